This design comes from an exercise in tuning for small area on the open sky130 flow, not from production work. Only simulation tests tie the RTL to the original design; equivalence was not proved. Runs are listed by start time; runs that overlapped did not see each other's results, and the first one shown may already differ from the original design. The series may have gaps, and a smaller design here may also do less where the tests do not look. Power is estimated from default activity; no workload was simulated.

===== flow/config.mk =====
export PLATFORM = sky130hd
export DESIGN_NAME = m_reg_read
export DESIGN_NICKNAME = m_reg_read
export VERILOG_FILES = /design/flow/design.v
export SDC_FILE = /design/flow/constraint.sdc
export NUM_CORES = 4
export LEC_CHECK = 0
export CAP_MARGIN = 20
export CORE_MARGIN = 2
export CORE_UTILIZATION = 40
export SLEW_MARGIN = 20

===== flow/constraint.sdc =====
create_clock -name core_clock -period 5.5 [get_ports {clk}]
set_input_delay 1.1000 -clock core_clock [delete_from_list [all_inputs] [get_ports {clk}]]
set_output_delay 1.1000 -clock core_clock [all_outputs]
set_load 0.01 [all_outputs]

===== flow/design.v =====
module m_reg_read #(
  parameter int XLEN      = 32,
  parameter int PAYLOAD_W = 32,
  parameter int BYPASS    = 1
) (
  input  logic                 clk,
  input  logic                 rst_n,
  input  logic                 in_valid,
  output logic                 in_ready,
  input  logic [4:0]           in_rd,
  input  logic [4:0]           in_rs,
  input  logic [4:0]           in_rq,
  input  logic                 in_rd_we,
  input  logic [PAYLOAD_W-1:0] in_payload,
  output logic                 out_valid,
  input  logic                 out_ready,
  output logic [4:0]           out_rd,
  output logic                 out_rd_we,
  output logic [XLEN-1:0]      out_rs_val,
  output logic [XLEN-1:0]      out_rq_val,
  output logic [PAYLOAD_W-1:0] out_payload,
  input  logic                 wb_valid,
  input  logic [4:0]           wb_rd,
  input  logic [XLEN-1:0]      wb_data,
  input  logic                 flush
);
  logic [31:0][XLEN-1:0] rf;
  logic [31:0]           sb, sb_nxt;
  logic                  vld_q;
  logic [4:0]            rd_q;
  logic                  rd_we_q;
  logic [XLEN-1:0]       rs_val_q, rq_val_q;
  logic [PAYLOAD_W-1:0]  pay_q;
  logic                  hazard, accept, wb_en, flush_clr;
  logic [XLEN-1:0]       rs_val, rq_val;
  function automatic logic byp_hit(input logic [4:0] idx, input logic v, input logic [4:0] wr);
    byp_hit = (BYPASS != 0) && v && (wr == idx);
  endfunction
  function automatic logic pend(input logic [31:0] s, input logic [4:0] idx,
                                input logic v, input logic [4:0] wr);
    pend = s[idx] && (idx != 5'd0) && !byp_hit(idx, v, wr);
  endfunction
  assign wb_en     = wb_valid && (wb_rd != 5'd0);
  assign flush_clr = flush && vld_q && rd_we_q && (rd_q != 5'd0);
  assign hazard = pend(sb, in_rs, wb_valid, wb_rd)
                | pend(sb, in_rq, wb_valid, wb_rd)
                | (in_rd_we & pend(sb, in_rd, wb_valid, wb_rd));
  assign in_ready = !hazard && !flush && (!vld_q || out_ready);
  assign accept   = in_valid && in_ready;
  always_comb begin
    rs_val = rf[in_rs];
    rq_val = rf[in_rq];
    if (byp_hit(in_rs, wb_valid, wb_rd)) rs_val = wb_data;
    if (byp_hit(in_rq, wb_valid, wb_rd)) rq_val = wb_data;
    if (in_rs == 5'd0) rs_val = '0;
    if (in_rq == 5'd0) rq_val = '0;
  end
  always_comb begin
    sb_nxt = sb;
    if (wb_en)     sb_nxt[wb_rd] = 1'b0;
    if (flush_clr) sb_nxt[rd_q]  = 1'b0;
    if (accept && in_rd_we && (in_rd != 5'd0)) sb_nxt[in_rd] = 1'b1;
    sb_nxt[0] = 1'b0;
  end
  always_ff @(posedge clk or negedge rst_n) begin
    if (!rst_n) begin
      rf <= '0;
      sb <= '0;
    end else begin
      if (wb_en) rf[wb_rd] <= wb_data;
      sb <= sb_nxt;
    end
  end
  always_ff @(posedge clk or negedge rst_n) begin
    if (!rst_n) begin
      vld_q    <= 1'b0;
      rd_q     <= '0;
      rd_we_q  <= 1'b0;
      rs_val_q <= '0;
      rq_val_q <= '0;
      pay_q    <= '0;
    end else if (flush) begin
      vld_q <= 1'b0;
    end else if (accept) begin
      vld_q    <= 1'b1;
      rd_q     <= in_rd;
      rd_we_q  <= in_rd_we;
      rs_val_q <= rs_val;
      rq_val_q <= rq_val;
      pay_q    <= in_payload;
    end else if (out_ready) begin
      vld_q <= 1'b0;
    end
  end
  assign out_valid   = vld_q;
  assign out_rd      = rd_q;
  assign out_rd_we   = rd_we_q;
  assign out_rs_val  = rs_val_q;
  assign out_rq_val  = rq_val_q;
  assign out_payload = pay_q;
endmodule

===== flow/run.sh =====
#!/bin/bash
# synth_recipe.tcl (not shown) runs the flow's synth.tcl, then flattens the netlist and writes it again
# the make line also repeats each setting of config.mk as NAME=value (left out here)
make -C /OpenROAD-flow-scripts/flow DESIGN_CONFIG=/design/flow/config.mk WORK_HOME=/design/flow/orfs CLKGATE_MAP_FILE= SYNTH_SCRIPT=/design/flow/synth_recipe.tcl finish

==> summary.txt, run 1 <==
Outcome
  • Result of the run: complete, no violations

Detailed routing
  • Drt drc: 0
  • Initial DRC count: 3,227
  • Number of iterations in the first detailed-routing pass: 5
  • DR WL/cell: 30.4 µm
  • WL final: 191,000 µm
  • Vias per cell: 6.23
  • Routed via count: 39,100
  • Antenna viol nets, final: 0

Finish
  • Final cell count without fillers: 6,276
  • Share of cells above drive strength 1: 0.479
  • # nets final: 4,231
  • Area Growth Syn to Fin: 13.9%

Power and ir drop
  • VDD IR-drop max: 0.337 mV
  • Leakage: 30.3 nW
  • Logic pwr share: 0.251
  • Total power: 28.9 mW
  • Sw frac: 0.280
  • Clock Power Share: 0.312
  • Internal power: 20.8 mW
  • Seq pwr share: 0.437
  • Pwr Density: 411 nW/µm²
  • Psw: 8.08 mW

Global routing
  • Initial antenna violation count: 3
  • First-pass GRT wire length: 283,000 µm
  • Vias in the first global route: 40,100
  • Total grt overflow: 0
  • Maximum number of pins on one net before global-route repair: 153
  • Gr usage total: 0.244

Yosys
  • Synthesized Nets: 4,204
  • Netlist cell types: 56
  • Post-synthesis simple-gate area fraction: 0.0221
  • Warnings, synthesis: 1
  • Compound-Gate Fraction of Synth Area: 0.0375
  • Largest family of logic cells by synthesized area: multiplexers
  • Sequential-to-total area share from yosys stat: 0.470
  • Syn Area/Cell: 15.0 µm²
  • Top_reg_cell synth: dfrtp_1
  • Ys async rst share: 1.00
  • Flops & latches, synth: 1,158
  • Multiplexer share of the synthesized area: 0.429
  • Post-Synthesis Cells: 4,103
  • Post-synthesis adder-cell area fraction: 0.00203
  • Post-synth EDFFs: 0
  • Mapped Area: 61,600 µm²
  • XOR/XNOR Fraction of Synth Area: 0.00398

Place
  • Gpl congestion: 0.896
  • Hpwl dp: 109,000 µm
  • Placed insts: 6,040
  • Port bufs: 194

STA
  • Fin crit share: 0.936
  • Final setup vio count: 0
  • Max-slew headroom: 0.208
  • Unrepaired setup endpoints after global routing: no
  • Hold Worst Slack: 261 ps
  • Fin. Hold Viols: 0
  • Worst-margin pin slew: 1190 ps
  • Worst clock skew: 23.4 ps
  • Fin. max-slew vios: 0
  • Final Critical Period: 5150 ps
  • Fin Setup TNS: 0 ps
  • Achievable Freq: 0.194 GHz

Floorplan
  • Die footprint: 157,000 µm²
  • Initial core utilization: 0.402
  • Die Y-Extent: 397 µm
  • Core Area: 154,000 µm²
  • Die width: 397 µm
  • Cell Rows: 144
  • # IOs: 195

Clocking
  • Post-cts resize count: 0
  • Clk slew on worst S/H paths: 60 ps
  • H-tree levels: 4
  • Root buffer cell: clkbuf_16
  • CTS tree: built
  • Total setup buffers inserted after CTS: 0
  • CTS Hold Bufs: 0
  • Skew-Pair Late Insertion Delay: 760 ps
  • Clk sinks: 1,158
  • CTS buffer count: 132
  • Clock tree buffer depth: 3

Critical path
  • Crit-path max FO: 8
  • Crit path DAT: 4050 ps
  • Critical Path Source Type: input port
  • R2r setup slk: 2310 ps
  • CP required: 4400 ps
  • CP endpoint kind: primary output
  • Crit Path Class: in2out

Flow run
  • MaxCap Viol Count: 0

Worst hold path
  • Hold Path Class: in2async
-- worst max-delay path, cell delays in order --
cell and delay, ps:
clkdlybuf4s50_1 590, inv_1 170, ha_1 230, nor3b_1 230
ha_1 210, nand2b_1 180, a31oi_1 70, o21ai_0 130
buf_4 160, nand2_1 50, nor4_1 320, clkdlybuf4s50_1 610
-- cell type report --
| class | instances | area [µm²] |
|---|---|---|
| fillers | 13600 | 83300 |
| diodes | 1 | 2.50 |
| flip-flops and latches | 1158 | 29000 |
| repair buffers | 339 | 3380 |
| multi-input cells | 2472 | 30800 |
| inverters | 27 | 101 |
| clock buffers | 194 | 3910 |
| clock inverters | 41 | 488 |
| well taps | 2044 | 2560 |
-- state kept, by name, summed over array words and instances, names as in the netlist --
signal    flops
rf         1024
pay_q        32
rq_val_q     32
rs_val_q     32
sb           31
rd_q          5
rd_we_q       1
vld_q         1
-- cell usage after synthesis (2+ instances only) --
library cell / count / area share
dfrtp_1: 1158 / 0.47
mux2_2: 1070 / 0.20
mux4_2: 535 / 0.20
clkbuf_1: 236 / 0.014
mux2i_1: 222 / 0.036
nand2_1: 105 / 0.0064
buf_2: 95 / 0.0077
a221oi_1: 87 / 0.012
nor2_1: 82 / 0.0050
buf_1: 66 / 0.0040
a22o_1: 40 / 0.0057
o31ai_1: 39 / 0.0047
nand3_1: 37 / 0.0030
a22oi_1: 32 / 0.0039
o21ai_0: 31 / 0.0025
buf_6: 25 / 0.0046
inv_1: 25 / 0.0015
a21oi_1: 24 / 0.0019
buf_4: 24 / 0.0029
o211ai_1: 20 / 0.0024
xor2_1: 18 / 0.0026
nor3_1: 14 / 0.0011
nor2b_1: 13 / 0.0013
mux2_1: 11 / 0.0020
ha_1: 10 / 0.0020
xnor2_1: 10 / 0.0014
o2111ai_1: 9 / 0.0013
and2_1: 8 / 0.00081
nor4_1: 7 / 0.00071
a32o_1: 6 / 0.00097
a31oi_1: 5 / 0.00051
nor3b_1: 5 / 0.00061
nand2b_1: 4 / 0.00041
and2_0: 3 / 0.00030
a211oi_1: 2 / 0.00024
a21o_1: 2 / 0.00024
nand3b_1: 2 / 0.00024
nand4_1: 2 / 0.00020
nor3_2: 2 / 0.00032
-- power groups by stage --
stage	Clock [mW]	Combinational (mW)	Sequential (mW)
6_report	9.01	7.25	12.6
5_1_grt	9.55	7.77	12.9
4_1_cts	9.17	7.31	12.6
3_5_place_dp	0	7.28	12.7
3_3_place_gp	0	7.16	12.6
2_1_floorplan	0	5.16	12.3
-- stage by stage --
step                area [µm²]  utilization  worst slack (ps)
global route             70200        0.457               148
global placement         65900        0.429               237
finish                   70200        0.457               354
detailed placement       65900        0.429               358
floorplan                61600            -              1460
CTS                      70300        0.458               346
-- layer usage --
layer | wire length, µm | share of wire | up-vias | track usage
li1 | - | - | 15900 | -
met1 | 82600 | 0.43 | 21400 | 0.341
met2 | 90700 | 0.47 | 1391 | 0.388
met3 | 12200 | 0.064 | 308 | 0.0431
met4 | 5480 | 0.029 | 4 | 0.0755
met5 | 20 | 0.00010 | - | 0
-- worst paths after layout --
path                                          from                       end  cells past startpoint
worst min-delay path                         rst_n       rf[471]$_DFFE_PN0P_                      1
worst min register to register  rf[19]$_DFFE_PN0P_        rf[19]$_DFFE_PN0P_                      0
max in group asynchronous                    rst_n       rf[963]$_DFFE_PN0P_                      2
worst max-delay path                      in_rd[0]                  in_ready                     12
min in group core_clock         rf[19]$_DFFE_PN0P_        rf[19]$_DFFE_PN0P_                      0
worst max register to register     sb[8]$_DFF_PN0_  rq_val_q[15]$_DFFE_PN0P_                      7
-- kinds of logic (layout without fill, tap and decap cells) --
family                     Yosys count  count (layout)
muxes                             1838            1838
DFF                               1158            1158
buffers and inverters              473             601
AOI/OAI and AO/OA                  302             302
and+or+nand+nor                    294             294
xor gates and xnor gates            28              28
adders and majority gates           10              10
other                                0               1
-- layout by cell type (no fill, tap or decap), drive strengths merged, types with 22 or more instances in the layout --
master,instances
inv,35
a221oi,87
a21oi,24
o31ai,39
mux2,1081
clkbuf,194
a22o,40
o21ai,31
buf,172
clkinv,22
a22oi,32
nand3,38
nor2,82
mux2i,222
dfrtp,1158
nand2,106
clkdlybuf4s50,167
mux4,535
==> inputs of run 2 (changes only) <==
==> flow/design.v (replaced) <==
module m_reg_read #(
  parameter int XLEN      = 32,
  parameter int PAYLOAD_W = 32,
  parameter int BYPASS    = 1
) (
  input  logic                 clk,
  input  logic                 rst_n,
  input  logic                 in_valid,
  output logic                 in_ready,
  input  logic [4:0]           in_rd,
  input  logic [4:0]           in_rs,
  input  logic [4:0]           in_rq,
  input  logic                 in_rd_we,
  input  logic [PAYLOAD_W-1:0] in_payload,
  output logic                 out_valid,
  input  logic                 out_ready,
  output logic [4:0]           out_rd,
  output logic                 out_rd_we,
  output logic [XLEN-1:0]      out_rs_val,
  output logic [XLEN-1:0]      out_rq_val,
  output logic [PAYLOAD_W-1:0] out_payload,
  input  logic                 wb_valid,
  input  logic [4:0]           wb_rd,
  input  logic [XLEN-1:0]      wb_data,
  input  logic                 flush
);
  logic [XLEN-1:0]       rf [1:31];    
  logic [31:1]           wr_ok;        
  logic [31:1]           sb;           
  logic                  vld_q;
  logic [4:0]            rd_q;
  logic                  rd_we_q;
  logic [XLEN-1:0]       rs_val_q, rq_val_q;
  logic [PAYLOAD_W-1:0]  pay_q;
  logic [31:1]           wb_hit, rs_dec, rq_dec, rd_dec, fl_dec;
  logic [31:1]           rs_sel, rq_sel, pnd;
  logic                  rs_byp, rq_byp;
  logic                  hazard, accept, flush_clr, load;
  logic [XLEN-1:0]       rs_val, rq_val;
  always_comb begin
    for (int i = 1; i < 32; i++) begin
      wb_hit[i] = wb_valid && (wb_rd == 5'(i));
      rs_dec[i] = (in_rs == 5'(i));
      rq_dec[i] = (in_rq == 5'(i));
      rd_dec[i] = (in_rd == 5'(i));
      fl_dec[i] = (rd_q == 5'(i));
    end
  end
  assign pnd    = sb & ~wb_hit;
  assign hazard = |(rs_dec & pnd) | |(rq_dec & pnd) | (in_rd_we & |(rd_dec & pnd));
  assign in_ready = !hazard && !flush && (!vld_q || out_ready);
  assign accept   = in_valid && in_ready;
  assign rs_byp = |(rs_dec & wb_hit);
  assign rq_byp = |(rq_dec & wb_hit);
  assign rs_sel = rs_dec & wr_ok & ~wb_hit;
  assign rq_sel = rq_dec & wr_ok & ~wb_hit;
  always_comb begin
    rs_val = rs_byp ? wb_data : '0;
    rq_val = rq_byp ? wb_data : '0;
    for (int i = 1; i < 32; i++) begin
      rs_val = rs_val | (rs_sel[i] ? rf[i] : '0);
      rq_val = rq_val | (rq_sel[i] ? rf[i] : '0);
    end
  end
  always_ff @(posedge clk) begin
    for (int i = 1; i < 32; i++)
      if (wb_hit[i]) rf[i] <= wb_data;
  end
  assign flush_clr = flush && vld_q && rd_we_q;
  always_ff @(posedge clk or negedge rst_n) begin
    if (!rst_n) begin
      wr_ok <= '0;
      sb    <= '0;
    end else begin
      wr_ok <= wr_ok | wb_hit;
      sb    <= (sb & ~wb_hit & ~(flush_clr ? fl_dec : '0))
             | ((accept && in_rd_we) ? rd_dec : '0);
    end
  end
  always_ff @(posedge clk or negedge rst_n) begin
    if (!rst_n)
      vld_q <= 1'b0;
    else if (flush)
      vld_q <= 1'b0;
    else if (accept)
      vld_q <= 1'b1;
    else if (out_ready)
      vld_q <= 1'b0;
  end
  assign load = !vld_q || out_ready;
  always_ff @(posedge clk) begin
    if (load) begin
      rd_q     <= in_rd;
      rd_we_q  <= in_rd_we;
      rs_val_q <= rs_val;
      rq_val_q <= rq_val;
      pay_q    <= in_payload;
    end
  end
  assign out_valid   = vld_q;
  assign out_rd      = rd_q;
  assign out_rd_we   = rd_we_q;
  assign out_rs_val  = rs_val_q;
  assign out_rq_val  = rq_val_q;
  assign out_payload = pay_q;
endmodule
==> run 2 against run 1 <==
  * Still clean
  * Maximum frequency decreased by 4.6%
  * First-iteration DRC count increased to 3.0 times the previous value
  * Register-to-register slack improved by 20 ps
  * Count of clock-buffer cells in the layout decreased by 52
  * Wire length increased by 26%
  * Critical path type unchanged
  * Largest cell class is now flip-flops and latches
  * Highest routed layer unchanged
==> summary.txt, run 2 <==
Finish
  • Most flops, register: rf
  • Share of cells above drive strength 1: 0.154 (-0.325)
  • # nets final: 3,785 (-11%)
  • Largest register FFs: 992 (-3.1%)
  • Final cell count without fillers: 5,430 (-13%)
  • Final instance area: 58,800 µm² (-16%)
  • Filler cells: 10,400 (-24%)
  • Post-layout util: 0.483 (+0.0254)
  • Area Growth Syn to Fin: 19.7%
  • FF+latch area: 34,400 µm² (+19%)
  • Multi-input gate area: 13,700 µm² (-55%)
  • Commonest cells after routing, fill and taps aside: edfxtp_1 (1,094), a22oi_1 (613), buf_4 (265)
  • Commonest non-fill, non-tap cell in the layout: edfxtp_1

Place
  • Port bufs: 194 (unchanged)
  • Placed insts: 5,197 (-14%)
  • Dpl cell area: 55,000 µm² (-16%)
  • Gpl congestion: 1.03 (+15%)
  • Hpwl dp: 136,000 µm (+25%)

STA
  • Worst-margin pin slew: 1360 ps (+173 ps)
  • Fin crit share: 0.981 (+0.0453)
  • Final Critical Period: 5400 ps (+249 ps)
  • Fin. max-slew vios: 0 (unchanged)
  • Worst clock skew: 27.9 ps (+4.49 ps)
  • Unrepaired setup endpoints after global routing: no
  • Fin. Hold Viols: 0 (unchanged)
  • Achievable Freq: 0.185 GHz (-4.6%)
  • Max-slew headroom: 0.0945 (-0.114)
  • Final setup vio count: 0 (unchanged)

Detailed routing
  • DR WL/cell: 44.4 µm (+46%)
  • Drt drc: 0 (unchanged)
  • WL final: 241,000 µm (+26%)
  • Antenna viol nets, final: 0 (unchanged)
  • Routed via count: 41,700 (+6.7%)
  • Number of iterations in the first detailed-routing pass: 10 (+5)
  • Vias per cell: 7.68 (+23%)
  • Initial DRC count: 9,804 (+200%)

Floorplan
  • Cell Rows: 128 (-11%)
  • Initial core utilization: 0.403 (+0.00169)
  • Die footprint: 126,000 µm² (-20%)
  • Die width: 355 µm (-11%)
  • Core Area: 122,000 µm² (-21%)
  • # IOs: 195 (unchanged)
  • Die Y-Extent: 355 µm (-11%)

Global routing
  • Maximum number of pins on one net before global-route repair: 64 (-58%)
  • Gr usage total: 0.373 (+0.129)
  • Total grt overflow: 0 (unchanged)
  • First-pass GRT wire length: 324,000 µm (+15%)
  • Vias in the first global route: 39,000 (-2.5%)
  • Initial antenna violation count: 18 (+15)

Yosys
  • Top_reg_cell synth: edfxtp_1
  • Flops & latches, synth: 1,157 (-0.086%)
  • Synth top area share: 0.668 (+0.198)
  • Netlist cell types: 68 (+21%)
  • Sequential-to-total area share from yosys stat: 0.701 (+0.230)
  • Syn Area/Cell: 14.7 µm² (-2.2%)
  • Post-Synthesis Cells: 3,346 (-18%)
  • Post-synthesis simple-gate area fraction: 0.0748 (+0.0527)
  • Mapped Area: 49,100 µm² (-20%)
  • Commonest cells in the netlist: edfxtp_1 (1,094), a22oi_1 (613), clkbuf_1 (220)
  • XOR/XNOR Fraction of Synth Area: 0 (-0.00398)
  • Warnings, synthesis: 2 (+1)
  • Count leader, synth: edfxtp_1
  • Top cells by area, synth: edfxtp_1 (67%), a22oi_1 (9.4%), dfrtp_1 (3.2%)
  • Largest family of logic cells by synthesized area: compound AO/OA/AOI/OAI gates
  • Post-synthesis adder-cell area fraction: 0 (-0.00203)
  • Multiplexer share of the synthesized area: 0.000204 (-0.429)
  • Post-synth EDFFs: 1,094 (+1,094)
  • Synthesized Nets: 3,437 (-18%)
  • Ys async rst share: 0.0545 (-0.946)
  • Area leader, netlist: edfxtp_1
  • Compound-Gate Fraction of Synth Area: 0.197 (+0.160)

Clocking
  • H-tree levels: 3 (-1)
  • Clk slew on worst S/H paths: 60 ps (about the same)
  • Total setup buffers inserted after CTS: 0 (unchanged)
  • Skew-Pair Late Insertion Delay: 760 ps (about the same)
  • Clk sinks: 1,157 (-0.086%)
  • CTS Hold Bufs: 0 (unchanged)
  • CTS tree: built
  • Clock tree buffer depth: 3 (unchanged)
  • Root buffer cell: clkbuf_16
  • CTS buffer count: 120 (-9.1%)

Power and ir drop
  • VDD IR-drop max: 0.311 mV (-7.5%)
  • Total power: 19.7 mW (-32%)
  • Pwr Density: 334 nW/µm² (-19%)
  • Leakage: 18.6 nW (-39%)

Critical path
  • CP endpoint kind: primary output
  • Crit Path Class: in2out
  • Critical Path Source Type: input port
  • CP cell instances: clkdlybuf4s50_1 > or2_2 > o21ai_0 > o22ai_1 > or4_1 > a2111oi_4 > nand4_4 > a21oi_1 > clkdlybuf4s50_1
  • Crit path DAT: 4300 ps (+250 ps)
  • Crit-path most repeated cell: clkdlybuf4s50_1
  • FF-to-FF path depth: 8 (+1)
  • CP top delay family: buffers and inverters
  • Buf/Inv on CP: 2 (-2)
  • Crit-path max FO: 8 (unchanged)
  • Crit path max-delay cell type: clkdlybuf4s50_1
  • Slowest stage delay, CP: 580 ps (-30 ps)
  • CP required: 4400 ps (about the same)
  • Worst path depth: 9 (-3)

Worst hold path
  • Hold Path Class: reg2reg
  • Worst Hold Depth: 1

Outcome
  • Result of the run: complete, no violations

Flow run
  • MaxCap Viol Count: 0 (unchanged)
[run 2: power by group]
part,internal [mW],switching [mW]
sequential,9.95,0.176
combinational,0.571,0.977
clock,4.38,3.60
total,14.9,4.76
[run 2: cell families (layout without fill, tap and decap cells)]
family	after synthesis	after routing
buf+inv	335	783
other cells	0	11
compound gates	1219	1219
mux	1	1
simple gates	634	634
flops	1157	1157
[run 2: area by class of cell]
class | count | area share
flip-flops and latches | 1157 | 0.585
well taps | 1625 | 0.0346
diodes | 11 | 0.000468
clock buffers | 142 | 0.0524
inverters | 70 | 0.00451
multi-input cells | 1854 | 0.234
repair buffers | 491 | 0.0776
clock inverters | 80 | 0.0117
[run 2: repair_timing]
action,4_1_cts,5_1_grt
endpoints found under the setup margin,1,1
resized for setup,1,7
hold endpoints to repair,0,0
[run 2: layer usage]
metal / part of all wire / global-route usage / vias to the layer above / wire length, µm
met3: 0.17 / 0.140 / 1332 / 41400
met5: 0.00038 / 0 / - / 92
li1: - / - / 15100 / -
met2: 0.41 / 0.527 / 4985 / 98200
met4: 0.080 / 0.235 / 14 / 19300
met1: 0.34 / 0.481 / 20300 / 81900
[run 2: metrics by stage]
stage	TNS (ps)	setup WS [ps]	hold slack (ps)
floorplan	0	93.4	420
global placement	0	40.3	451
detailed placement	-6.72	-6.72	446
CTS	0	12.0	464
global route	0	9.12	475
finish	0	105	464
[run 2: final timing paths]
check                                   startpoint                  end  slack [ps]
max in group asynchronous                    rst_n  wr_ok[27]$_DFF_PN0_        4390
worst max register to register    sb[23]$_DFF_PN0_     sb[25]$_DFF_PN0_        2330
worst max-delay path                      wb_rd[0]             in_ready         100
worst min-delay path            wr_ok[5]$_DFF_PN0_   wr_ok[5]$_DFF_PN0_         460
min in group asynchronous                    rst_n     sb[26]$_DFF_PN0_         550
worst min register to register  wr_ok[5]$_DFF_PN0_   wr_ok[5]$_DFF_PN0_         460
==> inputs of run 3 (changes only) <==
--- a/flow/design.v
+++ b/flow/design.v
@@ -35,3 +35,3 @@
   logic [31:1]           wb_hit, rs_dec, rq_dec, rd_dec, fl_dec;
-  logic [31:1]           rs_sel, rq_sel, pnd;
+  logic [31:1]           rs_sel, rq_sel;
   logic                  rs_byp, rq_byp;
@@ -39,2 +39,4 @@
   logic [XLEN-1:0]       rs_val, rq_val;
+  logic [31:0]           sb0;
+  logic                  rd_byp;
   always_comb begin
@@ -48,17 +50,20 @@
   end
-  assign pnd    = sb & ~wb_hit;
-  assign hazard = |(rs_dec & pnd) | |(rq_dec & pnd) | (in_rd_we & |(rd_dec & pnd));
+  assign rs_byp = wb_valid && (wb_rd == in_rs) && (in_rs != 5'd0);
+  assign rq_byp = wb_valid && (wb_rd == in_rq) && (in_rq != 5'd0);
+  assign rd_byp = wb_valid && (wb_rd == in_rd);
+  assign sb0    = {sb, 1'b0};
+  assign hazard = (sb0[in_rs] && !rs_byp) || (sb0[in_rq] && !rq_byp)
+               || (in_rd_we && sb0[in_rd] && !rd_byp);
   assign in_ready = !hazard && !flush && (!vld_q || out_ready);
   assign accept   = in_valid && in_ready;
-  assign rs_byp = |(rs_dec & wb_hit);
-  assign rq_byp = |(rq_dec & wb_hit);
-  assign rs_sel = rs_dec & wr_ok & ~wb_hit;
-  assign rq_sel = rq_dec & wr_ok & ~wb_hit;
-  always_comb begin
-    rs_val = rs_byp ? wb_data : '0;
-    rq_val = rq_byp ? wb_data : '0;
-    for (int i = 1; i < 32; i++) begin
-      rs_val = rs_val | (rs_sel[i] ? rf[i] : '0);
-      rq_val = rq_val | (rq_sel[i] ? rf[i] : '0);
+  assign rs_sel = rs_dec & wr_ok & {31{!rs_byp}};
+  assign rq_sel = rq_dec & wr_ok & {31{!rq_byp}};
+  for (genvar b = 0; b < XLEN; b++) begin : g_rd
+    logic [31:0] col;
+    always_comb begin
+      col[0] = wb_data[b];
+      for (int i = 1; i < 32; i++) col[i] = rf[i][b];
     end
+    rr_sel32 u_rs (.s({rs_sel, rs_byp}), .d(col), .y(rs_val[b]));
+    rr_sel32 u_rq (.s({rq_sel, rq_byp}), .d(col), .y(rq_val[b]));
   end
@@ -106 +111,31 @@
 endmodule
+module rr_sel32 (
+  input  logic [31:0] s,
+  input  logic [31:0] d,
+  output logic        y
+);
+  logic [11:0] t;
+  logic [2:0]  n;
+  for (genvar k = 0; k < 10; k++) begin : g_a
+    rr_aoi222 u (.a1(s[3*k]), .a2(d[3*k]), .b1(s[3*k+1]), .b2(d[3*k+1]),
+                 .c1(s[3*k+2]), .c2(d[3*k+2]), .y(t[k]));
+  end
+  rr_nand2 u_a10 (.a(s[30]), .b(d[30]), .y(t[10]));
+  rr_nand2 u_a11 (.a(s[31]), .b(d[31]), .y(t[11]));
+  rr_nand4 u_n0 (.a(t[0]), .b(t[1]), .c(t[2]),  .d(t[3]),  .y(n[0]));
+  rr_nand4 u_n1 (.a(t[4]), .b(t[5]), .c(t[6]),  .d(t[7]),  .y(n[1]));
+  rr_nand4 u_n2 (.a(t[8]), .b(t[9]), .c(t[10]), .d(t[11]), .y(n[2]));
+  rr_or3   u_o  (.a(n[0]), .b(n[1]), .c(n[2]), .y(y));
+endmodule
+module rr_aoi222 (input logic a1, a2, b1, b2, c1, c2, output logic y);
+  assign y = ~((a1 & a2) | (b1 & b2) | (c1 & c2));
+endmodule
+module rr_nand2 (input logic a, b, output logic y);
+  assign y = ~(a & b);
+endmodule
+module rr_nand4 (input logic a, b, c, d, output logic y);
+  assign y = ~(a & b & c & d);
+endmodule
+module rr_or3 (input logic a, b, c, output logic y);
+  assign y = a | b | c;
+endmodule
==> flow/flow/run.sh (new file) <==
#!/bin/bash
set -uo pipefail
export CTS_ARGS="-sink_clustering_enable -repair_clock_nets -dont_use_dummy_load -buf_list sky130_fd_sc_hd__clkbuf_4 -sink_clustering_size 10 -sink_clustering_max_diameter 50"
export BUFFER_PORTS_ARGS="-buffer_cell sky130_fd_sc_hd__buf_1"
bash standard.sh finish > flow_make.log 2>&1
==> flow/standard.sh (new file) <==
#!/bin/bash
# synth_recipe.tcl (not shown) runs the flow's synth.tcl, then flattens the netlist and writes it again
# the make line also repeats each setting of config.mk as NAME=value (left out here)
make -C /OpenROAD-flow-scripts/flow DESIGN_CONFIG=/design/flow/config.mk WORK_HOME=/design/flow/orfs CLKGATE_MAP_FILE= SYNTH_SCRIPT=/design/flow/synth_recipe.tcl "${@:-finish}"
--- a/flow/config.mk
+++ b/flow/config.mk
@@ -11 +11,3 @@
 export SLEW_MARGIN = 20
+export SYNTH_HIERARCHICAL = 1
+export SYNTH_MINIMUM_KEEP_SIZE = 0
removed: flow/run.sh
==> run 3 against run 2 <==
  * Critical endpoint unchanged
  * Cell count shrank 14%
  * Utilization decreased by 3.5 points
  * Global-route usage shrank 7.9 points
  * Critical path type unchanged
  * Design area down 13%
  * Critical path depth is 1 higher
  * Maximum frequency up 19%
  * Via count is 17% lower
  * Register-to-register slack better by 400 ps
  * Sequential cell count did not move
  * Clock power decreased by 51%
  * Still clean
==> summary.txt, run 3 <==
Critical path
  • CP endpoint kind: primary output
  • CP top delay family: buffers and inverters
  • Crit path max-delay cell type: nor2b_1
  • Slowest stage delay, CP: 560 ps (-20 ps)
  • Buf/Inv on CP: 4 (+2)
  • CP required: 4400 ps (about the same)
  • Crit path DAT: 3430 ps (-870 ps)
  • CP cell instances: buf_1 > buf_4 > nor2b_1 > a221oi_1 > o31ai_1 > o211ai_2 > buf_4 > nand2_1 > nor2_1 > buf_1
  • Crit Path Class: in2out
  • R2r setup slk: 2730 ps (+400 ps)
  • Crit-path max FO: 33 (+25)
  • Critical Path Source Type: input port

Finish
  • Area Growth Syn to Fin: 10.9%
  • Final instance area: 51,200 µm² (-13%)
  • Share of cells above drive strength 1: 0.136 (-0.0179)
  • Commonest cells after routing, fill and taps aside: edfxtp_1 (1,094), a222oi_1 (640), nand4_1 (194)
  • Final cell count without fillers: 4,646 (-14%)
  • Commonest non-fill, non-tap cell in the layout: edfxtp_1
  • Most flops, register: rf
  • # nets final: 3,218 (-15%)
  • Filler cells: 10,000 (-3.9%)
  • Largest register FFs: 992 (unchanged)

Yosys
  • Area leader, netlist: edfxtp_1
  • Commonest cells in the netlist: edfxtp_1 (1,094), a222oi_1 (640), nand4_1 (194)
  • Synthesized Nets: 2,772 (-19%)
  • Post-synth EDFFs: 1,094 (unchanged)
  • Flops & latches, synth: 1,157 (unchanged)
  • Synth top area share: 0.711 (+0.0426)
  • Sequential-to-total area share from yosys stat: 0.745 (+0.0446)
  • Count leader, synth: edfxtp_1
  • Ys async rst share: 0.0545 (unchanged)
  • Mapped Area: 46,200 µm² (-6.0%)
  • Syn Area/Cell: 17.2 µm² (+17%)
  • Top_reg_cell synth: edfxtp_1
  • Warnings, synthesis: 8 (+6)
  • Top cells by area, synth: edfxtp_1 (71%), a222oi_1 (14%), dfrtp_1 (3.4%)
  • Netlist cell types: 52 (-24%)
  • Post-Synthesis Cells: 2,681 (-20%)

Global routing
  • First-pass GRT wire length: 246,000 µm (-24%)
  • Global routing's busiest layer: met2
  • Gr usage total: 0.293 (-0.0791)
  • Met2 GRT Util: 0.426 (-0.101)
  • Maximum number of pins on one net before global-route repair: 54 (-16%)
  • Initial antenna violation count: 13 (-5)
  • Vias in the first global route: 34,200 (-12%)
  • Met3 Use GR: 0.0952 (-0.0453)
  • Global Route met1 Usage: 0.392 (-0.0891)
  • Total grt overflow: 0 (unchanged)

STA
  • Fin Setup TNS: 0 ps (unchanged)
  • Fin. max-slew vios: 0 (unchanged)
  • Final Critical Period: 4530 ps (-868 ps)
  • Unrepaired setup endpoints after global routing: no
  • Fin crit share: 0.823 (-0.158)
  • Worst-margin pin slew: 1270 ps (-88.4 ps)
  • Worst clock skew: 106 ps (+78.6 ps)
  • Fin. Hold Viols: 0 (unchanged)
  • Final setup vio count: 0 (unchanged)
  • Max-slew headroom: 0.153 (+0.0590)
  • Achievable Freq: 0.221 GHz (+19%)

Detailed routing
  • Number of iterations in the first detailed-routing pass: 11 (+1)
  • WL final: 178,000 µm (-26%)
  • Antenna viol nets, final: 0 (unchanged)
  • Drt drc: 0 (unchanged)
  • DR WL/cell: 38.2 µm (-14%)
  • Vias per cell: 7.49 (-2.5%)
  • Routed via count: 34,800 (-17%)
  • Initial DRC count: 8,861 (-9.6%)

Floorplan
  • Initial core utilization: 0.404 (about the same)
  • Cell Rows: 124 (-3.1%)
  • Die width: 344 µm (-3.0%)
  • Die Y-Extent: 344 µm (-3.0%)
  • Core Area: 115,000 µm² (-6.1%)
  • # IOs: 195 (unchanged)
  • Die footprint: 118,000 µm² (-5.9%)

Place
  • Gpl congestion: 0.926 (-9.7%)
  • Dpl cell area: 50,100 µm² (-8.9%)
  • Placed insts: 4,496 (-13%)
  • Hpwl dp: 104,000 µm (-23%)
  • Port bufs: 194 (unchanged)

Clocking
  • Root buffer cell: clkbuf_4
  • Clk slew on worst S/H paths: 120 ps (+60 ps)
  • H-tree levels: 4 (+1)
  • Clk sinks: 1,157 (unchanged)
  • Clock tree buffer depth: 3 (unchanged)
  • Total setup buffers inserted after CTS: 0 (unchanged)
  • CTS buffer count: 140 (+17%)
  • Skew-Pair Late Insertion Delay: 1120 ps (+360 ps)
  • CTS tree: built
  • Post-cts resize count: 0 (-1)
  • CTS Hold Bufs: 0 (unchanged)

Power and ir drop
  • Leakage: 16.1 nW (-14%)
  • VDD IR-drop max: 0.190 mV (-39%)
  • Pwr Density: 297 nW/µm² (-11%)
  • Total power: 15.2 mW (-23%)

Worst hold path
  • Hold Path Class: in2async

Flow run
  • MaxCap Viol Count: 0 (unchanged)

Outcome
  • Result of the run: complete, no violations
==> run 3: changes by cell type after synthesis, sizes merged, moves of 84 or more <==
cell,before,now
a22oi,613,0
a222oi,64,640
clkbuf,221,30
a22o,143,0
a221oi,143,2
nand2,81,192
nor2,118,34
==> run 3: modules after synthesis (local to each module, per instance), a selection <==
module | times used | cells inside | flops+latches | cell area [µm²]
rr_nand2 | 128 | 1 | 0 | 3.75
m_reg_read | 1 | 1657 | 1157 | 37700
rr_or3 | 64 | 1 | 0 | 6.26
rr_nand4 | 192 | 1 | 0 | 6.26
rr_aoi222 | 640 | 1 | 0 | 10.0
==> run 3: kinds of logic (layout without fill, tap and decap cells) <==
group,after synthesis,after routing,share of synthesized area
flops,1157,1157,0.745
compound gates,726,726,0.154
simple gates,687,687,0.0799
buf+inv,66,510,0.00631
mux,32,32,0.0121
xor+xnor,13,13,0.00246
other cells,0,9,0
==> run 3: final timing paths <==
| check | to | startpoint | cells past startpoint |
|---|---|---|---|
| hold reg to reg | wr_ok[25]$_DFF_PN0_ | wr_ok[25]$_DFF_PN0_ | 1 |
| setup / recovery | in_ready | in_rq[1] | 10 |
| hold / removal | wr_ok[18]$_DFF_PN0_ | rst_n | 1 |
| setup reg to reg | rs_val_q[15]$_DFFE_PN_ | wr_ok[27]$_DFF_PN0_ | 5 |
| min in group core_clock | pay_q[27]$_DFFE_PN_ | in_payload[27] | 1 |
| max in group asynchronous | sb[6]$_DFF_PN0_ | rst_n | 2 |
==> run 3: where the power goes <==
part	internal (mW)	total (mW)	switching, mW
Sequential	9.94	10.2	0.239
Combinational	0.354	1.15	0.791
Clock	1.17	3.89	2.71
Total	11.5	15.2	3.74
==> run 3: cell type report <==
cell class,count,area [µm²],area share
inverters,21,80.1,0.00156
well taps,1512,1890,0.0369
repair buffers,349,2050,0.0401
multi-input cells,1458,11700,0.228
clock buffers,140,1050,0.0205
diodes,9,22.5,0.000440
flip-flops and latches,1157,34400,0.672
==> run 3: per-stage QoR <==
step	utilization	hold slack, ps	setup WS [ps]
2_1_floorplan	-	440	225
3_3_place_gp	0.437	462	533
3_5_place_dp	0.438	468	590
4_1_cts	0.447	39.9	1050
5_1_grt	0.447	80.2	918
6_report	0.447	146	973
==> run 3: metal layers <==
| layer | vias to the layer above | wire length [µm] |
|---|---|---|
| met1 | 17100 | 61900 |
| met3 | 641 | 29700 |
| met5 | - | 65 |
| li1 | 13500 | - |
| met2 | 3573 | 75500 |
| met4 | 10 | 10300 |
==> inputs of run 4 (changes only) <==
==> flow/flow/run.sh (replaced) <==
#!/bin/bash
set -uo pipefail
export CTS_ARGS="-sink_clustering_enable -repair_clock_nets -dont_use_dummy_load -buf_list sky130_fd_sc_hd__clkbuf_4 -sink_clustering_size 9 -sink_clustering_max_diameter 40"
export BUFFER_PORTS_ARGS="-buffer_cell sky130_fd_sc_hd__buf_1"
bash standard.sh finish > flow_make.log 2>&1
--- a/flow/config.mk
+++ b/flow/config.mk
@@ -7,6 +7,6 @@
 export LEC_CHECK = 0
-export CAP_MARGIN = 20
+export CAP_MARGIN = 10
 export CORE_MARGIN = 2
-export CORE_UTILIZATION = 40
-export SLEW_MARGIN = 20
+export CORE_UTILIZATION = 60
+export SLEW_MARGIN = 10
 export SYNTH_HIERARCHICAL = 1
==> run 4 against run 3 <==
  * First-iteration DRC count grew 2.2%
  * Sequential cell count unchanged
  * Global-route usage rose by 15 points
  * Design area is 1.8% lower
  * Maximum frequency down 2.5%
  * Clock power increased by 4%
  * Cell count fell by 11%
  * Sequential power about the same
  * Synthesized area unchanged
  * Count of clock-buffer cells in the layout increased by 19
  * Sequential share of layout area up 1.2 points
  * Critical endpoint unchanged
==> summary.txt, run 4 <==
Outcome
  • Result of the run: complete, no violations

Global routing
  • Gr usage total: 0.445 (+0.151)
  • Maximum number of pins on one net before global-route repair: 64 (+19%)
  • Total grt overflow: 0 (unchanged)
  • Vias in the first global route: 34,200 (-0.032%)
  • Initial antenna violation count: 16 (+3)
  • First-pass GRT wire length: 244,000 µm (-0.60%)

Yosys
  • Sequential-to-total area share from yosys stat: 0.745 (unchanged)
  • Ys async rst share: 0.0545 (unchanged)
  • Commonest cells in the netlist: edfxtp_1 (1,094), a222oi_1 (640), nand4_1 (194)
  • Post-synth EDFFs: 1,094 (unchanged)
  • Count leader, synth: edfxtp_1
  • Syn Area/Cell: 17.2 µm² (unchanged)
  • Warnings, synthesis: 8 (unchanged)
  • Flops & latches, synth: 1,157 (unchanged)
  • Post-Synthesis Cells: 2,681 (unchanged)
  • Top_reg_cell synth: edfxtp_1
  • Area leader, netlist: edfxtp_1
  • Mapped Area: 46,200 µm² (unchanged)
  • Synth top area share: 0.711 (unchanged)
  • Top cells by area, synth: edfxtp_1 (71%), a222oi_1 (14%), dfrtp_1 (3.4%)
  • Netlist cell types: 52 (unchanged)
  • Synthesized Nets: 2,772 (unchanged)

Finish
  • # nets final: 3,191 (-0.84%)
  • Area Growth Syn to Fin: 8.90%
  • Post-layout util: 0.661 (+0.214)
  • Commonest non-fill, non-tap cell in the layout: edfxtp_1
  • Commonest cells after routing, fill and taps aside: edfxtp_1 (1,094), a222oi_1 (640), nand4_1 (194)
  • Most flops, register: rf
  • Share of cells above drive strength 1: 0.139 (+0.00280)
  • Largest register FFs: 992 (unchanged)

Clocking
  • Post-cts resize count: 0 (unchanged)
  • Total setup buffers inserted after CTS: 0 (unchanged)
  • Skew-Pair Late Insertion Delay: 1090 ps (-30 ps)
  • CTS buffer count: 159 (+14%)
  • Clk sinks: 1,157 (unchanged)
  • Clk slew on worst S/H paths: 90 ps (-30 ps)
  • Clock tree buffer depth: 3 (unchanged)
  • CTS tree: built
  • H-tree levels: 4 (unchanged)
  • CTS Hold Bufs: 0 (unchanged)
  • Root buffer cell: clkbuf_4

Detailed routing
  • Drt drc: 0 (unchanged)
  • Routed via count: 35,100 (+0.98%)
  • Initial DRC count: 9,059 (+2.2%)
  • Vias per cell: 8.49 (+13%)
  • Antenna viol nets, final: 0 (unchanged)
  • WL final: 177,000 µm (-0.36%)
  • DR WL/cell: 42.7 µm (+12%)
  • Number of iterations in the first detailed-routing pass: 13 (+2)

STA
  • Unrepaired setup endpoints after global routing: no
  • Fin. max-slew vios: 0 (unchanged)
  • Max-slew headroom: 0.0911 (-0.0623)
  • Worst-margin pin slew: 1360 ps (+93.4 ps)
  • Fin. Hold Viols: 0 (unchanged)
  • Final setup vio count: 0 (unchanged)
  • Final Critical Period: 4640 ps (+114 ps)
  • Achievable Freq: 0.215 GHz (-2.5%)
  • Fin Setup TNS: 0 ps (unchanged)
  • Hold Worst Slack: 193 ps (+47.8 ps)
  • Worst clock skew: 143 ps (+36.8 ps)
  • Fin crit share: 0.844 (+0.0208)

Floorplan
  • Initial core utilization: 0.607 (+0.204)
  • Die width: 281 µm (-18%)
  • Cell Rows: 101 (-19%)
  • # IOs: 195 (unchanged)
  • Core Area: 76,100 µm² (-34%)
  • Die Y-Extent: 281 µm (-18%)
  • Die footprint: 79,200 µm² (-33%)

Power and ir drop
  • Leakage: 15.9 nW (-0.90%)
  • VDD IR-drop max: 0.216 mV (+13%)
  • Pwr Density: 307 nW/µm² (+3.4%)
  • Total power: 15.5 mW (+1.6%)

Flow run
  • MaxCap Viol Count: 0 (unchanged)

Critical path
  • Critical Path Source Type: input port
  • Crit Path Class: in2out
  • Crit-path max FO: 33 (unchanged)
  • CP required: 4400 ps (about the same)
  • Crit path DAT: 3540 ps (+110 ps)
  • CP endpoint kind: primary output

Place
  • Hpwl dp: 104,000 µm (-0.47%)
  • Gpl congestion: 0.973 (+5.0%)
  • Port bufs: 194 (unchanged)

Worst hold path
  • Hold Path Class: in2reg
run 4: changes by cell type in the layout (fill, tap and decap cells not counted), moves of 4 or more:
cell	delta
clkbuf_4	+19
buf_4	-37
diode_2	+4
and3_4	-5
and3_2	+29
clkinv_1	-10
buf_12	-8
and3_1	-24
inv_2	+11
run 4: layer usage:
layer / vias to the layer above / part of all wire / global-route usage / routed length [µm]
met1: 17100 / 0.30 / 0.551 / 53800
met2: 3779 / 0.44 / 0.651 / 77100
met4: 12 / 0.090 / 0.351 / 15900
met5: - / 0.00046 / 0 / 82
met3: 828 / 0.17 / 0.141 / 29900
li1: 13400 / - / - / -
run 4: per-module statistics from Yosys (local to each module, per instance), excerpt:
| module | times used | cell area (µm²) | cells |
|---|---|---|---|
| m_reg_read | 1 | 37700 | 1657 |
| rr_or3 | 64 | 6.26 | 1 |
| rr_nand2 | 128 | 3.75 | 1 |
| rr_nand4 | 192 | 6.26 | 1 |
| rr_aoi222 | 640 | 10.0 | 1 |
run 4: critical path, stage by stage:
cell      delay [ps]
buf_1            460
nor2_1           140
a211o_1          360
a211oi_4         310
buf_4            570
a211o_1          270
nand2_2           70
nor2_1           100
buf_1            160
run 4: final timing paths:
kind,cells past startpoint,startpoint,endpoint,slack (ps)
setup reg to reg,5,wr_ok[21]$_DFF_PN0_,rs_val_q[23]$_DFFE_PN_,2440
setup / recovery,9,in_rs[3],in_ready,860
max in group asynchronous,2,rst_n,sb[2]$_DFF_PN0_,4530
min in group asynchronous,2,rst_n,wr_ok[27]$_DFF_PN0_,290
hold / removal,1,in_payload[1],pay_q[1]$_DFFE_PN_,190
hold reg to reg,1,wr_ok[19]$_DFF_PN0_,wr_ok[19]$_DFF_PN0_,490
run 4: area by class of cell:
cell class              count  area [µm²]
diodes                     13        32.5
inverters                  21        78.8
well taps                1030        1290
clock buffers             159        1190
fillers                  5415       25800
multi-input cells        1458       11700
repair buffers            303        1590
flip-flops and latches   1157       34400
run 4: cell families (layout without fill, tap and decap cells):
logic type | count (synthesis) | count (layout) | synth area share
DFF | 1157 | 1157 | 0.745
AOI/OAI and AO/OA | 726 | 726 | 0.154
and+or+nand+nor | 687 | 687 | 0.0799
buffers and inverters | 66 | 483 | 0.00631
muxes | 32 | 32 | 0.0121
xor gates and xnor gates | 13 | 13 | 0.00246
other | 0 | 13 | 0
run 4: through the flow:
stage	setup WS (ps)	area, µm²	instances
after floorplan	225	46200	2681
after global placement	388	49100	3969
after detailed placement	324	49100	3969
after CTS	932	50300	4128
after global routing	736	50300	4133
final	858	50300	4141
run 4: power breakdown:
part | internal [mW] | total [mW] | switching (mW)
clock | 1.33 | 4.05 | 2.73
sequential | 9.94 | 10.2 | 0.243
combinational | 0.344 | 1.22 | 0.871
total | 11.6 | 15.5 | 3.84
==> inputs of run 5 (changes only) <==
==> flow/design.v (replaced) <==
module m_reg_read #(
  parameter int XLEN      = 32,
  parameter int PAYLOAD_W = 32,
  parameter int BYPASS    = 1
) (
  input  logic                 clk,
  input  logic                 rst_n,
  input  logic                 in_valid,
  output logic                 in_ready,
  input  logic [4:0]           in_rd,
  input  logic [4:0]           in_rs,
  input  logic [4:0]           in_rq,
  input  logic                 in_rd_we,
  input  logic [PAYLOAD_W-1:0] in_payload,
  output logic                 out_valid,
  input  logic                 out_ready,
  output logic [4:0]           out_rd,
  output logic                 out_rd_we,
  output logic [XLEN-1:0]      out_rs_val,
  output logic [XLEN-1:0]      out_rq_val,
  output logic [PAYLOAD_W-1:0] out_payload,
  input  logic                 wb_valid,
  input  logic [4:0]           wb_rd,
  input  logic [XLEN-1:0]      wb_data,
  input  logic                 flush
);
  logic [XLEN-1:0]       rf [1:31];    
  logic                  alive;
  logic [31:1]           wr_ok;        
  logic [31:1]           sb;           
  logic                  vld_q;
  logic [4:0]            rd_q;
  logic                  rd_we_q;
  logic [XLEN-1:0]       rs_val_q, rq_val_q;
  logic [PAYLOAD_W-1:0]  pay_q;
  logic [31:1]           wb_hit, wb_hit_n, sb_set, sb_clr, rs_sel, rq_sel, wb_keep;
  logic [XLEN-1:0]       rf_d [1:31];
  logic [4:0]            rd_d;
  logic                  rd_we_d;
  logic [PAYLOAD_W-1:0]  pay_d;
  logic [31:1]           sb_nxt, wr_nxt;
  logic                  rs_byp, rq_byp, rd_byp;
  logic                  hazard, accept, flush_clr, load;
  logic [XLEN-1:0]       rs_val, rq_val;
  logic [31:0]           sb0;
  function automatic logic [3:0] pre_lo_n(input logic [4:0] idx);
    for (int j = 0; j < 4; j++) pre_lo_n[j] = !(idx[1:0] == 2'(j));
  endfunction
  function automatic logic [7:0] pre_hi_n(input logic [4:0] idx, input logic en);
    for (int k = 0; k < 8; k++) pre_hi_n[k] = !(en && (idx[4:2] == 3'(k)));
  endfunction
  function automatic logic [3:0] pre_lo(input logic [4:0] idx);
    for (int j = 0; j < 4; j++) pre_lo[j] = (idx[1:0] == 2'(j));
  endfunction
  function automatic logic [7:0] pre_hi(input logic [4:0] idx, input logic en);
    for (int k = 0; k < 8; k++) pre_hi[k] = en && (idx[4:2] == 3'(k));
  endfunction
  logic [3:0] wb_lo_n, wb_lo, rs_lo, rq_lo, rd_lo_n, fl_lo_n;
  logic [7:0] wb_hi_n, wb_hi, rs_hi, rq_hi, rd_hi_n, fl_hi_n;
  assign rs_byp = wb_valid && (wb_rd == in_rs) && (in_rs != 5'd0);
  assign rq_byp = wb_valid && (wb_rd == in_rq) && (in_rq != 5'd0);
  assign rd_byp = wb_valid && (wb_rd == in_rd);
  assign sb0    = {sb, 1'b0};
  assign hazard = alive && ((sb0[in_rs] && !rs_byp) || (sb0[in_rq] && !rq_byp)
                         || (in_rd_we && sb0[in_rd] && !rd_byp));
  assign in_ready  = !hazard && !flush && (!vld_q || out_ready);
  assign accept    = in_valid && in_ready;
  assign flush_clr = flush && vld_q && rd_we_q;
  assign wb_lo_n = pre_lo_n(wb_rd);
  assign wb_hi_n = pre_hi_n(wb_rd, wb_valid);
  assign wb_lo   = pre_lo(wb_rd);
  assign wb_hi   = pre_hi(wb_rd, wb_valid);
  assign rs_lo   = pre_lo(in_rs);
  assign rs_hi   = pre_hi(in_rs, !rs_byp && load && alive);
  assign rq_lo   = pre_lo(in_rq);
  assign rq_hi   = pre_hi(in_rq, !rq_byp && load && alive);
  assign rd_lo_n = pre_lo_n(in_rd);
  assign rd_hi_n = pre_hi_n(in_rd, accept && in_rd_we);
  assign fl_lo_n = pre_lo_n(rd_q);
  assign fl_hi_n = pre_hi_n(rd_q, flush_clr);
  for (genvar i = 1; i < 32; i++) begin : g_reg
    rr_nor2  u_wb  (.a(wb_lo_n[i % 4]), .b(wb_hi_n[i / 4]), .y(wb_hit[i]));
    rr_nand2 u_wbn (.a(wb_lo[i % 4]),   .b(wb_hi[i / 4]),   .y(wb_hit_n[i]));
    for (genvar b = 0; b < XLEN; b++) begin : g_bit
      rr_a22o u_wr (.a1(wb_hit[i]), .a2(wb_data[b]), .b1(wb_hit_n[i]), .b2(rf[i][b]),
                    .x(rf_d[i][b]));
    end
    rr_nor2 u_set (.a(rd_lo_n[i % 4]), .b(rd_hi_n[i / 4]), .y(sb_set[i]));
    rr_nor2 u_clr (.a(fl_lo_n[i % 4]), .b(fl_hi_n[i / 4]), .y(sb_clr[i]));
    rr_and3 u_rs  (.a(rs_lo[i % 4]), .b(rs_hi[i / 4]), .c(wr_ok[i]), .y(rs_sel[i]));
    rr_and3 u_rq  (.a(rq_lo[i % 4]), .b(rq_hi[i / 4]), .c(wr_ok[i]), .y(rq_sel[i]));
    rr_nor2 u_kp  (.a(wb_hit[i]), .b(sb_clr[i]), .y(wb_keep[i]));
    rr_a31o u_sb  (.a1(sb[i]), .a2(wb_keep[i]), .a3(alive), .b1(sb_set[i]), .x(sb_nxt[i]));
    rr_a21o u_wr  (.a1(wr_ok[i]), .a2(alive), .b1(wb_hit[i]), .x(wr_nxt[i]));
  end
  for (genvar b = 0; b < XLEN; b++) begin : g_rd
    logic [31:0] col;
    always_comb begin
      col[0] = wb_data[b];
      for (int i = 1; i < 32; i++) col[i] = rf[i][b];
    end
    rr_sel33 u_rs (.s({!load, rs_sel, rs_byp && load}), .d({rs_val_q[b], col}), .y(rs_val[b]));
    rr_sel33 u_rq (.s({!load, rq_sel, rq_byp && load}), .d({rq_val_q[b], col}), .y(rq_val[b]));
  end
  always_ff @(posedge clk) begin
    for (int i = 1; i < 32; i++)
      rf[i] <= rf_d[i];
  end
  always_ff @(posedge clk or negedge rst_n) begin
    if (!rst_n)
      alive <= 1'b0;
    else
      alive <= 1'b1;
  end
  always_ff @(posedge clk) begin
    wr_ok <= wr_nxt;
    sb    <= sb_nxt;
  end
  always_ff @(posedge clk or negedge rst_n) begin
    if (!rst_n)
      vld_q <= 1'b0;
    else if (flush)
      vld_q <= 1'b0;
    else if (accept)
      vld_q <= 1'b1;
    else if (out_ready)
      vld_q <= 1'b0;
  end
  assign load = !vld_q || out_ready;
  for (genvar b = 0; b < 5; b++) begin : g_rd_d
    rr_a22o u (.a1(load), .a2(in_rd[b]), .b1(!load), .b2(rd_q[b]), .x(rd_d[b]));
  end
  rr_a22o u_we_d (.a1(load), .a2(in_rd_we), .b1(!load), .b2(rd_we_q), .x(rd_we_d));
  for (genvar b = 0; b < PAYLOAD_W; b++) begin : g_pay_d
    rr_a22o u (.a1(load), .a2(in_payload[b]), .b1(!load), .b2(pay_q[b]), .x(pay_d[b]));
  end
  always_ff @(posedge clk) begin
    rd_q    <= rd_d;
    rd_we_q <= rd_we_d;
    pay_q   <= pay_d;
  end
  always_ff @(posedge clk) begin
    rs_val_q <= rs_val;
    rq_val_q <= rq_val;
  end
  assign out_valid   = vld_q;
  assign out_rd      = rd_q;
  assign out_rd_we   = rd_we_q;
  assign out_rs_val  = rs_val_q;
  assign out_rq_val  = rq_val_q;
  assign out_payload = pay_q;
endmodule
module rr_sel33 (
  input  logic [32:0] s,
  input  logic [32:0] d,
  output logic        y
);
  logic [10:0] t;
  logic [2:0]  n;
  for (genvar k = 0; k < 11; k++) begin : g_a
    rr_aoi222 u (.a1(s[3*k]), .a2(d[3*k]), .b1(s[3*k+1]), .b2(d[3*k+1]),
                 .c1(s[3*k+2]), .c2(d[3*k+2]), .y(t[k]));
  end
  rr_nand4 u_n0 (.a(t[0]), .b(t[1]), .c(t[2]), .d(t[3]), .y(n[0]));
  rr_nand4 u_n1 (.a(t[4]), .b(t[5]), .c(t[6]), .d(t[7]), .y(n[1]));
  rr_nand3 u_n2 (.a(t[8]), .b(t[9]), .c(t[10]), .y(n[2]));
  rr_or3   u_o  (.a(n[0]), .b(n[1]), .c(n[2]), .y(y));
endmodule
module rr_aoi222 (input logic a1, a2, b1, b2, c1, c2, output logic y);
  assign y = ~((a1 & a2) | (b1 & b2) | (c1 & c2));
endmodule
module rr_a22o (input logic a1, a2, b1, b2, output logic x);
  assign x = (a1 & a2) | (b1 & b2);
endmodule
module rr_nand2 (input logic a, b, output logic y);
  assign y = ~(a & b);
endmodule
module rr_nand3 (input logic a, b, c, output logic y);
  assign y = ~(a & b & c);
endmodule
module rr_nand4 (input logic a, b, c, d, output logic y);
  assign y = ~(a & b & c & d);
endmodule
module rr_or3 (input logic a, b, c, output logic y);
  assign y = a | b | c;
endmodule
module rr_nor2 (input logic a, b, output logic y);
  assign y = ~(a | b);
endmodule
module rr_and3 (input logic a, b, c, output logic y);
  assign y = a & b & c;
endmodule
module rr_a31o (input logic a1, a2, a3, b1, output logic x);
  assign x = (a1 & a2 & a3) | b1;
endmodule
module rr_a21o (input logic a1, a2, b1, output logic x);
  assign x = (a1 & a2) | b1;
endmodule
==> run 5 against run 4 <==
  * Cell count grew 25%
  * Register-to-register slack worse by 950 ps
  * Largest power group unchanged
  * Hold slack better by 9.3 ps
  * Sequential cell count grew 1
  * Critical endpoint unchanged
  * Largest cell class unchanged
==> summary.txt, run 5 <==
Floorplan
  • Initial core utilization: 0.605 (-0.00220)
  • Core Area: 72,800 µm² (-4.3%)
  • Die Y-Extent: 275 µm (-2.3%)
  • Cell Rows: 99 (-2.0%)
  • Die width: 275 µm (-2.3%)
  • # IOs: 195 (unchanged)
  • Die footprint: 75,600 µm² (-4.5%)

Finish
  • Commonest non-fill, non-tap cell in the layout: dfxtp_1
  • Commonest cells after routing, fill and taps aside: dfxtp_1 (1,156), a22o_1 (1,031), a222oi_1 (704)
  • Area Growth Syn to Fin: 10.6%
  • Share of cells above drive strength 1: 0.0898 (-0.0493)
  • Largest register FFs: 992 (unchanged)
  • # nets final: 4,314 (+35%)
  • Most flops, register: rf
  • Final instance area: 48,700 µm² (-3.1%)

Detailed routing
  • Top sig layer: met5
  • Initial DRC count: 13,200 (+45%)
  • Vias per cell: 9.06 (+6.8%)
  • Antenna viol nets, final: 0 (unchanged)
  • DR WL/cell: 41.6 µm (-2.6%)
  • Routed via count: 47,100 (+34%)
  • Number of iterations in the first detailed-routing pass: 17 (+4)
  • Metal-1 WL: 67,700 µm (+26%)
  • Drt drc: 0 (unchanged)
  • DR WL met3: 40,700 µm (+36%)
  • Wire length on met2: 81,800 µm (+6.2%)
  • WL final: 216,000 µm (+22%)

STA
  • Worst clock skew: 135 ps (-8.61 ps)
  • Fin crit share: 0.875 (+0.0315)
  • Hold Worst Slack: 203 ps (+9.31 ps)
  • Fin. Hold Viols: 0 (unchanged)
  • Worst-margin pin slew: 1390 ps (+29.5 ps)
  • Fin. max-slew vios: 0 (unchanged)
  • Unrepaired setup endpoints after global routing: no
  • Achievable Freq: 0.208 GHz (-3.6%)
  • Final Critical Period: 4820 ps (+173 ps)
  • Max-slew headroom: 0.0715 (-0.0197)
  • Fin Setup TNS: 0 ps (unchanged)
  • Final setup vio count: 0 (unchanged)

Global routing
  • Vias in the first global route: 44,300 (+29%)
  • Total grt overflow: 0 (unchanged)
  • Initial antenna violation count: 20 (+4)
  • Gr usage total: 0.543 (+0.0988)
  • Maximum number of pins on one net before global-route repair: 66 (+3.1%)
  • First-pass GRT wire length: 302,000 µm (+23%)

Critical path
  • FF-to-FF End: rq_val_q[19]$_DFF_P_
  • CP required: 4400 ps (about the same)
  • CP endpoint kind: primary output
  • Crit-path max FO: 12 (-64%)
  • Crit Path Class: in2out
  • R2r setup slk: 1490 ps (-950 ps)
  • FF-to-FF path depth: 9 (+4)
  • Critical Path Source Type: input port
  • Crit path DAT: 3720 ps (+180 ps)
  • Launch point of the worst reg-to-reg path: vld_q$_DFFE_PN0P_

Yosys
  • Mapped Area: 44,100 µm² (-4.6%)
  • Commonest cells in the netlist: dfxtp_1 (1,156), a22o_1 (1,031), a222oi_1 (704)
  • Top cells by area, synth: dfxtp_1 (53%), a22o_1 (20%), a222oi_1 (16%)
  • Area leader, netlist: dfxtp_1
  • Netlist cell types: 49 (-5.8%)
  • Synth top area share: 0.525 (-0.186)
  • Sequential-to-total area share from yosys stat: 0.526 (-0.219)
  • Warnings, synthesis: 10 (+2)
  • Flops & latches, synth: 1,158 (+0.086%)
  • Synthesized Nets: 3,806 (+37%)
  • Syn Area/Cell: 11.9 µm² (-31%)
  • Count leader, synth: dfxtp_1
  • Post-synth EDFFs: 0 (-100%)
  • Ys async rst share: 0.00173 (-0.0527)
  • Post-Synthesis Cells: 3,715 (+39%)
  • Top_reg_cell synth: dfxtp_1

Clocking
  • CTS Hold Bufs: 1 (+1)
  • Total setup buffers inserted after CTS: 0 (unchanged)
  • Skew-Pair Late Insertion Delay: 1150 ps (+60 ps)
  • CTS tree: built
  • Clk sinks: 1,158 (+0.086%)
  • Clk slew on worst S/H paths: 90 ps (about the same)
  • H-tree levels: 4 (unchanged)
  • Clock tree buffer depth: 3 (unchanged)
  • Post-cts resize count: 0 (unchanged)
  • CTS buffer count: 161 (+1.3%)
  • Root buffer cell: clkbuf_4

Place
  • Dpl cell area: 47,500 µm² (-3.3%)
  • Gpl congestion: 1.02 (+5.2%)
  • Hpwl dp: 123,000 µm (+18%)
  • Port bufs: 194 (unchanged)

Flow run
  • MaxCap Viol Count: 0 (unchanged)

Worst hold path
  • Worst Hold Depth: 2 (+1)
  • Hold Path Class: in2reg
  • Min-delay src: in_payload[12]
  • Worst Hold Path EP: pay_q[12]$_DFF_P_

Power and ir drop
  • VDD IR-drop max: 0.318 mV (+48%)
  • Leakage: 19.9 nW (+25%)
  • Total power: 17.2 mW (+11%)
  • Pwr Density: 352 nW/µm² (+15%)

Outcome
  • Result of the run: complete, no violations
## run 5: cell count changes after synthesis, moves of 31 or more
cell	previous run	this run
nand2_1	191	60
nand3_1	16	90
nand4_1	194	132
a22o_1	0	1031
dfxtp_1	0	1156
edfxtp_1	1094	0
dfrtp_1	63	2
a31o_1	0	31
a222oi_1	640	704
nor2_1	34	155
## run 5: final cells by class
class	instances	area (µm²)
Antenna cell	15	37.5
Clock buffer	161	1210
Fill cell	5604	24100
Inverter	15	57.6
Multi-Input combinational cell	2521	20900
Sequential cell	1158	23200
Tap cell	959	1200
Timing Repair Buffer	366	2100
## run 5: worst max-delay path, stage by stage
cell and delay [ps]:
buf_1 630, buf_4 360, mux2i_1 200, a22oi_1 100, and4_1 210, o21ai_1 370, a211o_1 360, and3_1 230
buf_1 160
## run 5: cells by family (layout without fill, tap and decap cells)
group,count (synthesis),in the layout,synth area share
XOR/XNOR,13,13,0.00258
AND/OR/NAND/NOR,632,632,0.0753
multiplexers,44,44,0.0104
flip-flops,1158,1158,0.526
other,1,16,0.0000851
buffers and inverters,36,542,0.00386
AO/OA/AOI/OAI,1831,1831,0.382
## run 5: metal layers
metal | track usage | vias to the layer above
li1 | - | 17900
met4 | 0.489 | 16
met2 | 0.731 | 5522
met1 | 0.631 | 21900
met3 | 0.265 | 1711
met5 | 0.0169 | -
## run 5: report_power, final
group	switching [mW]	leakage, nW	internal, mW	total, mW
clock network	2.86	0.741	1.34	4.20
logic	0.822	9.50	1.05	1.87
registers	1.24	9.62	9.86	11.1
total	4.92	19.9	12.3	17.2
## run 5: Yosys stat by module, one instance, submodules excluded, a selection
module	area (µm²)	flip-flops and latches
m_reg_read	25000	1158
rr_a21o	7.51	0
rr_a22o	8.76	0
rr_a31o	8.76	0
rr_and3	6.26	0
rr_aoi222	10.0	0
rr_nand2	3.75	0
rr_nand3	5.00	0
rr_nand4	6.26	0
rr_nor2	3.75	0
rr_or3	6.26	0
## run 5: how the worst max path moves through the flow
stage	from	endpoint	slack, ps
after detailed placement	wb_rd[4]	rq_val_q[19]$_DFF_P_	610
after global routing	in_rd[1]	in_ready	550
after global placement	wb_rd[4]	rq_val_q[19]$_DFF_P_	670
final	in_rd[1]	in_ready	680
after floorplan	out_ready	in_ready	480
after CTS	in_rd[1]	in_ready	880
## run 5: per-stage QoR
| step | setup slack (ps) | cells | util |
|---|---|---|---|
| after floorplan | 484 | 3715 | - |
| after global placement | 667 | 5018 | 0.652 |
| after detailed placement | 609 | 5018 | 0.652 |
| after CTS | 880 | 5180 | 0.669 |
| after global routing | 555 | 5187 | 0.669 |
| final | 685 | 5195 | 0.669 |
==> inputs of run 6 (changes only) <==
--- a/flow/config.mk
+++ b/flow/config.mk
@@ -7,6 +7,6 @@
 export LEC_CHECK = 0
-export CAP_MARGIN = 10
+export CAP_MARGIN = 20
 export CORE_MARGIN = 2
-export CORE_UTILIZATION = 60
-export SLEW_MARGIN = 10
+export CORE_UTILIZATION = 50
+export SLEW_MARGIN = 20
 export SYNTH_HIERARCHICAL = 1
==> run 6 against run 5 <==
  * Sequential cell count unchanged
  * Synthesized area unchanged
  * Combinational power about the same
  * Non-clock buffer count increased by 18
  * Critical path depth unchanged
  * Still clean
  * Design area increased by 0.91%
  * Synthesized cell count unchanged
  * Maximum frequency decreased by 4.5%
  * Wire length increased by 2.1%
  * Power increased by 0.32%
  * Global-route usage decreased by 7.5 points
==> summary.txt, run 6 <==
Outcome
  • Result of the run: complete, no violations

Finish
  • Final instance area: 49,200 µm² (+0.91%)
  • # nets final: 4,338 (+0.56%)
  • Multi-input gate area: 21,000 µm² (about the same)
  • Area Growth Syn to Fin: 11.6%
  • Commonest non-fill, non-tap cell in the layout: dfxtp_1
  • Commonest cells after routing, fill and taps aside: dfxtp_1 (1,156), a22o_1 (1,031), a222oi_1 (704)
  • Share of cells above drive strength 1: 0.0959 (+0.00609)
  • Largest register FFs: 992 (unchanged)
  • Filler cells: 7,588 (+35%)
  • Most flops, register: rf
  • FF+latch area: 23,200 µm² (unchanged)

Floorplan
  • Core Area: 87,000 µm² (+19%)
  • Initial core utilization: 0.506 (-0.0987)
  • # IOs: 195 (unchanged)
  • Die Y-Extent: 301 µm (+9.4%)
  • Die footprint: 90,500 µm² (+20%)
  • Die width: 301 µm (+9.4%)
  • Cell Rows: 108 (+9.1%)

Yosys
  • Warnings, synthesis: 10 (unchanged)
  • Sequential-to-total area share from yosys stat: 0.526 (unchanged)
  • Flops & latches, synth: 1,158 (unchanged)
  • Post-synth EDFFs: 0 (unchanged)
  • Commonest cells in the netlist: dfxtp_1 (1,156), a22o_1 (1,031), a222oi_1 (704)
  • Mapped Area: 44,100 µm² (unchanged)
  • Count leader, synth: dfxtp_1
  • Area leader, netlist: dfxtp_1
  • Synth top area share: 0.525 (unchanged)
  • Netlist cell types: 49 (unchanged)
  • Top cells by area, synth: dfxtp_1 (53%), a22o_1 (20%), a222oi_1 (16%)
  • Syn Area/Cell: 11.9 µm² (unchanged)
  • Ys async rst share: 0.00173 (unchanged)
  • Synthesized Nets: 3,806 (unchanged)
  • Top_reg_cell synth: dfxtp_1
  • Post-Synthesis Cells: 3,715 (unchanged)

Detailed routing
  • Vias per cell: 8.47 (-6.5%)
  • Drt drc: 0 (unchanged)
  • DR WL/cell: 40.8 µm (-2.0%)
  • Antenna viol nets, final: 0 (unchanged)
  • WL final: 221,000 µm (+2.1%)
  • Initial DRC count: 10,900 (-17%)
  • Number of iterations in the first detailed-routing pass: 15 (-2)
  • Routed via count: 45,800 (-2.7%)

Worst hold path
  • Hold Path Class: in2reg
  • Min-delay src: in_payload[7]

Critical path
  • CP required: 4400 ps (about the same)
  • CP cell instances: buf_1 > buf_4 > mux2i_1 > a22oi_1 > and4_1 > o21ai_1 > a211o_1 > and3_1 > buf_1
  • Crit-path most repeated cell: buf_1
  • Slowest stage delay, CP: 760 ps (+130 ps)
  • Crit path max-delay cell type: buf_1
  • Critical path origin: in_rd[1]
  • Launch point of the worst reg-to-reg path: vld_q$_DFFE_PN0P_
  • CP endpoint kind: primary output
  • Crit Path Class: in2out
  • Critical Path Source Type: input port
  • Crit-path max FO: 14 (+2)
  • Crit path DAT: 3940 ps (+220 ps)

Global routing
  • Global routing's busiest layer: met2
  • Global Route met1 Usage: 0.566 (-0.0646)
  • Met3 Use GR: 0.171 (-0.0948)
  • Total grt overflow: 0 (unchanged)
  • First-pass GRT wire length: 311,000 µm (+2.9%)
  • Maximum number of pins on one net before global-route repair: 64 (-3.0%)
  • Initial antenna violation count: 19 (-5.0%)
  • Met2 GRT Util: 0.667 (-0.0638)
  • Vias in the first global route: 43,900 (-0.83%)
  • Gr usage total: 0.468 (-0.0753)

Clocking
  • CTS tree: built
  • CTS buffer count: 167 (+3.7%)
  • Root buffer cell: clkbuf_4
  • CTS Hold Bufs: 1 (unchanged)
  • H-tree levels: 4 (unchanged)
  • Clock tree buffer depth: 3 (unchanged)
  • Skew-Pair Late Insertion Delay: 1210 ps (+60 ps)
  • Post-cts resize count: 0 (unchanged)
  • Clk sinks: 1,158 (unchanged)
  • Total setup buffers inserted after CTS: 0 (unchanged)
  • Clk slew on worst S/H paths: 90 ps (about the same)

Power and ir drop
  • Sw frac: 0.286 (-0.000465)
  • Internal power: 12.3 mW (+0.39%)
  • VDD IR-drop max: 0.209 mV (-34%)
  • Psw: 4.93 mW (+0.16%)
  • Pwr Density: 350 nW/µm² (-0.58%)
  • Leakage: 20.0 nW (+0.70%)
  • Logic pwr share: 0.108 (about the same)
  • Clock Power Share: 0.249 (+0.004)
  • Seq pwr share: 0.643 (-0.003)

Place
  • Dpl cell area: 47,900 µm² (+0.86%)
  • Port bufs: 194 (unchanged)
  • Gpl congestion: 1.01 (-1.4%)
  • Hpwl dp: 134,000 µm (+9.4%)

Flow run
  • MaxCap Viol Count: 0 (unchanged)

STA
  • Worst clock skew: 135 ps (+0.0990 ps)
  • Final setup vio count: 0 (unchanged)
  • Final Critical Period: 5040 ps (+227 ps)
  • Fin. max-slew vios: 0 (unchanged)
  • Fin. Hold Viols: 0 (unchanged)
  • Achievable Freq: 0.198 GHz (-4.5%)
  • Fin crit share: 0.917 (+0.0413)
  • Worst-margin pin slew: 1240 ps (-154 ps)
  • Fin Setup TNS: 0 ps (unchanged)
  • Unrepaired setup endpoints after global routing: no
  • Max-slew headroom: 0.174 (+0.103)
## run 6: metal layers
layer  wire (µm)  vias up  share of wire
met3       35100     1173           0.16
li1            -    17900              -
met5          92        -        0.00042
met2       89700     4729           0.41
met4       21000       14          0.095
met1       74800    22000           0.34
## run 6: worst paths after layout
path | end | slack [ps] | cells after the start
min in group asynchronous | alive$_DFF_PN0_ | 270 | 2
max in group asynchronous | vld_q$_DFFE_PN0P_ | 5020 | 2
worst max-delay path | in_ready | 460 | 9
worst min-delay path | pay_q[7]$_DFF_P_ | 190 | 2
worst min register to register | pay_q[21]$_DFF_P_ | 470 | 1
worst max register to register | rq_val_q[6]$_DFF_P_ | 1920 | 9
## run 6: logic make-up (layout without fill, tap and decap cells)
logic type	Yosys count	count (layout)	share of synthesized area
AOI/OAI and AO/OA	1831	1831	0.382
xor gates and xnor gates	13	13	0.00258
buffers and inverters	36	566	0.00386
DFF	1158	1158	0.526
muxes	44	44	0.0104
other	1	12	0.0000851
and+or+nand+nor	632	632	0.0753
## run 6: cell type report
cell class / count / share of cell area
tap: 1155 / 0.0294
inverter: 15 / 0.00120
clock buffer: 167 / 0.0255
antenna: 11 / 0.000560
timing repair buffer: 384 / 0.0459
sequential: 1158 / 0.472
multi-input combinational: 2521 / 0.426
## run 6: power groups by stage
stage	clock [mW]	sequential (mW)	combinational, mW
floorplan	0	10.9	1.28
global placement	0	11.1	1.72
detailed placement	0	11.2	1.81
CTS	4.28	11.0	1.82
global route	4.63	11.2	1.98
finish	4.29	11.1	1.85
## run 6: metrics by stage
step | instances | utilization | total power, mW | setup WS (ps) | hold slack, ps
after floorplan | 3715 | - | 12.1 | 484 | 438
after global placement | 5230 | 0.550 | 12.8 | 372 | 447
after detailed placement | 5232 | 0.550 | 13.0 | 413 | 452
after CTS | 5400 | 0.565 | 17.1 | 498 | 124
after global routing | 5405 | 0.565 | 17.8 | 355 | 134
final | 5411 | 0.565 | 17.2 | 458 | 189
## run 6: modules after synthesis, one instance, submodules excluded, excerpt
| module | cells | flip-flops and latches | cell area [µm²] | copies in the design |
|---|---|---|---|---|
| rr_nand4 | 1 | 0 | 6.26 | 128 |
| rr_or3 | 1 | 0 | 6.26 | 64 |
| rr_nand3 | 1 | 0 | 5.00 | 64 |
| rr_a21o | 1 | 0 | 7.51 | 31 |
| rr_and3 | 1 | 0 | 6.26 | 62 |
| rr_a31o | 1 | 0 | 8.76 | 31 |
| rr_a22o | 1 | 0 | 8.76 | 1030 |
## run 6: worst max-delay path: cells and delay by family
family	cells	cell delay, ps
compound gates	3	790
simple gates	2	490
mux	1	260
buf+inv	3	1280

-- port drivers added, routing unchanged --
The results above use ideal ports. As a check the final layouts listed here were re-extracted and re-timed, cells and wires unchanged.
Step 1 (the two cells are an assumption about what drives the block):
set clk [get_ports {clk}]
set_driving_cell -lib_cell sky130_fd_sc_hd__clkbuf_16 $clk
set_driving_cell -lib_cell sky130_fd_sc_hd__buf_2 [delete_from_list [all_inputs] $clk]
Step 2 also shifts input and output timing later by t, the mid clock arrival at the registers, as if the neighbouring blocks saw the same clock.
Three values: ideal, step 1, step 2; two values: the first two.
run	t (ns)	setup slack, ns	worst hold slack (ns)	slew at the worst register clock pin (ns)
run 1	0.837	0.354 / 0.332 / 0.332	0.261 / 0.247 / 0.396	0.06 / 0.06
run 2	0.827	0.105 / 0.077 / 0.077	0.464 / 0.464 / 0.464	0.07 / 0.07
run 3	1.119	0.973 / 0.944 / 0.284	0.146 / 0.100 / 0.500	0.12 / 0.12
run 4	1.073	0.858 / 0.831 / -0.003	0.193 / 0.166 / 0.492	0.11 / 0.11
run 5	1.143	0.685 / 0.648 / 0.123	0.203 / 0.169 / 0.471	0.11 / 0.11
run 6	1.204	0.458 / 0.419 / 0.209	0.189 / 0.144 / 0.471	0.11 / 0.11
With both steps, setup timing fails in run 4, where it was met with ideal ports. The setup slack of run 4, which loses most, moves by -0.027 ns with the drivers and by -0.861 ns with both steps.
